This is an optimization exercise on Yosys and OpenROAD, whose aim is small area, not a production implementation.
Only simulation tests tie the RTL to the original design; equivalence was not proved.
Order is by start time. A run may have started before the one above it ended, and the first run may already hold edits.
Not every run is shown, and edits may drop behaviour that the tests do not exercise.
No activity file was given, so power comes from the tool's default toggle rates.

`run.sh`:
```
#!/bin/bash
# synth_recipe.tcl (not shown) runs the flow's synth.tcl, then flattens the netlist and writes it again
# the make line also repeats each setting of config.mk as NAME=value (left out here)
make -C /OpenROAD-flow-scripts/flow DESIGN_CONFIG=/design/flow/config.mk WORK_HOME=/design/flow/orfs CLKGATE_MAP_FILE= SYNTH_SCRIPT=/design/flow/synth_recipe.tcl finish
```
`config.mk`:
```
export PLATFORM = sky130hd
export DESIGN_NAME = aplic_regctl_top
export DESIGN_NICKNAME = aplic_regctl_top
export VERILOG_FILES = /design/flow/design.v
export SDC_FILE = /design/flow/constraint.sdc
export NUM_CORES = 4
export LEC_CHECK = 0
export CAP_MARGIN = 20
export CORE_MARGIN = 2
export CORE_UTILIZATION = 40
export SETUP_SLACK_MARGIN = 1.0
export SLEW_MARGIN = 20
```
`design.v`:
```
package aplic_map_pkg;
  typedef enum logic [3:0] {
    NONE, DOMCFG, SRCCFG, SETIP, SETIPNUM, INCLRIP, CLRIPNUM,
    SETIE, SETIENUM, CLRIE, CLRIENUM, TARGET
  } aplic_reg_e;
  typedef enum logic {
    PENDING,
    ENABLE
  } aplic_bank_e;
  localparam logic [16-1:0] OFF_DOMCFG   = 16'h0000;
  localparam logic [16-1:0] OFF_SRCCFG   = 16'h0000;
  localparam logic [16-1:0] OFF_SETIP    = 16'h1C00;
  localparam logic [16-1:0] OFF_SETIPNUM = 16'h1CDC;
  localparam logic [16-1:0] OFF_INCLRIP  = 16'h1D00;
  localparam logic [16-1:0] OFF_CLRIPNUM = 16'h1DDC;
  localparam logic [16-1:0] OFF_SETIE    = 16'h1E00;
  localparam logic [16-1:0] OFF_SETIENUM = 16'h1EDC;
  localparam logic [16-1:0] OFF_CLRIE    = 16'h1F00;
  localparam logic [16-1:0] OFF_CLRIENUM = 16'h1FDC;
  localparam logic [16-1:0] OFF_TARGET   = 16'h3000;
endpackage
package aplic_intr_pkg;
  localparam int DOMCFG_IE_BIT = 8;
  localparam int DOMCFG_DM_BIT = 2;
  localparam int SRCCFG_D_BIT = 10;
  typedef enum logic [2:0] {
    INACTIVE = 3'd0,
    DETACHED = 3'd1,
    EDGE1    = 3'd4,
    EDGE0    = 3'd5,
    LEVEL1   = 3'd6,
    LEVEL0   = 3'd7
  } src_mode_e;
  typedef union packed {
    struct packed {
      logic [13:0] hart;
      logic [9:0]  rsvd;
      logic [7:0]  prio;
    } direct;
    struct packed {
      logic [13:0] hart;
      logic [5:0]  guest;
      logic        rsvd;
      logic [10:0] eiid;
    } msi;
  } target_word_u;
endpackage
`timescale 1ns/100ps
module aplic_reg_decode (
  input  logic                             i_acc_en,
  input  logic                             i_acc_we,
  input  logic [$clog2(2)-1:0] i_acc_dom,
  input  logic [16-1:0]         i_acc_addr,
  input  logic [31:0]                      i_acc_wdata,
  output logic [31:0]                      o_acc_rdata,
  output logic                             o_wr_en,
  output logic [$clog2(2)-1:0] o_wr_dom,
  output aplic_map_pkg::aplic_reg_e        o_wr_kind,
  output logic [5-1:0]          o_wr_idx,
  output logic [31:0]                      o_wr_wdata,
  input  logic [31:0]                      i_dom_rdata,
  input  logic [31:0]                      i_pend_rdata,
  input  logic [31:0]                      i_en_rdata,
  input  logic [31:0]                      i_tgt_rdata
);
  localparam int WIN_LSB = 5 + 2;
  aplic_map_pkg::aplic_reg_e kind;
  logic [5-1:0] idx;
  logic [5-1:0] slot;
  logic                    aligned;
  logic [31:0]             rd_sel;
  assign slot    = i_acc_addr[WIN_LSB-1:2];
  assign aligned = (i_acc_addr[1:0] == 2'b00);
  always_comb begin
    kind = aplic_map_pkg::NONE;
    idx  = '0;
    case (i_acc_addr)
      aplic_map_pkg::OFF_DOMCFG:   kind = aplic_map_pkg::DOMCFG;
      aplic_map_pkg::OFF_SETIP:    kind = aplic_map_pkg::SETIP;
      aplic_map_pkg::OFF_SETIPNUM: kind = aplic_map_pkg::SETIPNUM;
      aplic_map_pkg::OFF_INCLRIP:  kind = aplic_map_pkg::INCLRIP;
      aplic_map_pkg::OFF_CLRIPNUM: kind = aplic_map_pkg::CLRIPNUM;
      aplic_map_pkg::OFF_SETIE:    kind = aplic_map_pkg::SETIE;
      aplic_map_pkg::OFF_SETIENUM: kind = aplic_map_pkg::SETIENUM;
      aplic_map_pkg::OFF_CLRIE:    kind = aplic_map_pkg::CLRIE;
      aplic_map_pkg::OFF_CLRIENUM: kind = aplic_map_pkg::CLRIENUM;
      default: begin
        if (aligned && slot != '0) begin
          if (i_acc_addr[16-1:WIN_LSB] == aplic_map_pkg::OFF_SRCCFG[16-1:WIN_LSB]) begin
            kind = aplic_map_pkg::SRCCFG;
            idx  = slot;
          end else if (i_acc_addr[16-1:WIN_LSB] ==
                       aplic_map_pkg::OFF_TARGET[16-1:WIN_LSB]) begin
            kind = aplic_map_pkg::TARGET;
            idx  = slot;
          end
        end
      end
    endcase
  end
  assign o_wr_en    = i_acc_en && i_acc_we && (kind != aplic_map_pkg::NONE);
  assign o_wr_dom   = i_acc_dom;
  assign o_wr_kind  = kind;
  assign o_wr_idx   = idx;
  assign o_wr_wdata = i_acc_wdata;
  always_comb begin
    case (kind)
      aplic_map_pkg::DOMCFG, aplic_map_pkg::SRCCFG: rd_sel = i_dom_rdata;
      aplic_map_pkg::SETIP:  rd_sel = i_pend_rdata;
      aplic_map_pkg::SETIE:  rd_sel = i_en_rdata;
      aplic_map_pkg::TARGET: rd_sel = i_tgt_rdata;
      default:        rd_sel = '0;
    endcase
  end
  assign o_acc_rdata = (i_acc_en && !i_acc_we) ? rd_sel : '0;
endmodule
`timescale 1ns/100ps
module aplic_domain_ctl (
  input  logic                     i_clk,
  input  logic                     ni_rst,
  input  logic                             i_wr_en,
  input  logic [$clog2(2)-1:0] i_wr_dom,
  input  aplic_map_pkg::aplic_reg_e        i_wr_kind,
  input  logic [5-1:0]          i_wr_idx,
  input  logic [31:0]                      i_wr_wdata,
  output logic [31:0]              o_rdata,
  output logic [32-1:0] o_intp_domain,
  output logic [32-1:0] o_active,
  output logic [2-1:0] o_domaincfg_ie,
  output logic [2-1:0] o_domaincfg_dm
);
  logic [2-1:0] ie_q;
  logic [2-1:0] dm_q;
  logic [32-1:1] owner_q;
  logic [32-1:0][2:0] mode_q;
  aplic_intr_pkg::src_mode_e                wr_mode;
  logic                     wr_deleg;
  always_comb begin
    wr_deleg = i_wr_wdata[aplic_intr_pkg::SRCCFG_D_BIT];
    if (i_wr_wdata[2:1] == 2'b01) begin
      wr_mode = aplic_intr_pkg::INACTIVE;
    end else begin
      wr_mode = aplic_intr_pkg::src_mode_e'(i_wr_wdata[2:0]);
    end
  end
  always_ff @(posedge i_clk or negedge ni_rst) begin
    if (!ni_rst) begin
      ie_q    <= '0;
      dm_q    <= '0;
      owner_q <= '0;
    end else if (i_wr_en) begin
      if (i_wr_kind == aplic_map_pkg::DOMCFG) begin
        ie_q[i_wr_dom] <= i_wr_wdata[aplic_intr_pkg::DOMCFG_IE_BIT];
        dm_q[i_wr_dom] <= i_wr_wdata[aplic_intr_pkg::DOMCFG_DM_BIT];
      end
      if (i_wr_kind == aplic_map_pkg::SRCCFG) begin
        if (i_wr_dom == '0) begin
          owner_q[i_wr_idx] <= wr_deleg;
        end
      end
    end
  end
  assign mode_q[0] = aplic_intr_pkg::INACTIVE;
  for (genvar i = 1; i < 32; i++) begin : g_mode
    always_ff @(posedge i_clk or negedge ni_rst) begin
      if (!ni_rst) begin
        mode_q[i] <= aplic_intr_pkg::INACTIVE;
      end else if (i_wr_en && i_wr_kind == aplic_map_pkg::SRCCFG && i_wr_idx == i) begin
        if (i_wr_dom == '0 || owner_q[i]) begin
          mode_q[i] <= wr_deleg ? aplic_intr_pkg::INACTIVE : wr_mode;
        end
      end
    end
  end
  always_comb begin
    o_rdata = '0;
    case (i_wr_kind)
      aplic_map_pkg::DOMCFG: begin
        o_rdata = 32'h8000_0000;
        o_rdata[aplic_intr_pkg::DOMCFG_IE_BIT] = ie_q[i_wr_dom];
        o_rdata[aplic_intr_pkg::DOMCFG_DM_BIT] = dm_q[i_wr_dom];
      end
      aplic_map_pkg::SRCCFG: begin
        if (owner_q[i_wr_idx] == i_wr_dom) begin
          o_rdata = {29'b0, mode_q[i_wr_idx]};
        end else if (i_wr_dom == '0) begin
          o_rdata[aplic_intr_pkg::SRCCFG_D_BIT] = 1'b1;
        end
      end
      default: o_rdata = '0;
    endcase
  end
  always_comb begin
    o_active = '0;
    for (int i = 1; i < 32; i++) begin
      o_active[i] = (mode_q[i] != aplic_intr_pkg::INACTIVE);
    end
  end
  assign o_intp_domain  = {owner_q, 1'b0};
  assign o_domaincfg_ie = ie_q;
  assign o_domaincfg_dm = dm_q;
endmodule
`timescale 1ns/100ps
module aplic_ix_bank #(
  parameter logic P_BANK = aplic_map_pkg::PENDING
) (
  input  logic                     i_clk,
  input  logic                     ni_rst,
  input  logic                             i_wr_en,
  input  logic [$clog2(2)-1:0] i_wr_dom,
  input  aplic_map_pkg::aplic_reg_e        i_wr_kind,
  input  logic [5-1:0]          i_wr_idx,
  input  logic [31:0]                      i_wr_wdata,
  input  logic [32-1:0] i_intp_domain,
  input  logic [32-1:0] i_active,
  output logic [31:0]              o_rdata,
  output logic [32-1:0] o_bits
);
  localparam aplic_map_pkg::aplic_reg_e K_SET    = aplic_map_pkg::aplic_reg_e'((P_BANK == aplic_map_pkg::PENDING) ? aplic_map_pkg::SETIP : aplic_map_pkg::SETIE);
  localparam aplic_map_pkg::aplic_reg_e K_SETNUM = aplic_map_pkg::aplic_reg_e'((P_BANK == aplic_map_pkg::PENDING) ? aplic_map_pkg::SETIPNUM : aplic_map_pkg::SETIENUM);
  localparam aplic_map_pkg::aplic_reg_e K_CLR    = aplic_map_pkg::aplic_reg_e'((P_BANK == aplic_map_pkg::PENDING) ? aplic_map_pkg::INCLRIP : aplic_map_pkg::CLRIE);
  localparam aplic_map_pkg::aplic_reg_e K_CLRNUM = aplic_map_pkg::aplic_reg_e'((P_BANK == aplic_map_pkg::PENDING) ? aplic_map_pkg::CLRIPNUM : aplic_map_pkg::CLRIENUM);
  logic [32-1:0] bits_q;
  logic [32-1:0] bits_d;
  logic [32-1:0] own;
  logic [5-1:0]  num;
  logic                     num_ok;
  assign own = (i_wr_dom == '0) ? {~i_intp_domain[32-1:1], 1'b0} : i_intp_domain;
  assign num    = i_wr_wdata[5-1:0];
  assign num_ok = (i_wr_wdata[31:5] == '0) && own[num];
  always_comb begin
    bits_d = bits_q;
    if (i_wr_en) begin
      case (i_wr_kind)
        K_SET:    bits_d = (bits_q & ~own) | (i_wr_wdata & own);
        K_CLR:    bits_d = bits_q & ~(i_wr_wdata & own);
        K_SETNUM: begin
          if (num_ok) begin
            bits_d[num] = 1'b1;
          end
        end
        K_CLRNUM: begin
          if (num_ok) begin
            bits_d[num] = 1'b0;
          end
        end
        default:  bits_d = bits_q;
      endcase
    end
  end
  always_ff @(posedge i_clk or negedge ni_rst) begin
    if (!ni_rst) begin
      bits_q <= '0;
    end else begin
      bits_q <= {bits_d[32-1:1] & i_active[32-1:1], 1'b0};
    end
  end
  assign o_rdata = (i_wr_kind == K_SET) ? (bits_q & own) : '0;
  assign o_bits  = bits_q;
endmodule
`timescale 1ns/100ps
module aplic_target (
  input  logic                     i_clk,
  input  logic                     ni_rst,
  input  logic                             i_wr_en,
  input  logic [$clog2(2)-1:0] i_wr_dom,
  input  aplic_map_pkg::aplic_reg_e        i_wr_kind,
  input  logic [5-1:0]          i_wr_idx,
  input  logic [31:0]                      i_wr_wdata,
  input  logic [32-1:0] i_intp_domain,
  input  logic [32-1:0] i_active,
  input  logic [2-1:0] i_dm,
  output logic [31:0]              o_rdata
);
  logic [31:0]  tgt_q [32];
  aplic_intr_pkg::target_word_u w_leg;
  logic         owned;
  logic         tgt_we;
  assign owned  = (i_intp_domain[i_wr_idx] == i_wr_dom);
  assign tgt_we = i_wr_en && (i_wr_kind == aplic_map_pkg::TARGET) && i_active[i_wr_idx] && owned;
  always_comb begin
    w_leg = aplic_intr_pkg::target_word_u'(i_wr_wdata);
    if (!i_dm[i_wr_dom]) begin
      w_leg.direct.rsvd = '0;
      if (w_leg.direct.prio == '0) begin
        w_leg.direct.prio = 8'd1;
      end
    end else begin
      w_leg.msi.rsvd = 1'b0;
    end
  end
  assign tgt_q[0] = '0;
  for (genvar i = 1; i < 32; i++) begin : g_tgt
    always_ff @(posedge i_clk or negedge ni_rst) begin
      if (!ni_rst) begin
        tgt_q[i] <= '0;
      end else if (tgt_we && i_wr_idx == i) begin
        tgt_q[i] <= w_leg;
      end
    end
  end
  assign o_rdata = (i_wr_kind == aplic_map_pkg::TARGET && owned) ? tgt_q[i_wr_idx] : '0;
endmodule
`timescale 1ns/100ps
module aplic_regctl_top (
  input  logic                             i_clk,
  input  logic                             ni_rst,
  input  logic                             i_acc_en,
  input  logic                             i_acc_we,
  input  logic [$clog2(2)-1:0] i_acc_dom,
  input  logic [16-1:0]         i_acc_addr,
  input  logic [31:0]                      i_acc_wdata,
  output logic [31:0]                      o_acc_rdata,
  output logic [32-1:0]         o_setip,
  output logic [32-1:0]         o_setie,
  output logic [32-1:0]         o_active,
  output logic [32-1:0]         o_intp_domain,
  output logic [2-1:0]         o_domaincfg_ie,
  output logic [2-1:0]         o_domaincfg_dm
);
  logic                             wr_en;
  logic [$clog2(2)-1:0] wr_dom;
  aplic_map_pkg::aplic_reg_e        wr_kind;
  logic [5-1:0]          wr_idx;
  logic [31:0]                      wr_wdata;
  logic [31:0] dom_rdata;
  logic [31:0] pend_rdata;
  logic [31:0] en_rdata;
  logic [31:0] tgt_rdata;
  aplic_reg_decode u_decode (
    .i_acc_en     (i_acc_en),
    .i_acc_we     (i_acc_we),
    .i_acc_dom    (i_acc_dom),
    .i_acc_addr   (i_acc_addr),
    .i_acc_wdata  (i_acc_wdata),
    .o_acc_rdata  (o_acc_rdata),
    .o_wr_en      (wr_en),
    .o_wr_dom     (wr_dom),
    .o_wr_kind    (wr_kind),
    .o_wr_idx     (wr_idx),
    .o_wr_wdata   (wr_wdata),
    .i_dom_rdata  (dom_rdata),
    .i_pend_rdata (pend_rdata),
    .i_en_rdata   (en_rdata),
    .i_tgt_rdata  (tgt_rdata)
  );
  aplic_domain_ctl u_domain (
    .i_clk          (i_clk),
    .ni_rst         (ni_rst),
    .i_wr_en        (wr_en),
    .i_wr_dom       (wr_dom),
    .i_wr_kind      (wr_kind),
    .i_wr_idx       (wr_idx),
    .i_wr_wdata     (wr_wdata),
    .o_rdata        (dom_rdata),
    .o_intp_domain  (o_intp_domain),
    .o_active       (o_active),
    .o_domaincfg_ie (o_domaincfg_ie),
    .o_domaincfg_dm (o_domaincfg_dm)
  );
  aplic_ix_bank #(.P_BANK(aplic_map_pkg::PENDING)) u_pend_bank (
    .i_clk         (i_clk),
    .ni_rst        (ni_rst),
    .i_wr_en       (wr_en),
    .i_wr_dom      (wr_dom),
    .i_wr_kind     (wr_kind),
    .i_wr_idx      (wr_idx),
    .i_wr_wdata    (wr_wdata),
    .i_intp_domain (o_intp_domain),
    .i_active      (o_active),
    .o_rdata       (pend_rdata),
    .o_bits        (o_setip)
  );
  aplic_ix_bank #(.P_BANK(aplic_map_pkg::ENABLE)) u_en_bank (
    .i_clk         (i_clk),
    .ni_rst        (ni_rst),
    .i_wr_en       (wr_en),
    .i_wr_dom      (wr_dom),
    .i_wr_kind     (wr_kind),
    .i_wr_idx      (wr_idx),
    .i_wr_wdata    (wr_wdata),
    .i_intp_domain (o_intp_domain),
    .i_active      (o_active),
    .o_rdata       (en_rdata),
    .o_bits        (o_setie)
  );
  aplic_target u_target (
    .i_clk         (i_clk),
    .ni_rst        (ni_rst),
    .i_wr_en       (wr_en),
    .i_wr_dom      (wr_dom),
    .i_wr_kind     (wr_kind),
    .i_wr_idx      (wr_idx),
    .i_wr_wdata    (wr_wdata),
    .i_intp_domain (o_intp_domain),
    .i_active      (o_active),
    .i_dm          (o_domaincfg_dm),
    .o_rdata       (tgt_rdata)
  );
endmodule
```
`constraint.sdc`:
```
create_clock -name core_clock -period 10.0 [get_ports {i_clk}]
set_input_delay 2.0000 -clock core_clock [delete_from_list [all_inputs] [get_ports {i_clk}]]
set_output_delay 2.0000 -clock core_clock [all_outputs]
set_load 0.01 [all_outputs]
```
==> impl_metrics.tcl, run 1 <==
set metrics [dict create \
    portBuffers 212 \
    worstSetupEndpoint "o_acc_rdata[16]" \
    ys_seq_area_share_pct 51.2 \
    skew_ns 0.0298 \
    worst_pin_slew_ns 1.28 \
    powerDensity_nw_per_um2 149 \
    cts-buffers-inserted 131 \
    ant_nets 0 \
    hold_class "reg2reg" \
    synthTopCellsByArea "dfrtp_1 (51%), mux2_1 (17%), a22oi_1 (3.4%)" \
    clkTransAtPathRegs_ns 0.06 \
    ys_ff_latch 1151 \
    hold_depth 1 \
    cp_slowest_cell "or4_1" \
    yosysWarningCount 6 \
    vdd_ir_drop_max_mv 0.169 \
    reg2regPathDepth 11 \
    multi_input_comb_area_um2 26100 \
    status "timing/DRC/antenna clean" \
    core_area_um2 140000 \
    setup_tns_ns 0 \
    start_util_pct 40.3 \
    grt_pass1_wl_um 353000 \
    drive_gt1_share_pct 14.4 \
    dp_hpwl_um 166000 \
    grt_pass1_vias 45000 \
    cp.buffers_inverters 8 \
    cpLargestDelayFamily "simple AND/OR/NAND/NOR gates" \
    synth.distinct_cells 88 \
    maxSlewViolCount 0 \
    ios 217 \
    vias 46600 \
    relSlewSlack_pct 15.0 \
    cts_tree "done" \
    cts_buffer_depth 3 \
    gp_congestion 0.989 \
    synth_edf_count 0 \
    post-route-drc-count 0 \
    dr.pass1.iters 8 \
    die_y_um 379 \
    fin_crit_sh_pct 90.0 \
    htree_levels 4 \
    grt_start_max_net_pins 167 \
    r2r_slack_ns 5.27 \
    p_leak_nw 31.7 \
    yosys.area.top_type "dfrtp_1" \
    crit_fanout 23 \
    r2r-start "u_domain.mode_q[83]$_DFFE_PN0P_" \
    yosysTopAreaCellShare_pct 51.2 \
    path_depth 18 \
    cp_slowest_stage_delay_ns 0.64 \
    row_count 137 \
    finalHoldViolCount 0 \
    clock_latency_ns 0.80 \
    period_needed_ns 9.00 \
    dieArea_um2 144000 \
    cts-root-buf "clkbuf_16" \
    path_common_cell "buf_4" \
    routed_wl_um 252000 \
    globalRouteTotalUtil_pct 34.7 \
    placed_area_um2 61600 \
    critPathKind "in2out" \
    dr.first_iter.drc_count 6347 \
    timing.fmax_mhz 111 \
    nNetsFinal 5182 \
    dpl.cell_count 6817 \
    grt_antenna_before_repair 15 \
    reg2reg_to "u_target.tgt_q[24][1]$_DFFE_PN0P_" \
    fin_area_um2 66000 \
    setup_slack_ns 1.00 \
    syn_avg_cell_area_um2 11.5 \
    synth_ff_type "dfrtp_1" \
    wl_per_cell_um 35.7 \
    syn_inst 4889 \
    place_ws_ns 0.338 \
    rsz0062_at_grt "yes" \
    via_per_inst 6.60 \
    final_cell_mix "dfrtp_1 (1151), mux2_1 (866), nand2_1 (345), a22oi_1 (252), buf_4 (252)" \
    final_cells 7058 \
    grt-ovfl-total 0 \
    crit_required_ns 8.00 \
    cp_cell_sequence "clkdlybuf4s50_1 > nor4_4 > buf_4 > and4_2 > inv_2 > buf_4 > ha_1 > nand2_2 > buf_4 > nor3_2 > buf_4 > nor4_1 > nand4_1 > or4_1 > and4_1 > buf_4 > o2bb2ai_1 > clkdlybuf4s50_1" \
    setup_violations 0 \
    end_kind "primary output" \
    num-fill-cells 12700 \
    area_delta_synth_final_pct 17.3 \
    die_w_um 379 \
    startpoint "i_acc_addr[10]" \
    cap_viol_max_count 0 \
    critPathLaunchType "primary input" \
    final_common_cell "dfrtp_1" \
    ctsHoldBuffers 0 \
    async_reset_ff_share_pct 100 \
    regArea_um2 28800 \
    cp.arrival_ns 7.00 \
    synth.cell_area_um2 56300 \
    clock_sinks 1151 \
]
## per-layer routing
metal	part of all wire (%)	GRT usage (%)	vias to the layer above
li1	-	-	18700
met1	38	44.6	24100
met2	43	51.5	3011
met3	11	9.97	774
met4	7.2	21.8	10
met5	0.027	0	-
## cell families (layout without fill, tap and decap cells)
group / count (synthesis) / after routing / synth area share (%)
compound gates: 1076 / 1076 / 13.3
xor+xnor: 8 / 8 / 0.162
flops: 1151 / 1151 / 51.2
simple gates: 1078 / 1078 / 9.70
fa+ha+maj: 47 / 47 / 1.04
buf+inv: 490 / 771 / 3.61
mux: 1038 / 1038 / 21.0
other cells: 1 / 13 / 0.00666
## synth_stat cells (13+ instances only)
master	number
buf_2	115
o31ai_1	22
ha_1	47
o21ai_0	223
nor3_1	134
mux2_1	866
and4_1	13
a211oi_1	21
nand2_1	351
and3_1	47
a222oi_1	50
nor2b_1	24
and2_1	22
a31oi_1	28
nor2_1	137
o211ai_1	35
or4_1	27
a22oi_1	252
dfrtp_1	1151
mux2i_1	47
a21oi_1	165
o221ai_1	15
nor4_1	33
or3_1	40
a22o_1	55
nand4_1	68
mux4_2	19
inv_1	63
a221oi_1	46
mux2_2	106
buf_1	16
a32oi_1	19
clkbuf_1	281
nand3_1	122
o22ai_1	38
a31o_2	13
## where the power goes
group	leakage (nW)	internal (W)	switching, W
clock	2.09	0.00277	0.00205
combinational	13.6	0.0000723	0.000303
sequential	16.0	0.00466	0.00000000137
total	31.7	0.00750	0.00235
## sequential cells by signal, indices dropped and copies added, names as in the netlist, named ones only
register,flops
u_en_bank.bits_q,31
u_domain.mode_q,93
u_target.tgt_q,961
u_domain.owner_q,31
u_pend_bank.bits_q,31
## area by class of cell
class	instances	share of cell area (%)
sequential	1151	43.6
antenna	9	0.0341
multi-input combinational	3251	39.5
tap	1876	3.55
clock inverter	39	0.623
timing repair buffer	481	6.53
inverter	66	0.375
clock buffer	185	5.79
## how the worst min path moves through the flow
stage | startpoint | to
after floorplan | u_target.tgt_q[18][20]$_DFFE_PN0P_ | u_target.tgt_q[18][20]$_DFFE_PN0P_
after global placement | u_target.tgt_q[23][3]$_DFFE_PN0P_ | u_target.tgt_q[23][3]$_DFFE_PN0P_
after detailed placement | u_target.tgt_q[2][16]$_DFFE_PN0P_ | u_target.tgt_q[2][16]$_DFFE_PN0P_
after CTS | u_target.tgt_q[2][16]$_DFFE_PN0P_ | u_target.tgt_q[2][16]$_DFFE_PN0P_
after global routing | u_target.tgt_q[6][8]$_DFFE_PN0P_ | u_target.tgt_q[6][8]$_DFFE_PN0P_
final | u_target.tgt_q[14][10]$_DFFE_PN0P_ | u_target.tgt_q[14][10]$_DFFE_PN0P_
## repair_timing
| item | 4_1_cts | 5_1_grt |
|---|---|---|
| endpoints found under the setup margin | 31 | 29 |
| pin swaps | 1 | 5 |
| setup buffers | 2 | 6 |
| gates resized for setup | 16 | 17 |
## per-stage QoR
stage	hold WS, ns	power (W)	utilization (%)
6_report	0.490	0.00986	47.3
5_1_grt	0.497	0.0101	47.3
2_1_floorplan	0.456	0.00486	-
4_1_cts	0.490	0.00989	47.2
3_5_place_dp	0.477	0.00511	44.1
3_3_place_gp	0.468	0.00511	44.1
==> run 2: changes to the inputs <==
==> design.v (replaced) <==
`timescale 1ns/100ps
module aplic_regctl_top (
  input  logic        i_clk,
  input  logic        ni_rst,
  input  logic        i_acc_en,
  input  logic        i_acc_we,
  input  logic [0:0]  i_acc_dom,
  input  logic [15:0] i_acc_addr,
  input  logic [31:0] i_acc_wdata,
  output logic [31:0] o_acc_rdata,
  output logic [31:0] o_setip,
  output logic [31:0] o_setie,
  output logic [31:0] o_active,
  output logic [31:0] o_intp_domain,
  output logic [1:0]  o_domaincfg_ie,
  output logic [1:0]  o_domaincfg_dm
);
  logic        dom;
  logic [15:0] a;
  logic [31:0] wd;
  logic [4:0]  slot;
  logic        rd, wr;
  logic        a_dom, a_src, a_tgt;
  logic        a_blk, a_word, a_num;
  logic        a_setip, a_inclrip, a_setie, a_clrie;
  logic        a_setipnum, a_clripnum, a_setienum, a_clrienum;
  assign dom  = i_acc_dom[0];
  assign a    = i_acc_addr;
  assign wd   = i_acc_wdata;
  assign slot = a[6:2];
  assign rd   = i_acc_en & ~i_acc_we;
  assign wr   = i_acc_en & i_acc_we;
  assign a_dom = (a == 16'h0000);
  assign a_src = (a[15:7] == 9'h000) & (a[1:0] == 2'b00);
  assign a_tgt = (a[15:7] == 9'h060) & (a[1:0] == 2'b00);
  assign a_blk  = (a[15:10] == 6'b000111);
  assign a_word = a_blk & (a[7:0] == 8'h00);
  assign a_num  = a_blk & (a[7:0] == 8'hDC);
  assign a_setip    = a_word & (a[9:8] == 2'd0);
  assign a_inclrip  = a_word & (a[9:8] == 2'd1);
  assign a_setie    = a_word & (a[9:8] == 2'd2);
  assign a_clrie    = a_word & (a[9:8] == 2'd3);
  assign a_setipnum = a_num  & (a[9:8] == 2'd0);
  assign a_clripnum = a_num  & (a[9:8] == 2'd1);
  assign a_setienum = a_num  & (a[9:8] == 2'd2);
  assign a_clrienum = a_num  & (a[9:8] == 2'd3);
  logic [1:0]      ie_q, dm_q;
  logic [31:1]     owner_q;
  logic [2:0]      mode_q  [31:1];
  logic [31:1]     act;
  logic [31:1]     ip_q, en_q;
  logic [31:1]     vld_q;
  logic [30:0]     tgt_q   [31:1];
  logic [31:1]     hit;
  logic [31:1]     own;
  logic [31:1]     numhit;
  logic            num_hi0;
  always_comb begin
    for (int i = 1; i < 32; i++) begin
      hit[i]    = (slot == 5'(i));
      numhit[i] = (wd[4:0] == 5'(i));
      own[i]    = owner_q[i] ~^ dom;
      act[i]    = |mode_q[i];
    end
  end
  assign num_hi0 = (wd[31:5] == 27'd0);
  always_ff @(posedge i_clk or negedge ni_rst) begin
    if (!ni_rst) begin
      ie_q <= '0;
      dm_q <= '0;
    end else if (wr & a_dom) begin
      ie_q[dom] <= wd[8];
      dm_q[dom] <= wd[2];
    end
  end
  logic [2:0] wmode;
  assign wmode = (wd[10] | (wd[2:1] == 2'b01)) ? 3'd0 : wd[2:0];
  for (genvar i = 1; i < 32; i++) begin : g_src
    always_ff @(posedge i_clk or negedge ni_rst) begin
      if (!ni_rst) begin
        owner_q[i] <= 1'b0;
      end else if (wr & a_src & hit[i] & ~dom) begin
        owner_q[i] <= wd[10];
      end
    end
    always_ff @(posedge i_clk or negedge ni_rst) begin
      if (!ni_rst) begin
        mode_q[i] <= 3'd0;
      end else if (wr & a_src & hit[i] & (~dom | owner_q[i])) begin
        mode_q[i] <= wmode;
      end
    end
  end
  logic [31:1] ip_set, ip_clr, en_set, en_clr;
  logic        wnum;
  assign wnum = wr & num_hi0;
  always_comb begin
    for (int i = 1; i < 32; i++) begin
      ip_set[i] = own[i] & ((wr & a_setip & wd[i])  | (wnum & a_setipnum & numhit[i]));
      ip_clr[i] = own[i] & ((wr & a_setip & ~wd[i]) | (wr & a_inclrip & wd[i]) |
                            (wnum & a_clripnum & numhit[i]));
      en_set[i] = own[i] & ((wr & a_setie & wd[i])  | (wnum & a_setienum & numhit[i]));
      en_clr[i] = own[i] & ((wr & a_setie & ~wd[i]) | (wr & a_clrie & wd[i]) |
                            (wnum & a_clrienum & numhit[i]));
    end
  end
  always_ff @(posedge i_clk or negedge ni_rst) begin
    if (!ni_rst) begin
      ip_q <= '0;
      en_q <= '0;
    end else begin
      ip_q <= act & ((ip_q & ~ip_clr) | ip_set);
      en_q <= act & ((en_q & ~en_clr) | en_set);
    end
  end
  logic        wdm;
  logic [31:0] wl;
  logic [30:0] wl_s;
  assign wdm = dom ? dm_q[1] : dm_q[0];
  always_comb begin
    wl = wd;
    if (!wdm) begin
      wl[17:8] = '0;
      if (wd[7:0] == 8'd0) wl[0] = 1'b1;
    end else begin
      wl[11] = 1'b0;
    end
  end
  assign wl_s = {wl[31:12], wl[10:0]};
  for (genvar i = 1; i < 32; i++) begin : g_tgt
    logic twe;
    assign twe = wr & a_tgt & hit[i] & act[i] & own[i];
    always_ff @(posedge i_clk or negedge ni_rst) begin
      if (!ni_rst) begin
        vld_q[i] <= 1'b0;
      end else if (twe) begin
        vld_q[i] <= 1'b1;
      end
    end
    always_ff @(posedge i_clk) begin
      if (twe) begin
        tgt_q[i] <= wl_s;
      end
    end
  end
  logic [30:0] t_rd;
  logic [2:0]  m_rd;
  logic        d_rd;
  always_comb begin
    t_rd = '0;
    m_rd = '0;
    d_rd = 1'b0;
    for (int i = 1; i < 32; i++) begin
      t_rd = t_rd | ({31{hit[i] & own[i] & vld_q[i]}} & tgt_q[i]);
      m_rd = m_rd | ({3{hit[i] & own[i]}} & mode_q[i]);
      d_rd = d_rd | (hit[i] & owner_q[i]);
    end
  end
  logic [31:0] rdata;
  always_comb begin
    rdata = '0;
    if (a_tgt) rdata = {t_rd[30:11], 1'b0, t_rd[10:0]};
    if (a_src) begin
      rdata[2:0] = m_rd;
      rdata[10]  = d_rd & ~dom;
    end
    if (a_dom) begin
      rdata[31] = 1'b1;
      rdata[8]  = dom ? ie_q[1] : ie_q[0];
      rdata[2]  = dom ? dm_q[1] : dm_q[0];
    end
    if (a_setip) rdata = {ip_q & own, 1'b0};
    if (a_setie) rdata = {en_q & own, 1'b0};
  end
  assign o_acc_rdata = rd ? rdata : '0;
  assign o_setip        = {ip_q, 1'b0};
  assign o_setie        = {en_q, 1'b0};
  assign o_active       = {act, 1'b0};
  assign o_intp_domain  = {owner_q, 1'b0};
  assign o_domaincfg_ie = ie_q;
  assign o_domaincfg_dm = dm_q;
endmodule
==> run 2 against run 1 <==
Against the previous run:
- critical path depth down 7
- wire length down 17%
- synthesized cell count down 28%
- non-clock buffer count down 82
- hold slack worse by 0.025 ns
- core utilization about the same
==> impl_metrics.tcl, run 2 <==
set metrics [dict create \
    status "timing/DRC/antenna clean" \
    relSlewSlack_pct 15.6 \
    fin_crit_sh_pct 91.4 \
    final_cell_mix "edfxtp_1 (961), nand2_1 (297), a22oi_1 (243), dfrtp_1 (221), clkdlybuf4s50_1 (207)" \
    dr_wl_met2_um 90100 \
    synth.distinct_cells 74 \
    row_count 128 \
    finalHoldViolCount 0 \
    routed_wl_um 210000 \
    yosysTopAreaCellShare_pct 58.7 \
    cp.arrival_ns 7.14 \
    grt_pass1_wl_um 285000 \
    r2r-start "owner_q[23]$_DFFE_PN0P_" \
    synth_ff_type "edfxtp_1" \
    dieArea_um2 126000 \
    cts_setup_buffers 0 \
    yosys-top-cells-count "edfxtp_1 (961), nand2_1 (300), a22oi_1 (243)" \
    ys_seq_area_share_pct 70.0 \
    cts_buffer_depth 3 \
    clock_latency_ns 0.75 \
    clock_sinks 1182 \
    cp_slowest_stage_delay_ns 1.03 \
    wl_per_cell_um 38.0 \
    globalRouteTotalUtil_pct 32.6 \
    grt_pass1_vias 34400 \
    ys_ff_latch 1182 \
    holdPathEnd "vld_q[1]$_DFFE_PN0P_" \
    hold_path.startpoint "vld_q[1]$_DFFE_PN0P_" \
    crit_fanout 21 \
    setup_tns_ns 0 \
    placed_area_um2 54000 \
    portBuffers 212 \
    skew_ns 0.0537 \
    critPathKind "in2out" \
    cts_tree "done" \
    reg2reg_to "tgt_q[23][6]$_DFFE_PP_" \
    dp_hpwl_um 131000 \
    grt_start_max_net_pins 104 \
    nNetsFinal 3895 \
    p_leak_nw 20.8 \
    cp_cell_sequence "clkdlybuf4s50_1 > and3_1 > and3_2 > buf_4 > a22oi_1 > nand4_1 > or4_1 > o21ai_0 > buf_4 > a21oi_1 > clkdlybuf4s50_1" \
    syn_avg_cell_area_um2 13.9 \
    final_common_cell "edfxtp_1" \
    dr.first_iter.drc_count 6981 \
    reg2regPathDepth 7 \
    clkTransAtPathRegs_ns 0.06 \
    setup_violations 0 \
    yosys.area.top_type "edfxtp_1" \
    via_per_inst 6.72 \
    wl_met3_um 30600 \
    cap_viol_max_count 0 \
    cp_slowest_cell "clkdlybuf4s50_1" \
    powerDensity_nw_per_um2 171 \
    gp_congestion 1.03 \
    synth_edf_count 961 \
    post-synth-top-count-cell "edfxtp_1" \
    synth.cell_area_um2 49100 \
    maxSlewViolCount 0 \
    largest_reg_flops 961 \
    worst_pin_slew_ns 1.26 \
    vias 37200 \
    synthTopCellsByArea "edfxtp_1 (59%), dfrtp_1 (11%), a22oi_1 (3.7%)" \
    period_needed_ns 9.14 \
    grt-ovfl-total 0 \
    yosysWarningCount 3 \
    dr.pass1.iters 10 \
    ant_nets 0 \
    die_w_um 354 \
    highest_layer "met5" \
    critPathLaunchType "primary input" \
    num-fill-cells 10500 \
    post-route-drc-count 0 \
    die_y_um 354 \
    largest-register "tgt_q" \
    hold_depth 1 \
    hold_class "reg2reg" \
    cts-buffers-inserted 115 \
    cts-root-buf "clkbuf_16" \
    vdd_ir_drop_max_mv 0.142 \
    ios 217 \
    fin_area_um2 57700 \
    grt_antenna_before_repair 7 \
    async_reset_ff_share_pct 18.7 \
    end_kind "primary output" \
    core_area_um2 122000 \
    met1_length_um 76700 \
    area_delta_synth_final_pct 17.5 \
    rsz0062_at_grt "no" \
    r2r_slack_ns 6.21 \
    top_regs "tgt_q: 961 flops, mode_q: 93 flops" \
    timing.fmax_mhz 109 \
    start_util_pct 40.3 \
    drive_gt1_share_pct 13.9 \
    htree_levels 3 \
    syn_inst 3539 \
    crit_required_ns 8.00 \
]
## run 2: changes by cell type after synthesis, sizes merged, moves of 51 or more
| cell | previous run | this run |
|---|---|---|
| mux2 | 972 | 69 |
| dfrtp | 1151 | 221 |
| o211ai | 36 | 90 |
| edfxtp | 0 | 961 |
| nand2 | 351 | 300 |
| nor3 | 139 | 81 |
| o21ai | 225 | 93 |
| clkbuf | 281 | 153 |
## run 2: worst max-delay path, delay by kind of cell
kind | cells | cell delay, ns
simple gates | 4 | 1.89
compound gates | 3 | 0.82
buf+inv | 4 | 2.38
## run 2: through the flow
step	instances	power (W)	util (%)	setup WS [ns]	hold WS [ns]
floorplan	3542	0.00550	-	3.70	0.430
global placement	5317	0.00569	44.3	1.12	0.445
detailed placement	5318	0.00569	44.3	1.13	0.448
CTS	5530	0.00986	47.3	1.13	0.463
global route	5531	0.0101	47.4	1.03	0.476
finish	5536	0.00987	47.4	0.864	0.465
## run 2: layout make-up
cell class	instances	area, um^2	share of cell area [%]
inverters	72	270	0.468
repair buffers	399	3580	6.20
multi-input cells	2041	13800	24.0
clock inverters	65	573	0.993
flip-flops and latches	1182	34400	59.6
clock buffers	147	3050	5.28
well taps	1625	2030	3.52
diodes	5	12.5	0.0217
## run 2: cell families (layout without fill, tap and decap cells)
kind of cell	count (synthesis)	after routing	share of synthesized area [%]
flops	1182	1182	70.0
mux	122	122	2.66
fa+ha+maj	31	31	0.790
compound gates	886	886	13.1
other cells	1	9	0.00763
buf+inv	319	683	2.71
simple gates	998	998	10.8
## run 2: power by group
group,switching [W],total [W],internal [W]
clock network,0.00195,0.00426,0.00231
logic,0.000237,0.000303,0.0000661
registers,0.0000000850,0.00530,0.00530
## run 2: per-layer routing
| layer | global-route usage, % | vias up |
|---|---|---|
| met4 | 16.6 | 10 |
| li1 | - | 14600 |
| met2 | 48.1 | 3238 |
| met3 | 9.86 | 626 |
| met1 | 43.5 | 18700 |
| met5 | 0.113 | - |
## run 2: worst max path at each step
stage	from	slack [ns]	end
2_1_floorplan	i_acc_dom[0]	3.70	o_acc_rdata[12]
3_3_place_gp	i_acc_addr[4]	1.12	o_acc_rdata[5]
3_5_place_dp	i_acc_addr[4]	1.13	o_acc_rdata[5]
4_1_cts	i_acc_addr[4]	1.13	o_acc_rdata[5]
5_1_grt	i_acc_addr[4]	1.03	o_acc_rdata[5]
6_report	i_acc_addr[4]	0.86	o_acc_rdata[5]
## run 2: timing repair
action | in CTS | in global routing
endpoints found under the setup margin | 0 | 5
hold buffers | 0 | 0
gates resized for setup | 0 | 4
==> run 3: changes to the inputs <==
==> design.v (replaced) <==
`timescale 1ns/100ps
module aplic_rd_g3 (
  input  logic [2:0] i_s,
  input  logic [2:0] i_t,
  output logic       o_n
);
  assign o_n = ~|(i_s & i_t);
endmodule
module aplic_rd_bit (
  input  logic [30:0] i_s,
  input  logic [30:0] i_t,
  input  logic        i_x,
  output logic        o_q
);
  logic [9:0] n;
  for (genvar g = 0; g < 10; g++) begin : g_g3
    aplic_rd_g3 u_g3 (.i_s(i_s[3*g+2:3*g]), .i_t(i_t[3*g+2:3*g]), .o_n(n[g]));
  end
  assign o_q = ~&n | (i_s[30] & i_t[30]) | i_x;
endmodule
`timescale 1ns/100ps
module aplic_src_slice (
  input  logic       i_owner,
  input  logic [2:0] i_mode,
  input  logic       i_ip,
  input  logic       i_en,
  input  logic       i_vld,
  input  logic       i_dom,
  input  logic       i_hh,        
  input  logic       i_hl,        
  input  logic       i_rd_tgt,
  input  logic       i_rd_src,
  input  logic       i_wr_tgt,
  input  logic       i_wr_src,
  input  logic       i_wd,        
  input  logic       i_nh,        
  input  logic       i_wd10,
  input  logic [2:0] i_wmode,
  input  logic       i_p_set, i_p_wclr, i_p_nset, i_p_nclr,
  input  logic       i_e_set, i_e_wclr, i_e_nset, i_e_nclr,
  input  logic       i_p_rd, i_e_rd,
  output logic       o_owner,
  output logic [2:0] o_mode,
  output logic       o_ip,
  output logic       o_en,
  output logic       o_twe,
  output logic       o_act,
  output logic       o_ts,
  output logic       o_ms,
  output logic       o_ds,
  output logic       o_x
);
  logic hit, own;
  logic ip_set, ip_clr, en_set, en_clr;
  assign hit   = i_hh & i_hl;
  assign own   = i_owner ~^ i_dom;
  assign o_act = |i_mode;
  assign o_owner = (i_wr_src & hit & ~i_dom) ? i_wd10 : i_owner;
  assign o_mode  = (i_wr_src & hit & (~i_dom | i_owner)) ? i_wmode : i_mode;
  assign ip_set = own & ((i_p_set & i_wd) | (i_p_nset & i_nh));
  assign ip_clr = own & (i_p_set | (i_p_wclr & i_wd) | (i_p_nclr & i_nh));
  assign en_set = own & ((i_e_set & i_wd) | (i_e_nset & i_nh));
  assign en_clr = own & (i_e_set | (i_e_wclr & i_wd) | (i_e_nclr & i_nh));
  assign o_ip   = o_act & ((i_ip & ~ip_clr) | ip_set);
  assign o_en   = o_act & ((i_en & ~en_clr) | en_set);
  assign o_twe = i_wr_tgt & hit & o_act & own;
  assign o_ts = i_rd_tgt & hit & own & i_vld;
  assign o_ms = i_rd_src & hit & own;
  assign o_ds = i_rd_src & hit & ~i_dom;
  assign o_x  = own & ((i_p_rd & i_ip) | (i_e_rd & i_en));
endmodule
`timescale 1ns/100ps
module aplic_regctl_top (
  input  logic        i_clk,
  input  logic        ni_rst,
  input  logic        i_acc_en,
  input  logic        i_acc_we,
  input  logic [0:0]  i_acc_dom,
  input  logic [15:0] i_acc_addr,
  input  logic [31:0] i_acc_wdata,
  output logic [31:0] o_acc_rdata,
  output logic [31:0] o_setip,
  output logic [31:0] o_setie,
  output logic [31:0] o_active,
  output logic [31:0] o_intp_domain,
  output logic [1:0]  o_domaincfg_ie,
  output logic [1:0]  o_domaincfg_dm
);
  logic        dom;
  logic [15:0] a;
  logic [31:0] wd;
  logic        rd, wr;
  logic        a_dom, a_src, a_tgt;
  logic        a_blk, a_word, a_num, num_hi0;
  logic        a_setip, a_inclrip, a_setie, a_clrie;
  logic        a_setipnum, a_clripnum, a_setienum, a_clrienum;
  logic [7:0]  hh;
  logic [3:0]  hl;
  logic [31:1] nh;
  assign dom = i_acc_dom[0];
  assign a   = i_acc_addr;
  assign wd  = i_acc_wdata;
  assign rd  = i_acc_en & ~i_acc_we;
  assign wr  = i_acc_en & i_acc_we;
  assign a_dom = (a == 16'h0000);
  assign a_src = (a[15:7] == 9'h000) & (a[1:0] == 2'b00);
  assign a_tgt = (a[15:7] == 9'h060) & (a[1:0] == 2'b00);
  assign a_blk  = (a[15:10] == 6'b000111);
  assign a_word = a_blk & (a[7:0] == 8'h00);
  assign a_num  = a_blk & (a[7:0] == 8'hDC);
  assign a_setip    = a_word & (a[9:8] == 2'd0);
  assign a_inclrip  = a_word & (a[9:8] == 2'd1);
  assign a_setie    = a_word & (a[9:8] == 2'd2);
  assign a_clrie    = a_word & (a[9:8] == 2'd3);
  assign a_setipnum = a_num  & (a[9:8] == 2'd0);
  assign a_clripnum = a_num  & (a[9:8] == 2'd1);
  assign a_setienum = a_num  & (a[9:8] == 2'd2);
  assign a_clrienum = a_num  & (a[9:8] == 2'd3);
  assign num_hi0 = (wd[31:5] == 27'd0);
  always_comb begin
    for (int j = 0; j < 8; j++) hh[j] = (a[6:4] == 3'(j));
    for (int k = 0; k < 4; k++) hl[k] = (a[3:2] == 2'(k));
    for (int i = 1; i < 32; i++) nh[i] = (wd[4:0] == 5'(i));
  end
  logic [1:0]        ie_q, dm_q;
  logic [31:1]       owner_q;
  logic [31:1][2:0]  mode_q;
  logic [31:1]       ip_q, en_q;
  logic [31:1]       vld_q;
  logic [30:0]       tgt_q [31:1];
  logic [31:1]       owner_d, ip_d, en_d, twe, act, ts, ms, ds, xs;
  logic [31:1][2:0]  mode_d;
  always_ff @(posedge i_clk or negedge ni_rst) begin
    if (!ni_rst) begin
      ie_q <= '0;
      dm_q <= '0;
    end else if (wr & a_dom) begin
      ie_q[dom] <= wd[8];
      dm_q[dom] <= wd[2];
    end
  end
  logic [2:0] wmode;
  logic       rd_tgt, rd_src, wr_tgt, wr_src;
  logic       p_set, p_wclr, p_nset, p_nclr, e_set, e_wclr, e_nset, e_nclr;
  logic       p_rd, e_rd;
  assign wmode  = (wd[10] | (wd[2:1] == 2'b01)) ? 3'd0 : wd[2:0];
  assign rd_tgt = rd & a_tgt;
  assign rd_src = rd & a_src;
  assign wr_tgt = wr & a_tgt;
  assign wr_src = wr & a_src;
  assign p_set  = wr & a_setip;
  assign p_wclr = wr & a_inclrip;
  assign p_nset = wr & num_hi0 & a_setipnum;
  assign p_nclr = wr & num_hi0 & a_clripnum;
  assign e_set  = wr & a_setie;
  assign e_wclr = wr & a_clrie;
  assign e_nset = wr & num_hi0 & a_setienum;
  assign e_nclr = wr & num_hi0 & a_clrienum;
  assign p_rd   = rd & a_setip;
  assign e_rd   = rd & a_setie;
  for (genvar i = 1; i < 32; i++) begin : g_src
    aplic_src_slice u_slice (
      .i_owner  (owner_q[i]),
      .i_mode   (mode_q[i]),
      .i_ip     (ip_q[i]),
      .i_en     (en_q[i]),
      .i_vld    (vld_q[i]),
      .i_dom    (dom),
      .i_hh     (hh[i/4]),
      .i_hl     (hl[i%4]),
      .i_rd_tgt (rd_tgt),
      .i_rd_src (rd_src),
      .i_wr_tgt (wr_tgt),
      .i_wr_src (wr_src),
      .i_wd     (wd[i]),
      .i_nh     (nh[i]),
      .i_wd10   (wd[10]),
      .i_wmode  (wmode),
      .i_p_set  (p_set),
      .i_p_wclr (p_wclr),
      .i_p_nset (p_nset),
      .i_p_nclr (p_nclr),
      .i_e_set  (e_set),
      .i_e_wclr (e_wclr),
      .i_e_nset (e_nset),
      .i_e_nclr (e_nclr),
      .i_p_rd   (p_rd),
      .i_e_rd   (e_rd),
      .o_owner  (owner_d[i]),
      .o_mode   (mode_d[i]),
      .o_ip     (ip_d[i]),
      .o_en     (en_d[i]),
      .o_twe    (twe[i]),
      .o_act    (act[i]),
      .o_ts     (ts[i]),
      .o_ms     (ms[i]),
      .o_ds     (ds[i]),
      .o_x      (xs[i])
    );
  end
  always_ff @(posedge i_clk or negedge ni_rst) begin
    if (!ni_rst) begin
      owner_q <= '0;
      mode_q  <= '0;
      ip_q    <= '0;
      en_q    <= '0;
      vld_q   <= '0;
    end else begin
      owner_q <= owner_d;
      mode_q  <= mode_d;
      ip_q    <= ip_d;
      en_q    <= en_d;
      vld_q   <= vld_q | twe;
    end
  end
  logic        wdm;
  logic [31:0] wl;
  logic [30:0] wl_s;
  assign wdm = dom ? dm_q[1] : dm_q[0];
  always_comb begin
    wl = wd;
    if (!wdm) begin
      wl[17:8] = '0;
      if (wd[7:0] == 8'd0) wl[0] = 1'b1;
    end else begin
      wl[11] = 1'b0;
    end
  end
  assign wl_s = {wl[31:12], wl[10:0]};
  for (genvar i = 1; i < 32; i++) begin : g_tgt
    always_ff @(posedge i_clk) begin
      if (twe[i]) begin
        tgt_q[i] <= wl_s;
      end
    end
  end
  logic [31:0] x;
  logic [30:0] t_rd;
  logic [2:0]  m_rd;
  logic        d_rd;
  always_comb begin
    x = {xs, 1'b0};
    x[31] = x[31] | (rd & a_dom);
    x[8]  = x[8]  | (rd & a_dom & (dom ? ie_q[1] : ie_q[0]));
    x[2]  = x[2]  | (rd & a_dom & wdm) | m_rd[2];
    x[1]  = x[1]  | m_rd[1];
    x[0]  = m_rd[0];
    x[10] = x[10] | d_rd;
  end
  for (genvar b = 0; b < 31; b++) begin : g_trd
    localparam int W = (b < 11) ? b : b + 1;
    logic [30:0] col;
    for (genvar i = 1; i < 32; i++) begin : g_col
      assign col[i-1] = tgt_q[i][b];
    end
    aplic_rd_bit u_bit (.i_s(ts), .i_t(col), .i_x(x[W]), .o_q(t_rd[b]));
  end
  for (genvar b = 0; b < 3; b++) begin : g_mrd
    logic [30:0] col;
    for (genvar i = 1; i < 32; i++) begin : g_col
      assign col[i-1] = mode_q[i][b];
    end
    aplic_rd_bit u_bit (.i_s(ms), .i_t(col), .i_x(1'b0), .o_q(m_rd[b]));
  end
  aplic_rd_bit u_drd (.i_s(ds), .i_t(owner_q), .i_x(1'b0), .o_q(d_rd));
  assign o_acc_rdata = {t_rd[30:11], x[11], t_rd[10:0]};
  assign o_setip        = {ip_q, 1'b0};
  assign o_setie        = {en_q, 1'b0};
  assign o_active       = {act, 1'b0};
  assign o_intp_domain  = {owner_q, 1'b0};
  assign o_domaincfg_ie = ie_q;
  assign o_domaincfg_dm = dm_q;
endmodule
--- a/config.mk
+++ b/config.mk
@@ -6,7 +6,10 @@
 export NUM_CORES = 4
 export LEC_CHECK = 0
-export CAP_MARGIN = 20
+export CAP_MARGIN = 10
 export CORE_MARGIN = 2
-export CORE_UTILIZATION = 40
-export SETUP_SLACK_MARGIN = 1.0
-export SLEW_MARGIN = 20
+export CORE_UTILIZATION = 60
+export CTS_BUF_LIST = sky130_fd_sc_hd__clkbuf_4
+export SETUP_SLACK_MARGIN = 0
+export SLEW_MARGIN = 10
+export SYNTH_HIERARCHICAL = 1
+export SYNTH_MINIMUM_KEEP_SIZE = 0
==> run 3 against run 2 <==
Against the previous run:
- still clean
- combinational power fell by 25%
- maximum frequency rose by 7.2%
- sequential share of layout area rose by 2.9 points
- die area fell by 36%
- synthesized area fell by 4.4%
- wire length fell by 28%
- non-clock buffer count fell by 96
- register-to-register slack improved by 1.2 ns
- clock power fell by 4%
- critical path depth rose by 2
- synthesized cell count fell by 22%
- clock skew rose by 0.074 ns
- largest cell class unchanged
==> impl_metrics.tcl, run 3 <==
set metrics [dict create \
    skew_ns 0.128 \
    dp_hpwl_um 89900 \
    synthSimpleGateAreaFrac_pct 9.06 \
    critPathLaunchType "primary input" \
    dr.first_iter.drc_count 5679 \
    crit_fanout 62 \
    ant_nets 0 \
    powerDensity_nw_per_um2 175 \
    synth-xor-area-share_pct 0 \
    setup_slack_ns 1.48 \
    yosysTopAreaCellShare_pct 61.4 \
    p_leak_nw 20.8 \
    die_w_um 284 \
    syn_inst 2743 \
    clock_sinks 1182 \
    synth_edf_count 961 \
    area_delta_synth_final_pct 17.2 \
    end_kind "primary output" \
    yosysWarningCount 8 \
    ios 217 \
    yosys-top-cells-count "edfxtp_1 (961), a222oi_1 (350), dfrtp_1 (221)" \
    via_per_inst 7.09 \
    largest-register "tgt_q" \
    clockPowerShare_pct 42.5 \
    grt_pass1_vias 32900 \
    setup_tns_ns 0 \
    fin_util_pct 71.0 \
    grt_pass1_wl_um 217000 \
    critPathKind "in2out" \
    synth_ff_type "edfxtp_1" \
    dr.pass1.iters 10 \
    power_switching_w 0.00207 \
    setup_violations 0 \
    ys_seq_area_share_pct 73.2 \
    nNetsFinal 3440 \
    synth_adder_area_share_pct 0.826 \
    wl_per_cell_um 32.7 \
    yosys.area.top_type "edfxtp_1" \
    post-synth-top-count-cell "edfxtp_1" \
    cts-root-buf "clkbuf_4" \
    ctsHoldBuffers 0 \
    portBuffers 212 \
    hold_class "reg2reg" \
    routed_wl_um 151000 \
    comb_power_share_pct 2.4 \
    clkTransAtPathRegs_ns 0.07 \
    final_cell_mix "edfxtp_1 (961), clkbuf_4 (443), a222oi_1 (350), dfrtp_1 (221), clkdlybuf4s50_1 (209)" \
    cts_tree "done" \
    power.internal_w 0.00755 \
    rsz0062_at_grt "no" \
    synth.distinct_cells 48 \
    hold_slack_ns 0.458 \
    crit_required_ns 8.00 \
    core_area_um2 77500 \
    cts_setup_buffers 0 \
    relSlewSlack_pct 17.1 \
    cts_buffer_depth 4 \
    vias 32700 \
    largest_reg_flops 961 \
    final_cells 4612 \
    worst_pin_slew_ns 1.24 \
    synthMuxAreaShare_pct 3.85 \
    cts-buffers-inserted 312 \
    top_regs "tgt_q: 961 flops, mode_q: 93 flops" \
    ys_ff_latch 1182 \
    synth.cell_area_um2 47000 \
    switching_share_pct 21.5 \
    vdd_ir_drop_max_mv 0.116 \
    drive_gt1_share_pct 23.9 \
    clock_latency_ns 1.13 \
    die_y_um 284 \
    fin_crit_sh_pct 85.2 \
    synthTopCellsByArea "edfxtp_1 (61%), dfrtp_1 (12%), a222oi_1 (7.5%)" \
    period_needed_ns 8.52 \
    start_util_pct 60.6 \
    grt_antenna_before_repair 11 \
    globalRouteTotalUtil_pct 37.2 \
    row_count 102 \
    grt_start_max_net_pins 87 \
    synth_comb_area_leader "compound AO/OA/AOI/OAI gates" \
    place_ws_ns 1.55 \
    post-route-drc-count 0 \
    ctsResizeCount 0 \
    timing.fmax_mhz 117 \
    cp.arrival_ns 6.52 \
    htree_levels 5 \
    cap_viol_max_count 0 \
    async_reset_ff_share_pct 18.7 \
    num-fill-cells 5148 \
    final_common_cell "edfxtp_1" \
    regArea_um2 34400 \
    maxSlewViolCount 0 \
    grt-ovfl-total 0 \
    gp_congestion 0.912 \
    finalHoldViolCount 0 \
    synth_compound_area_share_pct 12.6 \
    status "timing/DRC/antenna clean" \
    seqPwrFrac_pct 55.1 \
    syn_avg_cell_area_um2 17.1 \
    dieArea_um2 80500 \
    dpl.cell_count 4082 \
    multi_input_comb_area_um2 12600 \
]
[run 3: changes by cell type after synthesis, moves of 81 or more]
cell | previous run | this run
a222oi_1 | 18 | 350
nand2_1 | 300 | 8
a22oi_1 | 243 | 93
clkbuf_1 | 153 | 5
mux2_4 | 0 | 93
o211ai_1 | 90 | 0
a22o_1 | 87 | 0
o21ai_0 | 82 | 1
[run 3: stage by stage]
step	cell area (um^2)	total power, W
global route	55000	0.00994
detailed placement	51200	0.00563
floorplan	47000	0.00546
global placement	51200	0.00562
CTS	55000	0.00966
finish	55000	0.00962
[run 3: final cells by class]
| class | instances | area share, % |
|---|---|---|
| repair buffers | 303 | 5.09 |
| inverters | 31 | 0.211 |
| flip-flops and latches | 1182 | 62.5 |
| well taps | 1040 | 2.36 |
| clock buffers | 443 | 6.04 |
| clock inverters | 83 | 0.907 |
| multi-input cells | 1526 | 22.9 |
| diodes | 4 | 0.0182 |
[run 3: cell families (layout without fill, tap and decap cells)]
family	after synthesis	after routing
AOI/OAI and AO/OA	667	667
adders and majority gates	31	31
buffers and inverters	42	860
DFF	1182	1182
muxes	130	130
other	1	12
and+or+nand+nor	690	690
[run 3: path summary, 6_finish.rpt]
kind / endpoint / slack (ns) / cells past startpoint / startpoint
hold reg to reg: vld_q[23]$_DFF_PN0_ / 0.46 / 1 / vld_q[23]$_DFF_PN0_
max in group asynchronous: vld_q[22]$_DFF_PN0_ / 7.49 / 2 / ni_rst
hold / removal: vld_q[23]$_DFF_PN0_ / 0.46 / 1 / vld_q[23]$_DFF_PN0_
min in group asynchronous: ip_q[3]$_DFF_PN0_ / 0.86 / 1 / ni_rst
setup / recovery: o_acc_rdata[1] / 1.48 / 13 / i_acc_addr[9]
setup reg to reg: tgt_q[2][22]$_DFFE_PP_ / 7.37 / 4 / owner_q[2]$_DFF_PN0_
[run 3: power groups by stage]
stage | Combinational (W) | Sequential [W] | Clock [W]
finish | 0.000228 | 0.00530 | 0.00409
floorplan | 0.0000574 | 0.00541 | 0
CTS | 0.000221 | 0.00530 | 0.00414
global route | 0.000239 | 0.00530 | 0.00441
global placement | 0.000212 | 0.00541 | 0
detailed placement | 0.000220 | 0.00541 | 0
[run 3: per-module statistics from Yosys (local to each module, per instance)]
module | copies in the design | cells inside
aplic_regctl_top | 1 | 1354
aplic_src_slice | 31 | 29
aplic_rd_bit | 35 | 4
aplic_rd_g3 | 350 | 1
[run 3: layer usage]
| metal | track usage, % | vias up | share of wire [%] |
|---|---|---|---|
| li1 | - | 13400 | - |
| met1 | 51.9 | 16300 | 37 |
| met2 | 55.1 | 2658 | 45 |
| met3 | 10.8 | 347 | 14 |
| met4 | 16.2 | 8 | 4.0 |
| met5 | 0 | - | 0.036 |
[run 3: worst max-delay path, cell delays in order]
cell,delay (ns)
clkdlybuf4s50_1,0.71
nor4_1,0.14
nand3b_1,0.23
nor4_2,0.08
buf_4,0.32
and2_1,0.26
a222oi_1,0.50
nand4_1,0.34
a2111o_1,0.43
or2_2,0.36
nand3b_1,0.21
a2111o_1,0.40
clkdlybuf4s50_1,0.51
==> run 4: changes to the inputs <==
--- a/design.v
+++ b/design.v
@@ -34,12 +34,15 @@
   input  logic       i_wr_src,
   input  logic       i_wd,        
+  input  logic       i_wword,     
   input  logic       i_nh,        
-  input  logic       i_wd10,
-  input  logic [2:0] i_wmode,
-  input  logic       i_p_set, i_p_wclr, i_p_nset, i_p_nclr,
-  input  logic       i_e_set, i_e_wclr, i_e_nset, i_e_nclr,
+  input  logic       i_p_wset,    
+  input  logic       i_p_set,     
+  input  logic       i_p_clr,     
+  input  logic       i_e_wset,
+  input  logic       i_e_set,
+  input  logic       i_e_clr,
   input  logic       i_p_rd, i_e_rd,
-  output logic       o_owner,
-  output logic [2:0] o_mode,
+  output logic       o_owner_we,
+  output logic       o_mode_we,
   output logic       o_ip,
   output logic       o_en,
@@ -52,14 +55,15 @@
 );
   logic hit, own;
-  logic ip_set, ip_clr, en_set, en_clr;
+  logic k, ip_set, ip_clr, en_set, en_clr;
   assign hit   = i_hh & i_hl;
   assign own   = i_owner ~^ i_dom;
   assign o_act = |i_mode;
-  assign o_owner = (i_wr_src & hit & ~i_dom) ? i_wd10 : i_owner;
-  assign o_mode  = (i_wr_src & hit & (~i_dom | i_owner)) ? i_wmode : i_mode;
-  assign ip_set = own & ((i_p_set & i_wd) | (i_p_nset & i_nh));
-  assign ip_clr = own & (i_p_set | (i_p_wclr & i_wd) | (i_p_nclr & i_nh));
-  assign en_set = own & ((i_e_set & i_wd) | (i_e_nset & i_nh));
-  assign en_clr = own & (i_e_set | (i_e_wclr & i_wd) | (i_e_nclr & i_nh));
+  assign o_owner_we = i_wr_src & hit & ~i_dom;
+  assign o_mode_we  = i_wr_src & hit & (~i_dom | i_owner);
+  assign k      = own & ((i_wword & i_wd) | i_nh);
+  assign ip_set = k & i_p_set;
+  assign ip_clr = (own & i_p_wset) | (k & i_p_clr);
+  assign en_set = k & i_e_set;
+  assign en_clr = (own & i_e_wset) | (k & i_e_clr);
   assign o_ip   = o_act & ((i_ip & ~ip_clr) | ip_set);
   assign o_en   = o_act & ((i_en & ~en_clr) | en_set);
@@ -121,5 +125,5 @@
     for (int j = 0; j < 8; j++) hh[j] = (a[6:4] == 3'(j));
     for (int k = 0; k < 4; k++) hl[k] = (a[3:2] == 2'(k));
-    for (int i = 1; i < 32; i++) nh[i] = (wd[4:0] == 5'(i));
+    for (int i = 1; i < 32; i++) nh[i] = wr & a_num & num_hi0 & (wd[4:0] == 5'(i));
   end
   logic [1:0]        ie_q, dm_q;
@@ -129,6 +133,5 @@
   logic [31:1]       vld_q;
   logic [30:0]       tgt_q [31:1];
-  logic [31:1]       owner_d, ip_d, en_d, twe, act, ts, ms, ds, xs;
-  logic [31:1][2:0]  mode_d;
+  logic [31:1]       owner_we, mode_we, ip_d, en_d, twe, act, ts, ms, ds, xs;
   always_ff @(posedge i_clk or negedge ni_rst) begin
     if (!ni_rst) begin
@@ -142,5 +145,5 @@
   logic [2:0] wmode;
   logic       rd_tgt, rd_src, wr_tgt, wr_src;
-  logic       p_set, p_wclr, p_nset, p_nclr, e_set, e_wclr, e_nset, e_nclr;
+  logic       wword, p_wset, p_set, p_clr, e_wset, e_set, e_clr;
   logic       p_rd, e_rd;
   assign wmode  = (wd[10] | (wd[2:1] == 2'b01)) ? 3'd0 : wd[2:0];
@@ -149,12 +152,11 @@
   assign wr_tgt = wr & a_tgt;
   assign wr_src = wr & a_src;
-  assign p_set  = wr & a_setip;
-  assign p_wclr = wr & a_inclrip;
-  assign p_nset = wr & num_hi0 & a_setipnum;
-  assign p_nclr = wr & num_hi0 & a_clripnum;
-  assign e_set  = wr & a_setie;
-  assign e_wclr = wr & a_clrie;
-  assign e_nset = wr & num_hi0 & a_setienum;
-  assign e_nclr = wr & num_hi0 & a_clrienum;
+  assign wword  = wr & a_word;
+  assign p_wset = wr & a_setip;
+  assign p_set  = (a[9:8] == 2'd0);
+  assign p_clr  = (a[9:8] == 2'd1);
+  assign e_wset = wr & a_setie;
+  assign e_set  = (a[9:8] == 2'd2);
+  assign e_clr  = (a[9:8] == 2'd3);
   assign p_rd   = rd & a_setip;
   assign e_rd   = rd & a_setie;
@@ -175,18 +177,15 @@
       .i_wd     (wd[i]),
       .i_nh     (nh[i]),
-      .i_wd10   (wd[10]),
-      .i_wmode  (wmode),
+      .i_wword  (wword),
+      .i_p_wset (p_wset),
       .i_p_set  (p_set),
-      .i_p_wclr (p_wclr),
-      .i_p_nset (p_nset),
-      .i_p_nclr (p_nclr),
+      .i_p_clr  (p_clr),
+      .i_e_wset (e_wset),
       .i_e_set  (e_set),
-      .i_e_wclr (e_wclr),
-      .i_e_nset (e_nset),
-      .i_e_nclr (e_nclr),
+      .i_e_clr  (e_clr),
       .i_p_rd   (p_rd),
       .i_e_rd   (e_rd),
-      .o_owner  (owner_d[i]),
-      .o_mode   (mode_d[i]),
+      .o_owner_we (owner_we[i]),
+      .o_mode_we  (mode_we[i]),
       .o_ip     (ip_d[i]),
       .o_en     (en_d[i]),
@@ -201,15 +200,27 @@
   always_ff @(posedge i_clk or negedge ni_rst) begin
     if (!ni_rst) begin
-      owner_q <= '0;
-      mode_q  <= '0;
       ip_q    <= '0;
       en_q    <= '0;
       vld_q   <= '0;
     end else begin
-      owner_q <= owner_d;
-      mode_q  <= mode_d;
       ip_q    <= ip_d;
       en_q    <= en_d;
       vld_q   <= vld_q | twe;
+    end
+  end
+  for (genvar i = 1; i < 32; i++) begin : g_cfg
+    always_ff @(posedge i_clk or negedge ni_rst) begin
+      if (!ni_rst) begin
+        owner_q[i] <= 1'b0;
+      end else if (owner_we[i]) begin
+        owner_q[i] <= wd[10];
+      end
+    end
+    always_ff @(posedge i_clk or negedge ni_rst) begin
+      if (!ni_rst) begin
+        mode_q[i] <= 3'd0;
+      end else if (mode_we[i]) begin
+        mode_q[i] <= wmode;
+      end
     end
   end
--- a/config.mk
+++ b/config.mk
@@ -6,10 +6,10 @@
 export NUM_CORES = 4
 export LEC_CHECK = 0
-export CAP_MARGIN = 10
+export CAP_MARGIN = 5
 export CORE_MARGIN = 2
-export CORE_UTILIZATION = 60
+export CORE_UTILIZATION = 70
 export CTS_BUF_LIST = sky130_fd_sc_hd__clkbuf_4
 export SETUP_SLACK_MARGIN = 0
-export SLEW_MARGIN = 10
+export SLEW_MARGIN = 5
 export SYNTH_HIERARCHICAL = 1
 export SYNTH_MINIMUM_KEEP_SIZE = 0
==> run 4 against run 3 <==
Against the previous run:
- critical path type unchanged
- sequential power is essentially flat
- final cell count fell by 3.0%
- synthesized cell count up 3.1%
- still clean
- via count is 2.9% higher
- core utilization rose by 11 points
==> impl_metrics.tcl, run 4 <==
set metrics [dict create \
    holdPathEnd "vld_q[19]$_DFF_PN0_" \
    yosys.area.top_type "edfxtp_1" \
    grt-ovfl-total 0 \
    row_count 94 \
    skew_ns 0.116 \
    async_reset_ff_share_pct 18.7 \
    finalHoldViolCount 0 \
    clock_sinks 1182 \
    r2r_slack_ns 7.27 \
    synth.cell_area_um2 46500 \
    path_common_cell "and3_1" \
    wl_per_cell_um 33.8 \
    r2r-start "owner_q[24]$_DFFE_PN0P_" \
    cp_slowest_stage_delay_ns 0.70 \
    grt_pass1_vias 33300 \
    end_kind "primary output" \
    yosysWarningCount 8 \
    cts_buffer_depth 4 \
    relSlewSlack_pct 8.17 \
    clock_latency_ns 1.16 \
    htree_levels 5 \
    timing.fmax_mhz 117 \
    setup_slack_ns 1.49 \
    dpl.cell_count 3964 \
    final_cell_mix "edfxtp_1 (961), clkbuf_4 (453), a222oi_1 (350), dfrtp_1 (221), clkdlybuf4s50_1 (209)" \
    powerDensity_nw_per_um2 179 \
    hold_slack_ns 0.460 \
    syn_avg_cell_area_um2 16.4 \
    routed_wl_um 151000 \
    globalRouteTotalUtil_pct 44.5 \
    yosysTopAreaCellShare_pct 62.1 \
    ios 217 \
    regArea_um2 34400 \
    cts_setup_buffers 0 \
    clkTransAtPathRegs_ns 0.06 \
    num-fill-cells 3266 \
    cp.arrival_ns 6.51 \
    setup_tns_ns 0 \
    rsz0062_at_grt "no" \
    setup_violations 0 \
    period_needed_ns 8.51 \
    largest_reg_flops 961 \
    dieArea_um2 68500 \
    crit_required_ns 8.00 \
    ys_seq_area_share_pct 74.0 \
    status "timing/DRC/antenna clean" \
    post-synth-top-count-cell "edfxtp_1" \
    area_delta_synth_final_pct 16.5 \
    yosys-top-cells-count "edfxtp_1 (961), a222oi_1 (350), dfrtp_1 (221)" \
    grt_start_max_net_pins 119 \
    die_y_um 262 \
    post-route-drc-count 0 \
    final_common_cell "edfxtp_1" \
    cts_tree "done" \
    synthTopCellsByArea "edfxtp_1 (62%), dfrtp_1 (12%), a222oi_1 (7.5%)" \
    core_area_um2 65700 \
    die_w_um 262 \
    synth_edf_count 961 \
    vdd_ir_drop_max_mv 0.119 \
    critPathLaunchType "primary input" \
    multi_input_comb_area_um2 11900 \
    hold_depth 1 \
    synth.distinct_cells 48 \
    worst_pin_slew_ns 1.37 \
    synth_ff_type "edfxtp_1" \
    gp_congestion 0.995 \
    portBuffers 212 \
    fin_crit_sh_pct 85.1 \
    cts-root-buf "clkbuf_4" \
    ctsHoldBuffers 0 \
    dr.pass1.iters 10 \
    p_leak_nw 20.4 \
    place_ws_ns 1.67 \
    nNetsFinal 3482 \
    dp_hpwl_um 88000 \
    critPathKind "in2out" \
    top_regs "tgt_q: 961 flops, mode_q: 93 flops" \
    via_per_inst 7.53 \
    grt_pass1_wl_um 217000 \
    maxSlewViolCount 0 \
    largest-register "tgt_q" \
    final_cells 4475 \
    hold_class "reg2reg" \
    cp_slowest_cell "buf_2" \
    drive_gt1_share_pct 23.4 \
    cts-buffers-inserted 296 \
    crit_fanout 52 \
    ctsResizeCount 0 \
    grt_antenna_before_repair 8 \
    cp_cell_sequence "buf_2 > ha_1 > and3_1 > and3_1 > buf_4 > a222oi_1 > nand4_1 > a2111o_1 > clkdlybuf4s50_1" \
    vias 33700 \
    cap_viol_max_count 0 \
    start_util_pct 70.7 \
    ys_ff_latch 1182 \
    ant_nets 0 \
    dr.first_iter.drc_count 7268 \
    syn_inst 2829 \
    reg2reg_to "tgt_q[24][7]$_DFFE_PP_" \
    fin_util_pct 82.3 \
    hold_path.startpoint "vld_q[19]$_DFF_PN0_" \
    reg2regPathDepth 4 \
]
[run 4: area by class of cell]
| class | instances | share of cell area, % |
|---|---|---|
| antenna | 6 | 0.0277 |
| clock buffer | 453 | 6.28 |
| clock inverter | 52 | 0.716 |
| inverter | 67 | 0.465 |
| multi-input combinational | 1553 | 21.9 |
| sequential | 1182 | 63.5 |
| tap | 864 | 2.00 |
| timing repair buffer | 298 | 5.10 |
[run 4: worst max-delay path by stage]
| stage | from | end |
|---|---|---|
| 3_3_place_gp | i_acc_dom[0] | o_acc_rdata[25] |
| 5_1_grt | i_acc_dom[0] | o_acc_rdata[1] |
| 4_1_cts | i_acc_dom[0] | o_acc_rdata[1] |
| 3_5_place_dp | i_acc_dom[0] | o_acc_rdata[1] |
| 6_report | i_acc_dom[0] | o_acc_rdata[9] |
| 2_1_floorplan | i_acc_addr[3] | o_acc_rdata[2] |
[run 4: power by group]
group	switching, W	internal (W)
clock network	0.00191	0.00223
registers	0.0000000363	0.00530
logic	0.000175	0.0000524
[run 4: critical path, delay by kind of cell]
| kind | cells | cell delay (ns) |
|---|---|---|
| buffers and inverters | 3 | 1.61 |
| and+or+nand+nor | 3 | 1.33 |
| AOI/OAI and AO/OA | 2 | 1.00 |
| adders and majority gates | 1 | 0.53 |
[run 4: per-module statistics from Yosys (local to each module, per instance)]
module | cells inside | flip-flops and latches | area [um^2]
aplic_src_slice | 26 | 0 | 154
aplic_regctl_top | 1533 | 1182 | 37100
aplic_rd_bit | 4 | 0 | 31.3
aplic_rd_g3 | 1 | 0 | 10.0
[run 4: layer usage]
layer,part of all wire (%),GRT usage [%],up-vias
met2,44,64.9,3482
met1,33,59.5,16200
met5,0.057,0,-
li1,-,-,13400
met3,16,14.2,604
met4,6.6,26.5,12
[run 4: kinds of logic (layout without fill, tap and decap cells)]
family                     count (synthesis)  in the layout  share of synthesized area (%)
adders and majority gates                 31             31                          0.835
DFF                                     1182           1182                           74.0
AOI/OAI and AO/OA                        606            606                           11.5
other                                      1             14                        0.00807
buffers and inverters                    101            870                          0.859
muxes                                    130            130                           3.16
and+or+nand+nor                          778            778                           9.67
[run 4: through the flow]
step           total power [W]  cell area [um^2]
2_1_floorplan          0.00547             46500
3_3_place_gp           0.00561             50300
6_report               0.00967             54100
3_5_place_dp           0.00562             50300
5_1_grt                0.00993             54100
4_1_cts                0.00968             54100
==> run 5: changes to the inputs <==
--- a/config.mk
+++ b/config.mk
@@ -9,5 +9,7 @@
 export CORE_MARGIN = 2
 export CORE_UTILIZATION = 70
-export CTS_BUF_LIST = sky130_fd_sc_hd__clkbuf_4
+export CTS_BUF_LIST = sky130_fd_sc_hd__clkbuf_8
+export CTS_CLUSTER_DIAMETER = 100
+export CTS_CLUSTER_SIZE = 15
 export SETUP_SLACK_MARGIN = 0
 export SLEW_MARGIN = 5
==> run 5 against run 4 <==
Against the previous run:
- still clean on timing, DRC and antenna
- worst setup slack better by 0.024 ns
- maximum frequency up 0.28%
- final cell count down 8.6%
- critical endpoint is now o_acc_rdata[1]
==> impl_metrics.tcl, run 5 <==
set metrics [dict create \
    status "timing/DRC/antenna clean" \
    ctsHoldBuffers 0 \
    final_common_cell "edfxtp_1" \
    largest_reg_flops 961 \
    skew_ns 0.0504 \
    r2r-start "owner_q[24]$_DFFE_PN0P_" \
    portBuffers 212 \
    placed_area_um2 50300 \
    grt_pass1_wl_um 204000 \
    dr.first_iter.drc_count 6749 \
    reg2reg_to "tgt_q[24][8]$_DFFE_PP_" \
    top_regs "tgt_q: 961 flops, mode_q: 93 flops" \
    grt_antenna_before_repair 8 \
    syn_inst 2829 \
    synthTopCellsByArea "edfxtp_1 (62%), dfrtp_1 (12%), a222oi_1 (7.5%)" \
    yosysTopAreaCellShare_pct 62.1 \
    start_util_pct 70.7 \
    area_delta_synth_final_pct 11.3 \
    cts-root-buf "clkbuf_8" \
    yosys-top-cells-count "edfxtp_1 (961), a222oi_1 (350), dfrtp_1 (221)" \
    cpLargestDelayFamily "buffers and inverters" \
    maxSlewViolCount 0 \
    rsz0062_at_grt "no" \
    synth_ff_type "edfxtp_1" \
    synth.cell_area_um2 46500 \
    crit_fanout 52 \
    cap_viol_max_count 0 \
    ys_seq_area_share_pct 74.0 \
    crit_required_ns 8.00 \
    post-route-drc-count 0 \
    fin_area_um2 51700 \
    vias 31700 \
    critPathKind "in2out" \
    core_area_um2 65700 \
    dieArea_um2 68500 \
    async_reset_ff_share_pct 18.7 \
    relSlewSlack_pct 6.48 \
    grt_start_max_net_pins 119 \
    yosys.area.top_type "edfxtp_1" \
    r2r_slack_ns 7.27 \
    period_needed_ns 8.49 \
    cp_cell_sequence "buf_2 > buf_4 > buf_4 > ha_1 > and3_1 > and2_1 > a222oi_1 > nand4_1 > a2111o_1 > or2_2 > nand3b_1 > a2111o_1 > clkdlybuf4s50_1" \
    wl_per_cell_um 34.8 \
    die_w_um 262 \
    worst_pin_slew_ns 1.38 \
    htree_levels 3 \
    clock_sinks 1182 \
    timing.fmax_mhz 118 \
    hold_path.startpoint "vld_q[6]$_DFF_PN0_" \
    p_leak_nw 18.9 \
    fin_crit_sh_pct 84.9 \
    grt_pass1_vias 30300 \
    clkTransAtPathRegs_ns 0.09 \
    cts_tree "done" \
    cts_setup_buffers 0 \
    ys_ff_latch 1182 \
    final_cell_mix "edfxtp_1 (961), a222oi_1 (350), dfrtp_1 (221), clkdlybuf4s50_1 (209), nand2_1 (146)" \
    hold_class "reg2reg" \
    finalHoldViolCount 0 \
    via_per_inst 7.76 \
    die_y_um 262 \
    critPathLaunchType "primary input" \
    cp.buffers_inverters 4 \
    ios 217 \
    reg2regPathDepth 4 \
    vdd_ir_drop_max_mv 0.127 \
    hold_depth 1 \
    synth_edf_count 961 \
    hold_slack_ns 0.465 \
    syn_avg_cell_area_um2 16.4 \
    nNetsFinal 3274 \
    globalRouteTotalUtil_pct 41.8 \
    cts_buffer_depth 3 \
    synth.distinct_cells 48 \
    cp_slowest_cell "buf_2" \
    setup_violations 0 \
    holdPathEnd "vld_q[6]$_DFF_PN0_" \
    powerDensity_nw_per_um2 151 \
    cp.arrival_ns 6.49 \
    gp_congestion 0.995 \
    dp_hpwl_um 88000 \
    setup_tns_ns 0 \
    end_kind "primary output" \
    clock_latency_ns 0.74 \
    row_count 94 \
    cp_slowest_stage_delay_ns 0.72 \
    dr.pass1.iters 11 \
    yosysWarningCount 8 \
    ant_nets 0 \
    largest-register "tgt_q" \
    grt-ovfl-total 0 \
    cts-buffers-inserted 88 \
    routed_wl_um 143000 \
    ctsResizeCount 0 \
    post-synth-top-count-cell "edfxtp_1" \
    drive_gt1_share_pct 14.5 \
]
==> run 5: cell types whose count changed in the layout (fill, tap and decap cells not counted), sizes merged <==
cell,previous run,this run
clkinv,39,2
bufinv,7,0
clkbuf,453,89
inv,72,97
==> run 5: worst max path at each step <==
| stage | from | end | slack (ns) | cells past startpoint |
|---|---|---|---|---|
| 2_1_floorplan | i_acc_addr[3] | o_acc_rdata[2] | 2.81 | 9 |
| 3_3_place_gp | i_acc_dom[0] | o_acc_rdata[25] | 1.78 | 10 |
| 3_5_place_dp | i_acc_dom[0] | o_acc_rdata[1] | 1.67 | 13 |
| 4_1_cts | i_acc_dom[0] | o_acc_rdata[1] | 1.66 | 13 |
| 5_1_grt | i_acc_dom[0] | o_acc_rdata[2] | 1.38 | 14 |
| 6_report | i_acc_dom[0] | o_acc_rdata[1] | 1.51 | 13 |
==> run 5: report_power, final <==
group | internal [W] | leakage [nW] | switching, W
sequential | 0.00530 | 12.5 | 0.0000000361
clock | 0.000821 | 0.808 | 0.00145
combinational | 0.0000523 | 5.63 | 0.000174
total | 0.00617 | 18.9 | 0.00163
==> run 5: metal layers <==
metal	part of all wire [%]	GRT usage (%)
met1	35	59.8
met2	45	62.3
met3	15	10.3
met4	5.0	18.7
met5	0.024	0
==> run 5: kinds of logic after synthesis <==
group           Yosys count  synth area share (%)
other cells               1               0.00807
compound gates          606                  11.5
fa+ha+maj                31                 0.835
mux                     130                  3.16
buf+inv                 101                 0.859
simple gates            778                  9.67
flops                  1182                  74.0
==> run 5: metrics by stage <==
step | utilization, % | setup slack, ns | total power, W | std cells
3_5_place_dp | 76.5 | 1.67 | 0.00562 | 3964
6_report | 78.7 | 1.51 | 0.00780 | 4092
5_1_grt | 78.6 | 1.38 | 0.00798 | 4088
2_1_floorplan | - | 2.81 | 0.00547 | 2836
3_3_place_gp | 76.5 | 1.78 | 0.00561 | 3964
4_1_cts | 78.6 | 1.66 | 0.00780 | 4086
==> run 5: modules after synthesis (local to each module, per instance) <==
module	flops+latches	area (um^2)
aplic_regctl_top	1182	37100
aplic_src_slice	0	154
aplic_rd_bit	0	31.3
aplic_rd_g3	0	10.0
==> run 5: cell type report <==
| type | count | area [um^2] |
|---|---|---|
| clock inverters | 33 | 156 |
| fillers | 3526 | 14000 |
| multi-input cells | 1553 | 11800 |
| inverters | 67 | 251 |
| well taps | 864 | 1080 |
| clock buffers | 89 | 1220 |
| flip-flops and latches | 1182 | 34400 |
| repair buffers | 298 | 2760 |
| diodes | 6 | 15.0 |
==> run 5: worst reg2reg max path, delay by kind of cell, from the launching register on <==
| family | cells | cell delay [ns] |
|---|---|---|
| buffers and inverters | 1 | 0.07 |
| DFF | 1 | 0.43 |
| adders and majority gates | 1 | 0.53 |
| and+or+nand+nor | 2 | 1.27 |
==> run 6: changes to the inputs <==
==> flow/run.sh (new file) <==
#!/bin/bash
# Own layout flow: the standard ORFS flow, with
#  - port buffers of the smallest buffer (buf_1) instead of clkdlybuf4s50_1,
#  - CTS with larger sink clusters and no dummy loads,
#  - every logic cell swapped to its smallest size after floorplan (repair
#    steps later size up what needs it).
# Each tool's log stays under orfs/logs; make's output goes to flow_make.log.
set -euo pipefail
here=$(pwd)
bash standard.sh finish \
  BUFFER_PORTS_ARGS="-buffer_cell sky130_fd_sc_hd__buf_1" \
  CTS_ARGS="-sink_clustering_enable -repair_clock_nets -buf_list sky130_fd_sc_hd__clkbuf_8 -sink_clustering_size 15 -sink_clustering_max_diameter 100 -dont_use_dummy_load" \
  POST_FLOORPLAN_TCL="$here/flow/downsize.tcl" \
  > "$here/flow_make.log" 2>&1
==> flow/downsize.tcl (new file) <==
# Swap every logic cell for the smallest cell of its family (same function,
# same pins); later repair steps size up what timing, slew or load need.
# Flip-flops keep their synthesized cell.
set db [ord::get_db]
set dont_use [expr {[info exists ::env(DONT_USE_CELLS)] ? $::env(DONT_USE_CELLS) : ""}]
proc ds_pins {m} {
  set p {}
  foreach t [$m getMTerms] { lappend p [$t getName] }
  return [lsort $p]
}
array set fam {}
foreach lib [$db getLibs] {
  foreach m [$lib getMasters] {
    set n [$m getName]
    set skip 0
    foreach pat $dont_use { if {[string match $pat $n]} { set skip 1 } }
    if {$skip} continue
    if {[regexp {^(sky130_fd_sc_hd__[a-z0-9]+)_[0-9]+$} $n -> f]} { lappend fam($f) $m }
  }
}
set n_swap 0
set saved 0
foreach inst [[[$db getChip] getBlock] getInsts] {
  set m [$inst getMaster]
  set n [$m getName]
  if {[regexp {__(df|edf|sdf|dl|tap|fill|decap|conb|clk)} $n]} continue
  if {![regexp {^(sky130_fd_sc_hd__[a-z0-9]+)_[0-9]+$} $n -> f]} continue
  if {![info exists fam($f)]} continue
  set best $m
  set ba [expr {[$m getWidth] * [$m getHeight]}]
  set pins [ds_pins $m]
  foreach c $fam($f) {
    set a [expr {[$c getWidth] * [$c getHeight]}]
    if {$a < $ba && [ds_pins $c] eq $pins} { set best $c; set ba $a }
  }
  if {$best ne $m} {
    set saved [expr {$saved + [$m getWidth] * [$m getHeight] - $ba}]
    replace_cell [$inst getName] [$best getName]
    incr n_swap
  }
}
puts "downsize: swapped $n_swap cells, [expr {$saved / 1e6}] um2 less"
==> standard.sh (new file) <==
#!/bin/bash
# synth_recipe.tcl (not shown) runs the flow's synth.tcl, then flattens the netlist and writes it again
# the make line also repeats each setting of config.mk as NAME=value (left out here)
make -C /OpenROAD-flow-scripts/flow DESIGN_CONFIG=/design/flow/config.mk WORK_HOME=/design/flow/orfs CLKGATE_MAP_FILE= SYNTH_SCRIPT=/design/flow/synth_recipe.tcl "${@:-finish}"
removed: run.sh
==> run 6 against run 5 <==
Against the previous run:
- still clean
- via count fell by 1.2%
- clock skew rose by 0.020 ns
- non-clock buffer count fell by 1
- final cell count fell by 0.93%
- maximum frequency rose by 3.9%
- largest cell class unchanged
==> impl_metrics.tcl, run 6 <==
set metrics [dict create \
    status "timing/DRC/antenna clean" \
    crit_required_ns 8.00 \
    cts-buffers-inserted 88 \
    critPathLaunchType "primary input" \
    grt_start_max_net_pins 74 \
    post-route-drc-count 0 \
    post-synth-top-count-cell "edfxtp_1" \
    row_count 94 \
    grt_antenna_before_repair 13 \
    wl_per_cell_um 35.0 \
    p_leak_nw 18.2 \
    drive_gt1_share_pct 13.2 \
    finalHoldViolCount 0 \
    powerDensity_nw_per_um2 154 \
    syn_avg_cell_area_um2 16.4 \
    skew_ns 0.0706 \
    synth_compound_area_share_pct 11.5 \
    via_per_inst 7.74 \
    power_switching_w 0.00159 \
    synth-xor-area-share_pct 0 \
    clock_sinks 1182 \
    ant_nets 0 \
    cp_cell_sequence "buf_2 > buf_4 > ha_1 > and3_1 > and2_1 > a222oi_1 > nand4_1 > a2111o_1 > or2_2 > nand3b_1 > a2111o_1 > buf_1" \
    final_cells 4054 \
    ios 217 \
    rsz0062_at_grt "no" \
    synth_adder_area_share_pct 0.835 \
    synth_comb_area_leader "compound AO/OA/AOI/OAI gates" \
    relSlewSlack_pct 9.01 \
    ys_seq_area_share_pct 74.0 \
    htree_levels 3 \
    routed_wl_um 142000 \
    grt_pass1_wl_um 201000 \
    ctsResizeCount 0 \
    timing.fmax_mhz 122 \
    async_reset_ff_share_pct 18.7 \
    vdd_ir_drop_max_mv 0.114 \
    seqPwrFrac_pct 68.7 \
    grt-ovfl-total 0 \
    synth.distinct_cells 48 \
    fin_crit_sh_pct 81.7 \
    maxSlewViolCount 0 \
    synthTopCellsByArea "edfxtp_1 (62%), dfrtp_1 (12%), a222oi_1 (7.5%)" \
    vias 31400 \
    clkTransAtPathRegs_ns 0.09 \
    start_util_pct 70.7 \
    cts_buffer_depth 3 \
    switching_share_pct 20.6 \
    comb_power_share_pct 2.7 \
    crit_fanout 61 \
    setup_slack_ns 1.83 \
    area_delta_synth_final_pct 7.62 \
    place_ws_ns 1.96 \
    syn_inst 2829 \
    cts_tree "done" \
    portBuffers 212 \
    dr.first_iter.drc_count 6494 \
    yosysTopAreaCellShare_pct 62.1 \
    cts_setup_buffers 0 \
    ctsHoldBuffers 0 \
    final_common_cell "edfxtp_1" \
    cp_slowest_cell "buf_4" \
    top_regs "tgt_q: 961 flops, mode_q: 93 flops" \
    period_needed_ns 8.17 \
    die_y_um 262 \
    power.internal_w 0.00612 \
    clock_latency_ns 0.73 \
    critPathKind "in2out" \
    hold_slack_ns 0.467 \
    nNetsFinal 3273 \
    yosys.area.top_type "edfxtp_1" \
    largest_reg_flops 961 \
    synthMuxAreaShare_pct 3.16 \
    setup_violations 0 \
    setup_tns_ns 0 \
    cp_slowest_stage_delay_ns 0.66 \
    cap_viol_max_count 0 \
    synth_edf_count 961 \
    power_w 0.00771 \
    dr.pass1.iters 10 \
    synth_ff_type "edfxtp_1" \
    yosys-top-cells-count "edfxtp_1 (961), a222oi_1 (350), dfrtp_1 (221)" \
    grt_pass1_vias 30200 \
    cp.buffers_inverters 3 \
    clockPowerShare_pct 28.7 \
    synthSimpleGateAreaFrac_pct 9.67 \
    dpl.cell_count 3963 \
    die_w_um 262 \
    dieArea_um2 68500 \
    hold_class "reg2reg" \
    ys_ff_latch 1182 \
    cpLargestDelayFamily "buffers and inverters" \
    path_common_cell "a2111o_1" \
    largest-register "tgt_q" \
    worst_pin_slew_ns 1.36 \
    gp_congestion 0.957 \
    cts-root-buf "clkbuf_8" \
    cp.arrival_ns 6.17 \
    synth.cell_area_um2 46500 \
    dp_hpwl_um 86700 \
    core_area_um2 65700 \
    final_cell_mix "edfxtp_1 (961), a222oi_1 (350), dfrtp_1 (221), buf_1 (207), nand2_1 (147)" \
    globalRouteTotalUtil_pct 41.4 \
    yosysWarningCount 8 \
    end_kind "primary output" \
]
run 6: changes by cell type in the layout (fill, tap and decap cells not counted), moves of 2 or more:
| cell | previous run | this run |
|---|---|---|
| mux2_1 | 0 | 2 |
| clkdlybuf4s50_1 | 209 | 0 |
| diode_2 | 6 | 3 |
| clkbuf_2 | 0 | 3 |
| inv_1 | 62 | 35 |
| mux2_4 | 2 | 0 |
| buf_1 | 0 | 207 |
| inv_6 | 3 | 0 |
| nor3_1 | 5 | 37 |
| nor3_2 | 34 | 2 |
run 6: logic make-up after synthesis:
kind of cell / Yosys count
fa+ha+maj: 31
buf+inv: 101
mux: 130
flops: 1182
simple gates: 778
compound gates: 606
other cells: 1
run 6: area by class of cell:
class                      count  area (um^2)
inverter                      67          251
antenna                        3         7.51
clock buffer                  88         1210
sequential                  1182        34400
fill                        3833        15700
multi-input combinational   1553        11600
tap                          864         1080
timing repair buffer         297         1440
run 6: routing by layer:
metal  vias to the layer above  share of wire (%)  wire length (um)  track usage [%]
li1                      12700                  -                 -                -
met1                     15300                 34             48600             57.5
met2                      2906                 45             63300             61.7
met3                       449                 16             22300             11.4
met4                        16                5.3              7580             19.7
met5                         -              0.081               115                0
run 6: power by group through the flow:
stage                     clock, W  sequential (W)  combinational (W)
after floorplan                  0         0.00541          0.0000581
after global placement           0         0.00541           0.000189
after detailed placement         0         0.00541           0.000197
after CTS                  0.00221         0.00530           0.000197
after global routing       0.00238         0.00530           0.000215
final                      0.00221         0.00530           0.000207
run 6: final timing paths:
check                                    endpoint  cells after the start                     from  slack (ns)
setup reg to reg           tgt_q[27][3]$_DFFE_PP_                      4  owner_q[27]$_DFFE_PN0P_        7.41
hold / removal                vld_q[20]$_DFF_PN0_                      1      vld_q[20]$_DFF_PN0_        0.47
hold reg to reg               vld_q[20]$_DFF_PN0_                      1      vld_q[20]$_DFF_PN0_        0.47
min in group asynchronous      ip_q[26]$_DFF_PN0_                      1                   ni_rst        1.24
max in group asynchronous      vld_q[3]$_DFF_PN0_                      3                   ni_rst        6.53
setup / recovery                   o_acc_rdata[1]                     12             i_acc_dom[0]        1.83
run 6: through the flow:
stage               util [%]  area (um^2)
floorplan                  -        46500
global placement        74.2        48800
detailed placement      74.2        48800
CTS                     76.0        50000
global route            76.1        50000
finish                  76.1        50000
run 6: Yosys stat by module, one instance, submodules excluded:
module / area [um^2] / cells inside
aplic_regctl_top: 37100 / 1533
aplic_src_slice: 154 / 26
aplic_rd_bit: 31.3 / 4
aplic_rd_g3: 10.0 / 1
==> run 7: changes to the inputs <==
--- a/design.v
+++ b/design.v
@@ -55,5 +55,5 @@
 );
   logic hit, own;
-  logic k, ip_set, ip_clr, en_set, en_clr;
+  logic k;
   assign hit   = i_hh & i_hl;
   assign own   = i_owner ~^ i_dom;
@@ -62,10 +62,8 @@
   assign o_mode_we  = i_wr_src & hit & (~i_dom | i_owner);
   assign k      = own & ((i_wword & i_wd) | i_nh);
-  assign ip_set = k & i_p_set;
-  assign ip_clr = (own & i_p_wset) | (k & i_p_clr);
-  assign en_set = k & i_e_set;
-  assign en_clr = (own & i_e_wset) | (k & i_e_clr);
-  assign o_ip   = o_act & ((i_ip & ~ip_clr) | ip_set);
-  assign o_en   = o_act & ((i_en & ~en_clr) | en_set);
+  aplic_ix_bit u_ip (.i_q(i_ip), .i_act(o_act), .i_own(own), .i_k(k),
+                     .i_wset(i_p_wset), .i_set(i_p_set), .i_clr(i_p_clr), .o_d(o_ip));
+  aplic_ix_bit u_en (.i_q(i_en), .i_act(o_act), .i_own(own), .i_k(k),
+                     .i_wset(i_e_wset), .i_set(i_e_set), .i_clr(i_e_clr), .o_d(o_en));
   assign o_twe = i_wr_tgt & hit & o_act & own;
   assign o_ts = i_rd_tgt & hit & own & i_vld;
@@ -73,4 +71,17 @@
   assign o_ds = i_rd_src & hit & ~i_dom;
   assign o_x  = own & ((i_p_rd & i_ip) | (i_e_rd & i_en));
+endmodule
+`timescale 1ns/100ps
+module aplic_ix_bit (
+  input  logic i_q,      
+  input  logic i_act,    
+  input  logic i_own,    
+  input  logic i_k,      
+  input  logic i_wset,   
+  input  logic i_set,    
+  input  logic i_clr,    
+  output logic o_d
+);
+  assign o_d = i_act & ((i_k & i_set) | (i_q & ~(i_own & i_wset) & ~(i_k & i_clr)));
 endmodule
 `timescale 1ns/100ps
--- a/flow/run.sh
+++ b/flow/run.sh
@@ -10,5 +10,5 @@
 bash standard.sh finish \
   BUFFER_PORTS_ARGS="-buffer_cell sky130_fd_sc_hd__buf_1" \
-  CTS_ARGS="-sink_clustering_enable -repair_clock_nets -buf_list sky130_fd_sc_hd__clkbuf_8 -sink_clustering_size 15 -sink_clustering_max_diameter 100 -dont_use_dummy_load" \
+  CTS_ARGS="-sink_clustering_enable -repair_clock_nets -buf_list sky130_fd_sc_hd__clkbuf_8 -sink_clustering_size 14 -sink_clustering_max_diameter 50 -dont_use_dummy_load" \
   POST_FLOORPLAN_TCL="$here/flow/downsize.tcl" \
   > "$here/flow_make.log" 2>&1
--- a/config.mk
+++ b/config.mk
@@ -10,6 +10,6 @@
 export CORE_UTILIZATION = 70
 export CTS_BUF_LIST = sky130_fd_sc_hd__clkbuf_8
-export CTS_CLUSTER_DIAMETER = 100
-export CTS_CLUSTER_SIZE = 15
+export CTS_CLUSTER_DIAMETER = 50
+export CTS_CLUSTER_SIZE = 14
 export SETUP_SLACK_MARGIN = 0
 export SLEW_MARGIN = 5
==> run 7 against run 6 <==
Against the previous run:
- clock-buffer cell count is 19 higher
- synthesized area down 0.42%
- hold slack worse by 0.0074 ns
- still clean
- flip-flop and latch count unchanged
- non-clock buffer count decreased by 3
- largest power group unchanged
- combinational power decreased by 8%
- clock power up 8%
- register-to-register slack better by 0.09 ns
- critical endpoint unchanged
- wire length decreased by 1.1%
- global-route usage shrank 0.25 points
- sequential power about the same
- die area down 0.41%
==> impl_metrics.tcl, run 7 <==
set metrics [dict create \
    syn_inst 2736 \
    setup_violations 0 \
    top_regs "tgt_q: 961 flops, mode_q: 93 flops" \
    synthMuxAreaShare_pct 3.17 \
    dp_hpwl_um 84800 \
    hold_class "reg2reg" \
    cts-buffers-inserted 107 \
    critPathLaunchType "primary input" \
    cts_tree "done" \
    core_area_um2 65600 \
    dr.first_iter.drc_count 6323 \
    row_count 94 \
    die_y_um 261 \
    ctsHoldBuffers 0 \
    cp.arrival_ns 5.99 \
    timing.fmax_mhz 125 \
    synth-xor-area-share_pct 0 \
    globalRouteTotalUtil_pct 41.1 \
    post-route-drc-count 0 \
    die_w_um 261 \
    num-fill-cells 3744 \
    ys_ff_latch 1182 \
    htree_levels 3 \
    cap_viol_max_count 0 \
    ios 217 \
    drive_gt1_share_pct 13.0 \
    grt_pass1_wl_um 200000 \
    p_leak_nw 18.9 \
    vias 31100 \
    syn_avg_cell_area_um2 16.9 \
    rsz0062_at_grt "no" \
    yosys-top-cells-count "edfxtp_1 (961), a222oi_1 (350), dfrtp_1 (221)" \
    synth_adder_area_share_pct 0.838 \
    switching_share_pct 20.3 \
    hold_slack_ns 0.460 \
    fin_crit_sh_pct 79.9 \
    skew_ns 0.0620 \
    post-synth-top-count-cell "edfxtp_1" \
    ctsResizeCount 0 \
    yosysWarningCount 8 \
    largest_reg_flops 961 \
    largest-register "tgt_q" \
    dr.pass1.iters 9 \
    relSlewSlack_pct 8.84 \
    clkTransAtPathRegs_ns 0.08 \
    seqPwrFrac_pct 67.2 \
    synth_comb_area_leader "compound AO/OA/AOI/OAI gates" \
    ant_nets 0 \
    area_delta_synth_final_pct 8.23 \
    status "timing/DRC/antenna clean" \
    final_common_cell "edfxtp_1" \
    clockPowerShare_pct 30.3 \
    dieArea_um2 68200 \
    synth.distinct_cells 46 \
    grt_pass1_vias 30100 \
    power.internal_w 0.00628 \
    crit_required_ns 8.00 \
    synth_ff_type "edfxtp_1" \
    cts_setup_buffers 0 \
    end_kind "primary output" \
    period_needed_ns 7.99 \
    yosysTopAreaCellShare_pct 62.4 \
    vdd_ir_drop_max_mv 0.111 \
    cts_buffer_depth 3 \
    yosys.area.top_type "edfxtp_1" \
    cts-root-buf "clkbuf_8" \
    worst_pin_slew_ns 1.37 \
    via_per_inst 7.81 \
    ys_seq_area_share_pct 74.3 \
    synth.cell_area_um2 46300 \
    grt_antenna_before_repair 10 \
    routed_wl_um 140000 \
    critPathKind "in2out" \
    gp_congestion 0.981 \
    start_util_pct 70.5 \
    async_reset_ff_share_pct 18.7 \
    synthTopCellsByArea "edfxtp_1 (62%), dfrtp_1 (12%), a222oi_1 (7.6%)" \
    maxSlewViolCount 0 \
    setup_tns_ns 0 \
    wl_per_cell_um 35.3 \
    crit_fanout 35 \
    clock_sinks 1182 \
    comb_power_share_pct 2.4 \
    grt-ovfl-total 0 \
    powerDensity_nw_per_um2 157 \
    synth_edf_count 961 \
    nNetsFinal 3196 \
    portBuffers 212 \
    clock_latency_ns 0.74 \
    final_cell_mix "edfxtp_1 (961), a222oi_1 (350), dfrtp_1 (221), buf_1 (207), nand2_1 (147)" \
    finalHoldViolCount 0 \
    synthSimpleGateAreaFrac_pct 10.4 \
    power_switching_w 0.00160 \
    grt_start_max_net_pins 162 \
    synth_compound_area_share_pct 10.7 \
]
==> run 7: cell types whose count changed after synthesis, moves of 62 or more <==
cell      before  now
a21oi_1       93   31
a41o_1         1   63
and3_1        97  159
o211ai_1      62    0
nand3_1      108   46
==> run 7: metal layers <==
layer	wire length (um)	track usage [%]
met5	42	0
met4	7140	19.4
met3	21800	10.2
met2	63200	61.5
met1	48200	58.1
==> run 7: layout make-up <==
class	count	area [um^2]	share of cell area, %
sequential	1182	34400	68.7
multi-input combinational	1491	11500	23.1
tap	864	1080	2.16
antenna	6	15.0	0.0300
inverter	36	135	0.270
clock buffer	107	1470	2.94
timing repair buffer	294	1450	2.89
==> run 7: per-stage QoR <==
stage	area, um^2	instances	power (W)	worst slack [ns]	util (%)
floorplan	46300	2743	0.00546	2.81	-
global placement	48600	3865	0.00558	2.24	74.0
detailed placement	48600	3865	0.00559	2.13	74.0
CTS	50000	3972	0.00787	2.12	76.2
global route	50100	3975	0.00805	1.85	76.3
finish	50100	3980	0.00788	2.01	76.3
==> run 7: path summary, 6_finish.rpt <==
path | startpoint | end | slack [ns] | cells after the start
setup / recovery | i_acc_dom[0] | o_acc_rdata[1] | 2.01 | 12
hold / removal | vld_q[6]$_DFF_PN0_ | vld_q[6]$_DFF_PN0_ | 0.46 | 1
setup reg to reg | owner_q[14]$_DFFE_PN0P_ | tgt_q[14][0]$_DFFE_PP_ | 7.50 | 4
hold reg to reg | vld_q[6]$_DFF_PN0_ | vld_q[6]$_DFF_PN0_ | 0.46 | 1
max in group asynchronous | ni_rst | vld_q[31]$_DFF_PN0_ | 6.99 | 2
min in group asynchronous | ni_rst | mode_q[6]$_DFFE_PN0P_ | 1.43 | 1
==> run 7: critical path, cell delays in order <==
cell and delay (ns):
buf_2 0.61, buf_4 0.41, ha_1 0.35, and3_1 0.24, and2_1 0.19, a222oi_1 0.49, nand4_1 0.22, a2111o_1 0.42
or2_2 0.34, nand3b_1 0.17, a2111o_1 0.36, buf_1 0.17
==> run 7: power by group through the flow <==
stage	logic (W)	registers [W]	clock network, W
after floorplan	0.0000498	0.00541	0
after global placement	0.000173	0.00541	0
after detailed placement	0.000180	0.00541	0
after CTS	0.000180	0.00530	0.00239
after global routing	0.000197	0.00530	0.00255
final	0.000190	0.00530	0.00239
==> run 7: logic make-up after synthesis <==
family	Yosys count
adders and majority gates	31
and+or+nand+nor	809
other	1
DFF	1182
buffers and inverters	70
AOI/OAI and AO/OA	513
muxes	130
==> run 7: per-module statistics from Yosys, one instance, submodules excluded <==
module            cells  flops+latches  cell area [um^2]
aplic_ix_bit          4              0              23.8
aplic_rd_bit          4              0              31.3
aplic_rd_g3           1              0              10.0
aplic_regctl_top   1533           1182             37100
aplic_src_slice      15              0               100
==> run 8: changes to the inputs <==
--- a/design.v
+++ b/design.v
@@ -13,9 +13,16 @@
   output logic        o_q
 );
-  logic [9:0] n;
+  logic [10:0] n;
   for (genvar g = 0; g < 10; g++) begin : g_g3
     aplic_rd_g3 u_g3 (.i_s(i_s[3*g+2:3*g]), .i_t(i_t[3*g+2:3*g]), .o_n(n[g]));
   end
-  assign o_q = ~&n | (i_s[30] & i_t[30]) | i_x;
+  assign n[10] = ~((i_s[30] & i_t[30]) | i_x);
+  aplic_rd_or11 u_or (.i_n(n), .o_q(o_q));
+endmodule
+module aplic_rd_or11 (
+  input  logic [10:0] i_n,
+  output logic        o_q
+);
+  assign o_q = ~&i_n;
 endmodule
 `timescale 1ns/100ps
--- a/config.mk
+++ b/config.mk
@@ -8,5 +8,5 @@
 export CAP_MARGIN = 5
 export CORE_MARGIN = 2
-export CORE_UTILIZATION = 70
+export CORE_UTILIZATION = 75
 export CTS_BUF_LIST = sky130_fd_sc_hd__clkbuf_8
 export CTS_CLUSTER_DIAMETER = 50
==> run 8 against run 7 <==
Against the previous run:
- still clean
- worst setup slack gained 0.27 ns
- design area shrank 0.44%
- clock-buffer cell count fell by 1
- synthesized cell count is 1.3% higher
- core utilization is 4.9 points higher
- power increased by 0.17%
- hold slack worse by 0.0029 ns
- sequential power hardly changed
- non-clock buffer count unchanged
- combinational power is essentially flat
- die area down 6.5%
- critical path type unchanged
==> impl_metrics.tcl, run 8 <==
set metrics [dict create \
    status "timing/DRC/antenna clean" \
    clock_sinks 1182 \
    dp_hpwl_um 84500 \
    yosysWarningCount 8 \
    critPathLaunchType "primary input" \
    start_util_pct 75.5 \
    cts_setup_buffers 0 \
    setup_tns_ns 0 \
    via_per_inst 8.08 \
    gp_congestion 0.970 \
    hold_slack_ns 0.457 \
    core_area_um2 61400 \
    dr.pass1.iters 10 \
    fin_util_pct 81.3 \
    end_kind "primary output" \
    synthTopCellsByArea "edfxtp_1 (62%), dfrtp_1 (12%), a222oi_1 (7.6%)" \
    yosysTopAreaCellShare_pct 62.3 \
    ctsResizeCount 0 \
    ys_seq_area_share_pct 74.2 \
    ant_nets 0 \
    cap_viol_max_count 0 \
    relSlewSlack_pct 6.59 \
    post-synth-top-count-cell "edfxtp_1" \
    setup_violations 0 \
    vdd_ir_drop_max_mv 0.120 \
    p_leak_nw 18.8 \
    syn_avg_cell_area_um2 16.7 \
    largest-register "tgt_q" \
    fin_area_um2 49900 \
    ios 217 \
    grt_pass1_vias 30700 \
    crit_required_ns 8.00 \
    drive_gt1_share_pct 12.8 \
    clock_latency_ns 0.74 \
    grt-ovfl-total 0 \
    wl_per_cell_um 35.9 \
    dpl.cell_count 3827 \
    grt_antenna_before_repair 9 \
    powerDensity_nw_per_um2 158 \
    final_common_cell "edfxtp_1" \
    r2r_slack_ns 7.49 \
    yosys-top-cells-count "edfxtp_1 (961), a222oi_1 (350), dfrtp_1 (221)" \
    period_needed_ns 7.72 \
    crit_fanout 97 \
    fin_crit_sh_pct 77.2 \
    grt_start_max_net_pins 98 \
    final_cells 3939 \
    maxSlewViolCount 0 \
    placed_area_um2 48400 \
    hold_class "reg2reg" \
    cts-buffers-inserted 106 \
    ctsHoldBuffers 0 \
    ys_ff_latch 1182 \
    globalRouteTotalUtil_pct 44.3 \
    htree_levels 3 \
    final_cell_mix "edfxtp_1 (961), a222oi_1 (350), dfrtp_1 (221), buf_1 (207), nand2_1 (147)" \
    top_regs "tgt_q: 961 flops, mode_q: 93 flops" \
    path_common_cell "or3_1" \
    dr.first_iter.drc_count 7000 \
    cts_tree "done" \
    clkTransAtPathRegs_ns 0.05 \
    synth_ff_type "edfxtp_1" \
    syn_inst 2771 \
    skew_ns 0.0837 \
    row_count 91 \
    synth.distinct_cells 47 \
    cp_slowest_stage_delay_ns 0.45 \
    worst_pin_slew_ns 1.40 \
    async_reset_ff_share_pct 18.7 \
    cp_slowest_cell "a222oi_1" \
    grt_pass1_wl_um 201000 \
    rsz0062_at_grt "no" \
    cp.arrival_ns 5.72 \
    largest_reg_flops 961 \
    die_y_um 253 \
    yosys.area.top_type "edfxtp_1" \
    die_w_um 253 \
    timing.fmax_mhz 130 \
    area_delta_synth_final_pct 7.65 \
    synth.cell_area_um2 46300 \
    post-route-drc-count 0 \
    critPathKind "in2out" \
    finalHoldViolCount 0 \
    nNetsFinal 3230 \
    cp_cell_sequence "buf_2 > buf_12 > ha_1 > and3_1 > and2_1 > a222oi_1 > nand4_1 > or3_1 > or2_2 > a21oi_1 > nand3_1 > or3_1 > buf_1" \
    cts-root-buf "clkbuf_8" \
    portBuffers 212 \
    dieArea_um2 63800 \
    vias 31800 \
    cts_buffer_depth 3 \
    routed_wl_um 142000 \
    synth_edf_count 961 \
]
==> run 8: cell count changes after synthesis, sizes merged <==
cell,change
a2111o,-35
a21oi,+35
nand3,+35
nand3b,-35
or3,+35
==> run 8: cells by family after synthesis <==
| family | Yosys count | share of synthesized area (%) |
|---|---|---|
| fa+ha+maj | 31 | 0.837 |
| mux | 130 | 3.17 |
| simple gates | 844 | 10.7 |
| compound gates | 513 | 10.5 |
| flops | 1182 | 74.2 |
| other cells | 1 | 0.00810 |
| buf+inv | 70 | 0.610 |
==> run 8: final cells by class <==
class	count	area (um^2)
well taps	790	988
diodes	5	12.5
multi-input cells	1526	11400
fillers	3161	11500
flip-flops and latches	1182	34400
inverters	36	135
clock buffers	106	1460
repair buffers	294	1440
==> run 8: path summary, 6_finish.rpt <==
path                                         start                      to  cells past startpoint
setup reg to reg           owner_q[20]$_DFFE_PN0P_  tgt_q[20][0]$_DFFE_PP_                      4
setup / recovery                      i_acc_dom[0]          o_acc_rdata[1]                     13
hold / removal                  vld_q[2]$_DFF_PN0_      vld_q[2]$_DFF_PN0_                      1
hold reg to reg                 vld_q[2]$_DFF_PN0_      vld_q[2]$_DFF_PN0_                      1
max in group asynchronous                   ni_rst       en_q[2]$_DFF_PN0_                      2
min in group asynchronous                   ni_rst  mode_q[47]$_DFFE_PN0P_                      1
==> run 8: stage by stage <==
| step | setup slack [ns] | power (W) |
|---|---|---|
| 2_1_floorplan | 2.72 | 0.00546 |
| 3_3_place_gp | 2.51 | 0.00558 |
| 3_5_place_dp | 2.40 | 0.00559 |
| 4_1_cts | 2.40 | 0.00786 |
| 5_1_grt | 2.16 | 0.00804 |
| 6_report | 2.28 | 0.00789 |
==> run 8: metal layers <==
| metal | wire length [um] | up-vias | global-route usage, % |
|---|---|---|---|
| met5 | 14 | - | 0 |
| li1 | - | 12500 | - |
| met1 | 46400 | 15300 | 61.3 |
| met3 | 24400 | 550 | 13.3 |
| met2 | 62100 | 3443 | 64.9 |
| met4 | 8640 | 2 | 23.2 |
==> run 8: power breakdown <==
part / switching [W] / internal [W] / leakage (nW) / total (W)
clock network: 0.00146 / 0.000939 / 0.762 / 0.00240
registers: 0.0000000335 / 0.00530 / 12.5 / 0.00530
logic: 0.000156 / 0.0000352 / 5.59 / 0.000192
==> run 8: worst max-delay path: cells and delay by family <==
family                     cells  cell delay, ns
and+or+nand+nor                7            2.04
AOI/OAI and AO/OA              2            0.61
buffers and inverters          3            0.60
adders and majority gates      1            0.37
==> run 8: modules after synthesis (local to each module, per instance) <==
module            times used  cells inside  cell area, um^2  flops+latches
aplic_ix_bit              62             4             23.8              0
aplic_src_slice           31            15              100              0
aplic_rd_bit              35             1             8.76              0
aplic_regctl_top           1          1533            37100           1182
aplic_rd_g3              350             1             10.0              0
aplic_rd_or11             35             4             23.8              0
==> run 9: changes to the inputs <==
--- a/flow/run.sh
+++ b/flow/run.sh
@@ -10,5 +10,5 @@
 bash standard.sh finish \
   BUFFER_PORTS_ARGS="-buffer_cell sky130_fd_sc_hd__buf_1" \
-  CTS_ARGS="-sink_clustering_enable -repair_clock_nets -buf_list sky130_fd_sc_hd__clkbuf_8 -sink_clustering_size 14 -sink_clustering_max_diameter 50 -dont_use_dummy_load" \
+  CTS_ARGS="-sink_clustering_enable -repair_clock_nets -buf_list sky130_fd_sc_hd__clkbuf_8 -sink_clustering_size 15 -sink_clustering_max_diameter 70 -dont_use_dummy_load" \
   POST_FLOORPLAN_TCL="$here/flow/downsize.tcl" \
   > "$here/flow_make.log" 2>&1
--- a/config.mk
+++ b/config.mk
@@ -10,6 +10,6 @@
 export CORE_UTILIZATION = 75
 export CTS_BUF_LIST = sky130_fd_sc_hd__clkbuf_8
-export CTS_CLUSTER_DIAMETER = 50
-export CTS_CLUSTER_SIZE = 14
+export CTS_CLUSTER_DIAMETER = 70
+export CTS_CLUSTER_SIZE = 15
 export SETUP_SLACK_MARGIN = 0
 export SLEW_MARGIN = 5
==> run 9 against run 8 <==
Against the previous run:
- final cell count is 0.48% lower
- synthesized area stayed put
- worst setup slack worse by 0.054 ns
- core utilization is 0.37 points lower
- still clean
- wire length is 0.31% lower
- first-iteration DRC count is 2.8% lower
- sequential power hardly changed
- hold slack better by 0.0077 ns
- clock skew is 0.034 ns lower
- die area stayed put
- register-to-register slack worse by 0.04 ns
- global-route usage is 0.072 points lower
- largest cell class unchanged
==> impl_metrics.tcl, run 9 <==
set metrics [dict create \
    critPathKind "in2out" \
    yosys.area.top_type "edfxtp_1" \
    p_leak_nw 18.7 \
    final_cell_mix "edfxtp_1 (961), a222oi_1 (350), dfrtp_1 (221), buf_1 (207), nand2_1 (147)" \
    synth_edf_count 961 \
    ctsHoldBuffers 0 \
    cts-root-buf "clkbuf_8" \
    vias 31500 \
    clock_sinks 1182 \
    dr.pass1.iters 15 \
    cts_buffer_depth 3 \
    vdd_ir_drop_max_mv 0.103 \
    cts-buffers-inserted 89 \
    syn_avg_cell_area_um2 16.7 \
    grt_start_max_net_pins 98 \
    synth.distinct_cells 47 \
    area_delta_synth_final_pct 7.16 \
    die_y_um 253 \
    grt_pass1_wl_um 201000 \
    synthTopCellsByArea "edfxtp_1 (62%), dfrtp_1 (12%), a222oi_1 (7.6%)" \
    cts_setup_buffers 0 \
    cts_tree "done" \
    via_per_inst 8.03 \
    clock_latency_ns 0.74 \
    async_reset_ff_share_pct 18.7 \
    dr.first_iter.drc_count 6805 \
    nNetsFinal 3214 \
    grt-ovfl-total 0 \
    start_util_pct 75.5 \
    clkTransAtPathRegs_ns 0.07 \
    hold_class "reg2reg" \
    wl_per_cell_um 36.0 \
    timing.fmax_mhz 129 \
    powerDensity_nw_per_um2 155 \
    final_common_cell "edfxtp_1" \
    synth_compound_area_share_pct 10.5 \
    yosysWarningCount 8 \
    synth-xor-area-share_pct 0 \
    ys_seq_area_share_pct 74.2 \
    synth_comb_area_leader "simple AND/OR/NAND/NOR gates" \
    largest_reg_flops 961 \
    yosysTopAreaCellShare_pct 62.3 \
    setup_slack_ns 2.23 \
    syn_inst 2771 \
    crit_fanout 19 \
    worst_pin_slew_ns 1.37 \
    ant_nets 0 \
    htree_levels 3 \
    hold_depth 1 \
    grt_pass1_vias 30600 \
    fin_crit_sh_pct 77.7 \
    period_needed_ns 7.77 \
    portBuffers 212 \
    core_area_um2 61400 \
    rsz0062_at_grt "no" \
    setup_violations 0 \
    maxSlewViolCount 0 \
    top_regs "tgt_q: 961 flops, mode_q: 93 flops" \
    dp_hpwl_um 84500 \
    synth_ff_type "edfxtp_1" \
    largest-register "tgt_q" \
    end_kind "primary output" \
    synth_adder_area_share_pct 0.837 \
    drive_gt1_share_pct 12.3 \
    synthMuxAreaShare_pct 3.17 \
    setup_tns_ns 0 \
    critPathLaunchType "primary input" \
    crit_required_ns 8.00 \
    finalHoldViolCount 0 \
    status "timing/DRC/antenna clean" \
    post-synth-top-count-cell "edfxtp_1" \
    cp.arrival_ns 5.77 \
    place_ws_ns 2.40 \
    ys_ff_latch 1182 \
    ctsResizeCount 0 \
    reg2regPathDepth 4 \
    gp_congestion 0.970 \
    synth.cell_area_um2 46300 \
    ios 217 \
    skew_ns 0.0493 \
    row_count 91 \
    grt_antenna_before_repair 6 \
    dieArea_um2 63800 \
    cap_viol_max_count 0 \
    post-route-drc-count 0 \
    yosys-top-cells-count "edfxtp_1 (961), a222oi_1 (350), dfrtp_1 (221)" \
    synthSimpleGateAreaFrac_pct 10.7 \
    globalRouteTotalUtil_pct 44.3 \
    die_w_um 253 \
    routed_wl_um 141000 \
    relSlewSlack_pct 8.13 \
]
run 9: cell count changes in the layout (fill, tap and decap cells not counted):
| cell | change |
|---|---|
| diode_2 | -3 |
| clkbuf_8 | -17 |
| buf_8 | +1 |
run 9: power by group:
group	leakage [nW]	internal [W]	switching (W)	total, W
clock network	0.640	0.000797	0.00142	0.00222
registers	12.5	0.00530	0.0000000335	0.00530
logic	5.60	0.0000352	0.000157	0.000192
total	18.7	0.00613	0.00158	0.00770
run 9: path summary, 6_finish.rpt:
kind	from	end	slack, ns
hold / removal	vld_q[4]$_DFF_PN0_	vld_q[4]$_DFF_PN0_	0.46
hold reg to reg	vld_q[4]$_DFF_PN0_	vld_q[4]$_DFF_PN0_	0.46
min in group asynchronous	ni_rst	mode_q[45]$_DFFE_PN0P_	1.46
max in group asynchronous	ni_rst	en_q[7]$_DFF_PN0_	6.87
setup / recovery	i_acc_addr[15]	o_acc_rdata[12]	2.23
setup reg to reg	owner_q[20]$_DFFE_PN0P_	tgt_q[20][3]$_DFFE_PP_	7.45
run 9: through the flow:
stage | cell area, um^2 | utilization, % | hold slack (ns) | cells | total power [W]
finish | 49600 | 80.9 | 0.464 | 3920 | 0.00770
detailed placement | 48400 | 78.8 | 0.443 | 3827 | 0.00559
floorplan | 46300 | - | 0.428 | 2778 | 0.00546
CTS | 49600 | 80.8 | 0.464 | 3916 | 0.00768
global placement | 48400 | 78.8 | 0.440 | 3827 | 0.00558
global route | 49600 | 80.9 | 0.479 | 3920 | 0.00785
run 9: cells by family (layout without fill, tap and decap cells):
logic type / after synthesis / count (layout)
AOI/OAI and AO/OA: 513 / 513
adders and majority gates: 31 / 31
buffers and inverters: 70 / 420
DFF: 1182 / 1182
muxes: 130 / 130
other: 1 / 10
and+or+nand+nor: 844 / 844
run 9: routing by layer:
layer | track usage (%) | vias up | share of wire, %
li1 | - | 12500 | -
met1 | 60.1 | 15200 | 32
met2 | 64.5 | 3294 | 44
met3 | 15.0 | 520 | 17
met4 | 23.5 | 6 | 6.2
met5 | 0 | - | 0.030
run 9: modules after synthesis, one instance, submodules excluded:
| module | flops+latches | cells | cell area (um^2) | times used |
|---|---|---|---|---|
| aplic_regctl_top | 1182 | 1533 | 37100 | 1 |
| aplic_rd_bit | 0 | 1 | 8.76 | 35 |
| aplic_rd_g3 | 0 | 1 | 10.0 | 350 |
| aplic_ix_bit | 0 | 4 | 23.8 | 62 |
| aplic_src_slice | 0 | 15 | 100 | 31 |
| aplic_rd_or11 | 0 | 4 | 23.8 | 35 |
run 9: layout make-up:
| cell class | instances | area [um^2] |
|---|---|---|
| Tap cell | 790 | 988 |
| Antenna cell | 2 | 5.00 |
| Multi-Input combinational cell | 1526 | 11400 |
| Clock buffer | 89 | 1220 |
| Fill cell | 3179 | 11700 |
| Timing Repair Buffer | 295 | 1450 |
| Inverter | 36 | 135 |
| Sequential cell | 1182 | 34400 |
run 9: worst max-delay path, stage by stage:
cell	delay, ns
buf_1	0.08
nor3b_1	0.27
and4b_1	0.32
nand4_1	0.17
nor3_2	1.06
buf_4	0.48
a22oi_1	0.14
nor2b_1	0.65
a21oi_1	0.14
nand3_1	0.12
or3_1	0.11
buf_1	0.17
==> run 10: changes to the inputs <==
--- a/flow/downsize.tcl
+++ b/flow/downsize.tcl
@@ -2,4 +2,5 @@
 # same pins); later repair steps size up what timing, slew or load need.
 # Flip-flops keep their synthesized cell.
+remove_buffers
 set db [ord::get_db]
 set dont_use [expr {[info exists ::env(DONT_USE_CELLS)] ? $::env(DONT_USE_CELLS) : ""}]
--- a/config.mk
+++ b/config.mk
@@ -12,4 +12,5 @@
 export CTS_CLUSTER_DIAMETER = 70
 export CTS_CLUSTER_SIZE = 15
+export GPL_TIMING_DRIVEN = 0
 export SETUP_SLACK_MARGIN = 0
 export SLEW_MARGIN = 5
==> run 10 against run 9 <==
Against the previous run:
- power shrank 0.34%
- clock skew up 0.022 ns
- highest routed layer unchanged
- synthesized cell count did not move
- worst setup slack worse by 0.45 ns
- sequential power about the same
- still clean
- via count shrank 1.4%
- sequential share of layout area is 0.99 points lower
- clock power about the same
- register-to-register slack better by 0.17 ns
- combinational power decreased by 2%
- largest power group unchanged
- critical path depth rose by 2
- design area rose by 1.4%
==> impl_metrics.tcl, run 10 <==
set metrics [dict create \
    grt-busiest-layer "met2" \
    final_common_cell "edfxtp_1" \
    drive_gt1_share_pct 13.8 \
    core_area_um2 61400 \
    synth_ff_type "edfxtp_1" \
    regArea_um2 34400 \
    worst_pin_slew_ns 1.27 \
    r2r_slack_ns 7.62 \
    largest-register "tgt_q" \
    dp_hpwl_um 85400 \
    path_common_cell "or3_1" \
    status "timing/DRC/antenna clean" \
    rsz0062_at_grt "no" \
    setup_violations 0 \
    critPathKind "in2out" \
    use_met1_pct 58.4 \
    grt_pass1_wl_um 193000 \
    fin_area_um2 50400 \
    grt-ovfl-total 0 \
    area_delta_synth_final_pct 8.71 \
    use_met3_pct 12.1 \
    skew_ns 0.0712 \
    cp.arrival_ns 6.22 \
    finalHoldViolCount 0 \
    grt_use_met2_pct 62.1 \
    vias 31100 \
    syn_avg_cell_area_um2 16.7 \
    dr.pass1.iters 10 \
    hold_class "reg2reg" \
    vdd_ir_drop_max_mv 0.109 \
    dr.first_iter.drc_count 6585 \
    crit_fanout 52 \
    cp_slowest_stage_delay_ns 0.66 \
    largest_reg_flops 961 \
    grt_antenna_before_repair 4 \
    p_leak_nw 18.9 \
    maxSlewViolCount 0 \
    synth.cell_area_um2 46300 \
    cts-root-buf "clkbuf_8" \
    cp.buffers_inverters 3 \
    crit_required_ns 8.00 \
    yosysTopAreaCellShare_pct 62.3 \
    cts-buffers-inserted 89 \
    clock_sinks 1182 \
    end_kind "primary output" \
    cts_tree "done" \
    die_y_um 253 \
    hold_slack_ns 0.464 \
    final_cell_mix "edfxtp_1 (961), a222oi_1 (350), dfrtp_1 (221), buf_1 (189), nand2_1 (147)" \
    globalRouteTotalUtil_pct 42.3 \
    clkTransAtPathRegs_ns 0.09 \
    cap_viol_max_count 0 \
    top_regs "tgt_q: 961 flops, mode_q: 93 flops" \
    num-fill-cells 3128 \
    timing.fmax_mhz 122 \
    cp_cell_sequence "buf_2 > buf_12 > ha_1 > and3_1 > and2_1 > a222oi_1 > nand4_1 > or3_1 > nor2_1 > o21ai_0 > a21oi_1 > nand3_1 > or3_1 > buf_1" \
    async_reset_ff_share_pct 18.7 \
    ys_ff_latch 1182 \
    gp_congestion 0.942 \
    post-synth-top-count-cell "edfxtp_1" \
    via_per_inst 7.95 \
    synthTopCellsByArea "edfxtp_1 (62%), dfrtp_1 (12%), a222oi_1 (7.6%)" \
    ctsResizeCount 0 \
    grt_start_max_net_pins 53 \
    yosysWarningCount 8 \
    wl_per_cell_um 34.5 \
    synth_edf_count 961 \
    clock_latency_ns 0.73 \
    post-route-drc-count 0 \
    yosys.area.top_type "edfxtp_1" \
    powerDensity_nw_per_um2 152 \
    fin_crit_sh_pct 82.2 \
    cpLargestDelayFamily "simple AND/OR/NAND/NOR gates" \
    ant_nets 0 \
    routed_wl_um 135000 \
    critPathLaunchType "primary input" \
    placed_area_um2 49100 \
    syn_inst 2771 \
    cts_buffer_depth 3 \
    portBuffers 212 \
    ios 217 \
    synth.distinct_cells 47 \
    start_util_pct 75.5 \
    yosys-top-cells-count "edfxtp_1 (961), a222oi_1 (350), dfrtp_1 (221)" \
    period_needed_ns 8.22 \
    die_w_um 253 \
    cp_slowest_cell "buf_2" \
    multi_input_comb_area_um2 11500 \
    relSlewSlack_pct 15.3 \
    ys_seq_area_share_pct 74.2 \
    dieArea_um2 63800 \
    nNetsFinal 3198 \
    ctsHoldBuffers 0 \
    row_count 91 \
    cts_setup_buffers 0 \
    htree_levels 3 \
    grt_pass1_vias 30000 \
]
-- run 10: logic make-up (layout without fill, tap and decap cells) --
family,Yosys count,after routing,share of synthesized area (%)
flops,1182,1182,74.2
other cells,1,11,0.00810
mux,130,130,3.17
fa+ha+maj,31,31,0.837
compound gates,513,513,10.5
buf+inv,70,404,0.610
simple gates,844,844,10.7
-- run 10: per-stage QoR --
step	setup TNS [ns]	utilization, %	setup slack (ns)	instances	power (W)
CTS	0	82.0	1.99	3901	0.00767
finish	0	82.1	1.78	3905	0.00768
detailed placement	0	80.0	2.00	3812	0.00559
global placement	-822.58	77.6	-3.63	3746	0.00557
floorplan	0	-	2.72	2778	0.00546
global route	0	82.0	1.71	3903	0.00783
-- run 10: final timing paths --
| check | start | to | cells past startpoint |
|---|---|---|---|
| max reg2reg | owner_q[10]$_DFFE_PN0P_ | tgt_q[10][22]$_DFFE_PP_ | 4 |
| min | vld_q[14]$_DFF_PN0_ | vld_q[14]$_DFF_PN0_ | 1 |
| max | i_acc_dom[0] | o_acc_rdata[2] | 14 |
| min reg2reg | vld_q[14]$_DFF_PN0_ | vld_q[14]$_DFF_PN0_ | 1 |
| min in group asynchronous | ni_rst | mode_q[84]$_DFFE_PN0P_ | 1 |
| max in group asynchronous | ni_rst | vld_q[1]$_DFF_PN0_ | 5 |
-- run 10: routing by layer --
| metal | wire length, um | vias up |
|---|---|---|
| li1 | - | 12500 |
| met1 | 44700 | 15200 |
| met2 | 59500 | 2951 |
| met3 | 22200 | 440 |
| met4 | 8330 | 4 |
| met5 | 32 | - |
-- run 10: where the power goes --
part           internal (W)  switching [W]  total [W]
combinational     0.0000353       0.000152   0.000188
clock              0.000796        0.00140    0.00219
sequential          0.00530   0.0000000287    0.00530
-- run 10: cell type report --
cell class	instances	share of cell area (%)
inverter	36	0.268
clock buffer	89	2.43
sequential	1182	68.3
timing repair buffer	279	4.13
multi-input combinational	1526	22.9
antenna	3	0.0149
tap	790	1.96
-- run 10: Yosys stat by module (local to each module, per instance) --
module,flops+latches,cells inside,copies in the design,cell area (um^2)
aplic_regctl_top,1182,1533,1,37100
aplic_src_slice,0,15,31,100
aplic_ix_bit,0,4,62,23.8
aplic_rd_or11,0,4,35,23.8
aplic_rd_g3,0,1,350,10.0
aplic_rd_bit,0,1,35,8.76

[port drivers added, routing unchanged]
The results above use ideal ports. As a check the final layouts listed here were re-extracted and re-timed, cells and wires unchanged. Step 1: set_driving_cell puts a clkbuf_16 on i_clk and a buf_2 on each other input, an assumption about the parent block. Step 2 adds t to the input delays and takes it off the output delays; t is the mean of the earliest and latest rising clock arrival at the registers after step 1. Input paths then give back, and output paths get back, about the clock's delay inside the block. a / b / c = ideal / step 1 / step 2; a / b = the first two.
| run | t, ns | setup slack, ns | worst slew at a driven data input, ns |
|---|---|---|---|
| run 1 | 0.867 | 1.001 / 0.971 / 0.971 | 0.10 |
| run 2 | 0.802 | 0.864 / 0.839 / 0.839 | 0.05 |
| run 3 | 1.131 | 1.480 / 1.456 / 1.456 | 0.09 |
| run 4 | 1.160 | 1.486 / 1.460 / 1.460 | 0.14 |
| run 5 | 0.778 | 1.510 / 1.484 / 1.484 | 0.13 |
| run 6 | 0.758 | 1.827 / 1.807 / 1.807 | 0.09 |
| run 7 | 0.769 | 2.011 / 1.989 / 1.989 | 0.08 |
| run 8 | 0.774 | 2.285 / 2.265 / 2.265 | 0.12 |
| run 9 | 0.772 | 2.231 / 2.211 / 2.211 | 0.10 |
| run 10 | 0.760 | 1.777 / 1.754 / 1.754 | 0.08 |
After both steps setup and hold are still met in every run listed. For run 1, which loses most, drivers alone change the setup slack by -0.030 ns; drivers and shift together by -0.030 ns.
